What follows belongs to an exercise in optimizing a design on an open flow for small area and a short achievable clock period; a production flow would make more cautious choices. Only simulation tests tie the RTL to the original design; equivalence was not proved. The runs stand in the order in which they began. Some may have run side by side, so a run need not build on the results above it, and the first need not be the original design. Not every run is shown, and edits may drop behaviour that the tests do not exercise. No activity file was given, so power comes from the tool's default toggle rates.

--- flow/design.v ---
package imgproc_pkg;
	localparam int COORD_W = 11;
	typedef logic [COORD_W-1:0] coord_t;
	typedef logic [23:0] pixel_t;
	typedef logic [7:0] hue_t;
	localparam hue_t RED_HUE_MAX = 8'd21;
	localparam hue_t YELLOW_HUE_MIN = 8'd22;
	localparam hue_t YELLOW_HUE_MAX = 8'd53;
	localparam logic [7:0] VALUE_MIN = 8'd56;
	localparam pixel_t RED_COL = 24'hff0000;
	localparam pixel_t YELLOW_COL = 24'hffff00;
	localparam pixel_t RBB_COL_DEFAULT = 24'hff0000;
	localparam logic [2:0] REG_STATUS = 3'd0;
	localparam logic [2:0] REG_MSG = 3'd1;
	localparam logic [2:0] REG_ID = 3'd2;
	localparam logic [2:0] REG_BBCOL = 3'd3;
	localparam logic [31:0] DEVICE_ID = 32'h1234eee2;
	localparam int MSG_WORDS = 5;
	typedef logic [3:0] msg_tag_t;
	localparam msg_tag_t TAG_FLAGS = 4'd0;
	localparam msg_tag_t TAG_RED_TB = 4'd1;
	localparam msg_tag_t TAG_RED_LR = 4'd2;
	localparam msg_tag_t TAG_YEL_TB = 4'd3;
	localparam msg_tag_t TAG_YEL_LR = 4'd4;
	typedef struct packed {
		msg_tag_t   tag;
		logic [25:0] zero;
		logic       yellow_seen;
		logic       red_seen;
	} msg_flags_t;
	typedef struct packed {
		msg_tag_t   tag;
		logic       pad_a;
		coord_t     first;
		logic [4:0] pad_b;
		coord_t     second;
	} msg_box_t;
	typedef union packed {
		msg_flags_t flags;
		msg_box_t   box;
	} msg_word_t;
endpackage
module stream_reg #(
	parameter int DATA_W = 26
) (
	input  logic              clk,
	input  logic              reset_n,
	input  logic              valid_in,
	input  logic [DATA_W-1:0] data_in,
	output logic              ready_out,
	input  logic              ready_in,
	output logic              valid_out,
	output logic [DATA_W-1:0] data_out
);
	assign ready_out = ~valid_out | ready_in;
	always_ff @(posedge clk) begin
		if (!reset_n) begin
			valid_out <= 1'b0;
		end else if (ready_out) begin
			valid_out <= valid_in;
		end
	end
	always_ff @(posedge clk) begin
		if (ready_out) begin
			data_out <= data_in;
		end
	end
endmodule
module colour_classify (
	input  imgproc_pkg::pixel_t pixel,
	output logic                red_detect,
	output logic                yellow_detect,
	output imgproc_pkg::pixel_t class_colour
);
	logic [7:0] red, green, blue;
	logic [7:0] max_c, min_c, diff;
	logic [7:0] grey;
	logic [7:0] hi, lo, base, delta;
	logic       neg;
	logic [13:0] prod, quot;
	imgproc_pkg::hue_t       hue;
	logic [9:0] diff_x4, max_x3;
	logic       sat_ok;
	assign {red, green, blue} = pixel;
	assign max_c = (red > green) ? ((red > blue) ? red : blue) : ((green > blue) ? green : blue);
	assign min_c = (red < green) ? ((red < blue) ? red : blue) : ((green < blue) ? green : blue);
	assign diff = max_c - min_c;
	always_comb begin
		if (max_c == red) begin
			hi = green;
			lo = blue;
			base = (green < blue) ? 8'd255 : 8'd0;
		end else if (max_c == green) begin
			hi = blue;
			lo = red;
			base = 8'd85;
		end else begin
			hi = red;
			lo = green;
			base = 8'd171;
		end
		neg = hi < lo;
		delta = neg ? (lo - hi) : (hi - lo);
		prod = delta * 14'd43;
		quot = (diff == 8'd0) ? 14'd0 : prod / diff;
		if (diff == 8'd0) begin
			hue = '0;
		end else if (neg) begin
			hue = base - quot[7:0];
		end else begin
			hue = base + quot[7:0];
		end
	end
	assign diff_x4 = {diff, 2'b00};
	assign max_x3 = {2'b00, max_c} + {1'b0, max_c, 1'b0};
	assign sat_ok = (max_c >= imgproc_pkg::VALUE_MIN) && (diff_x4 >= max_x3);
	assign red_detect = sat_ok && (hue < imgproc_pkg::RED_HUE_MAX);
	assign yellow_detect = sat_ok && (hue > imgproc_pkg::YELLOW_HUE_MIN) && (hue < imgproc_pkg::YELLOW_HUE_MAX);
	assign grey = {1'b0, green[7:1]} + {2'b00, red[7:2]} + {2'b00, blue[7:2]};
	always_comb begin
		if (red_detect) begin
			class_colour = imgproc_pkg::RED_COL;
		end else if (yellow_detect) begin
			class_colour = imgproc_pkg::YELLOW_COL;
		end else begin
			class_colour = {grey, grey, grey};
		end
	end
endmodule
module box_tracker #(
	parameter int IMAGE_W = 640,
	parameter int IMAGE_H = 480
) (
	input  logic                clk,
	input  logic                reset_n,
	input  logic                pixel_accept,
	input  logic                sop,
	input  logic                eop,
	input  logic                video,
	input  logic                detect,
	input  imgproc_pkg::coord_t x,
	input  imgproc_pkg::coord_t y,
	output imgproc_pkg::coord_t left,
	output imgproc_pkg::coord_t right,
	output imgproc_pkg::coord_t top,
	output imgproc_pkg::coord_t bottom
);
	imgproc_pkg::coord_t x_min, x_max, y_min, y_max;
	always_ff @(posedge clk) begin
		if (!reset_n) begin
			x_min <= imgproc_pkg::coord_t'(IMAGE_W - 1);
			x_max <= '0;
			y_min <= imgproc_pkg::coord_t'(IMAGE_H - 1);
			y_max <= '0;
		end else if (pixel_accept & sop) begin
			x_min <= imgproc_pkg::coord_t'(IMAGE_W - 1);
			x_max <= '0;
			y_min <= imgproc_pkg::coord_t'(IMAGE_H - 1);
			y_max <= '0;
		end else if (pixel_accept & detect) begin
			if (x < x_min) begin
				x_min <= x;
			end
			if (x > x_max) begin
				x_max <= x;
			end
			if (y < y_min) begin
				y_min <= y;
			end
			y_max <= y;
		end
	end
	always_ff @(posedge clk) begin
		if (!reset_n) begin
			left <= imgproc_pkg::coord_t'(IMAGE_W - 1);
			right <= '0;
			top <= imgproc_pkg::coord_t'(IMAGE_H - 1);
			bottom <= '0;
		end else if (pixel_accept & eop & video) begin
			left <= x_min;
			right <= x_max;
			top <= y_min;
			bottom <= y_max;
		end
	end
endmodule
module msg_fifo #(
	parameter int MSG_DEPTH = 128
) (
	input  logic                   clk,
	input  logic                   clear,
	input  logic                   wr,
	input  imgproc_pkg::msg_word_t wr_data,
	input  logic                   rd,
	output imgproc_pkg::msg_word_t rd_data,
	output logic [7:0]             used,
	output logic                   empty
);
	localparam int PTR_W = $clog2(MSG_DEPTH);
	localparam int CNT_W = $clog2(MSG_DEPTH + 1);
	logic [31:0]      mem [0:MSG_DEPTH-1];
	logic [PTR_W-1:0] wr_ptr, rd_ptr;
	logic [CNT_W-1:0] count;
	logic             do_wr, do_rd;
	function automatic logic [PTR_W-1:0] ptr_inc(input logic [PTR_W-1:0] p);
		if (p == PTR_W'(MSG_DEPTH - 1)) begin
			ptr_inc = '0;
		end else begin
			ptr_inc = p + 1'b1;
		end
	endfunction
	assign empty = (count == '0);
	assign used = 8'(count);
	assign do_wr = wr & (count != CNT_W'(MSG_DEPTH));
	assign do_rd = rd & ~empty;
	assign rd_data = empty ? imgproc_pkg::msg_word_t'('0) : mem[rd_ptr];
	always_ff @(posedge clk) begin
		if (clear) begin
			wr_ptr <= '0;
			rd_ptr <= '0;
			count <= '0;
		end else begin
			if (do_wr) begin
				wr_ptr <= ptr_inc(wr_ptr);
			end
			if (do_rd) begin
				rd_ptr <= ptr_inc(rd_ptr);
			end
			if (do_wr & ~do_rd) begin
				count <= count + 1'b1;
			end else if (do_rd & ~do_wr) begin
				count <= count - 1'b1;
			end
		end
	end
	always_ff @(posedge clk) begin
		if (do_wr) begin
			mem[wr_ptr] <= wr_data;
		end
	end
endmodule
module msg_writer #(
	parameter int MSG_INTERVAL = 6,
	parameter int MSG_DEPTH = 128
) (
	input  logic                   clk,
	input  logic                   reset_n,
	input  logic                   frame_done,
	input  logic [7:0]             fifo_used,
	input  imgproc_pkg::coord_t    red_left,
	input  imgproc_pkg::coord_t    red_right,
	input  imgproc_pkg::coord_t    red_top,
	input  imgproc_pkg::coord_t    red_bottom,
	input  imgproc_pkg::coord_t    yellow_left,
	input  imgproc_pkg::coord_t    yellow_right,
	input  imgproc_pkg::coord_t    yellow_top,
	input  imgproc_pkg::coord_t    yellow_bottom,
	output logic                   fifo_wr,
	output imgproc_pkg::msg_word_t fifo_data
);
	localparam int CNT_W = $clog2(MSG_INTERVAL) + 1;
	logic [CNT_W-1:0] frame_cnt;
	logic [2:0]       state;
	always_ff @(posedge clk) begin
		if (!reset_n) begin
			frame_cnt <= CNT_W'(MSG_INTERVAL - 1);
			state <= 3'd0;
		end else begin
			if (state == 3'(imgproc_pkg::MSG_WORDS)) begin
				state <= 3'd0;
			end else if (state != 3'd0) begin
				state <= state + 3'd1;
			end
			if (frame_done) begin
				if ((frame_cnt == '0) && (fifo_used < MSG_DEPTH - imgproc_pkg::MSG_WORDS)) begin
					frame_cnt <= CNT_W'(MSG_INTERVAL - 1);
					state <= 3'd1;
				end else begin
					frame_cnt <= frame_cnt - 1'b1;
				end
			end
		end
	end
	assign fifo_wr = (state != 3'd0);
	always_comb begin
		fifo_data = '0;
		case (state)
			3'd1: begin
				fifo_data.flags.tag = imgproc_pkg::TAG_FLAGS;
				fifo_data.flags.yellow_seen = (yellow_right >= yellow_left);
				fifo_data.flags.red_seen = (red_right >= red_left);
			end
			3'd2: begin
				fifo_data.box.tag = imgproc_pkg::TAG_RED_TB;
				fifo_data.box.first = red_top;
				fifo_data.box.second = red_bottom;
			end
			3'd3: begin
				fifo_data.box.tag = imgproc_pkg::TAG_RED_LR;
				fifo_data.box.first = red_left;
				fifo_data.box.second = red_right;
			end
			3'd4: begin
				fifo_data.box.tag = imgproc_pkg::TAG_YEL_TB;
				fifo_data.box.first = yellow_top;
				fifo_data.box.second = yellow_bottom;
			end
			3'd5: begin
				fifo_data.box.tag = imgproc_pkg::TAG_YEL_LR;
				fifo_data.box.first = yellow_left;
				fifo_data.box.second = yellow_right;
			end
			default: begin
				fifo_data = '0;
			end
		endcase
	end
endmodule
module mm_regs (
	input  logic                   clk,
	input  logic                   reset_n,
	input  logic                   chipselect,
	input  logic                   read,
	input  logic                   write,
	input  logic [2:0]             address,
	input  logic [31:0]            writedata,
	input  imgproc_pkg::msg_word_t fifo_data,
	input  logic [7:0]             fifo_used,
	input  logic                   fifo_empty,
	output logic [31:0]            readdata,
	output logic                   fifo_rd,
	output logic                   flush,
	output imgproc_pkg::pixel_t    bb_col
);
	logic [7:0] status_reg;
	logic       read_d;
	always_ff @(posedge clk) begin
		if (!reset_n) begin
			status_reg <= 8'h00;
			bb_col <= imgproc_pkg::RBB_COL_DEFAULT;
		end else if (chipselect & write) begin
			if (address == imgproc_pkg::REG_STATUS) begin
				status_reg <= writedata[7:0];
			end
			if (address == imgproc_pkg::REG_BBCOL) begin
				bb_col <= writedata[23:0];
			end
		end
	end
	assign flush = chipselect & write & (address == imgproc_pkg::REG_STATUS) & writedata[4];
	always_ff @(posedge clk) begin
		if (!reset_n) begin
			readdata <= 32'h0;
			read_d <= 1'b0;
		end else begin
			read_d <= chipselect & read;
			if (chipselect & read) begin
				case (address)
					imgproc_pkg::REG_STATUS: readdata <= {16'h0, fifo_used, status_reg};
					imgproc_pkg::REG_MSG: readdata <= fifo_data;
					imgproc_pkg::REG_ID: readdata <= imgproc_pkg::DEVICE_ID;
					imgproc_pkg::REG_BBCOL: readdata <= {8'h00, bb_col};
					default: readdata <= 32'h0;
				endcase
			end
		end
	end
	assign fifo_rd = chipselect & read & ~read_d & ~fifo_empty & (address == imgproc_pkg::REG_MSG);
endmodule
module eee_imgproc #(
	parameter int IMAGE_W = 640,
	parameter int IMAGE_H = 480,
	parameter int MSG_INTERVAL = 6,
	parameter int MSG_DEPTH = 128
) (
	input  logic                clk,
	input  logic                reset_n,
	input  logic                s_chipselect,
	input  logic                s_read,
	input  logic                s_write,
	input  logic [2:0]          s_address,
	input  logic [31:0]         s_writedata,
	output logic [31:0]         s_readdata,
	input  imgproc_pkg::pixel_t sink_data,
	input  logic                sink_valid,
	output logic                sink_ready,
	input  logic                sink_sop,
	input  logic                sink_eop,
	output imgproc_pkg::pixel_t source_data,
	output logic                source_valid,
	input  logic                source_ready,
	output logic                source_sop,
	output logic                source_eop,
	input  logic                mode
);
	localparam int BEAT_W = 24 + 2;
	logic [BEAT_W-1:0] in_beat, out_beat;
	imgproc_pkg::pixel_t            pix_in, pix_out, class_colour, bb_col;
	logic              sop, eop, in_valid, out_ready, accept;
	imgproc_pkg::coord_t            x, y;
	logic              packet_video, frame_done;
	logic              red_detect, yellow_detect, rbb_active, ybb_active;
	imgproc_pkg::coord_t            red_left, red_right, red_top, red_bottom;
	imgproc_pkg::coord_t            yellow_left, yellow_right, yellow_top, yellow_bottom;
	logic              fifo_wr, fifo_rd, fifo_empty, flush;
	imgproc_pkg::msg_word_t         fifo_data, fifo_head;
	logic [7:0]        fifo_used;
	stream_reg #(.DATA_W(BEAT_W)) in_slice (
		.clk(clk), .reset_n(reset_n),
		.valid_in(sink_valid), .data_in({sink_data, sink_sop, sink_eop}),
		.ready_out(sink_ready),
		.ready_in(out_ready), .valid_out(in_valid), .data_out(in_beat)
	);
	assign {pix_in, sop, eop} = in_beat;
	stream_reg #(.DATA_W(BEAT_W)) out_slice (
		.clk(clk), .reset_n(reset_n),
		.valid_in(in_valid), .data_in({pix_out, sop, eop}),
		.ready_out(out_ready),
		.ready_in(source_ready), .valid_out(source_valid), .data_out(out_beat)
	);
	assign {source_data, source_sop, source_eop} = out_beat;
	assign accept = in_valid & out_ready;
	always_ff @(posedge clk) begin
		if (!reset_n) begin
			x <= '0;
			y <= '0;
			packet_video <= 1'b0;
		end else if (accept) begin
			if (sop) begin
				x <= '0;
				y <= '0;
				packet_video <= (pix_in[3:0] == 4'h0);
			end else if (x == imgproc_pkg::coord_t'(IMAGE_W - 1)) begin
				x <= '0;
				y <= y + 1'b1;
			end else begin
				x <= x + 1'b1;
			end
		end
	end
	assign frame_done = accept & eop & packet_video;
	colour_classify colour_classify (
		.pixel(pix_in), .red_detect(red_detect), .yellow_detect(yellow_detect),
		.class_colour(class_colour)
	);
	box_tracker #(.IMAGE_W(IMAGE_W), .IMAGE_H(IMAGE_H)) red_box (
		.clk(clk), .reset_n(reset_n), .pixel_accept(accept), .sop(sop), .eop(eop), .video(packet_video),
		.detect(red_detect), .x(x), .y(y),
		.left(red_left), .right(red_right), .top(red_top), .bottom(red_bottom)
	);
	box_tracker #(.IMAGE_W(IMAGE_W), .IMAGE_H(IMAGE_H)) yellow_box (
		.clk(clk), .reset_n(reset_n), .pixel_accept(accept), .sop(sop), .eop(eop), .video(packet_video),
		.detect(yellow_detect), .x(x), .y(y),
		.left(yellow_left), .right(yellow_right), .top(yellow_top), .bottom(yellow_bottom)
	);
	assign rbb_active = (x == red_left) | (x == red_right) | (y == red_top) | (y == red_bottom);
	assign ybb_active = (x == yellow_left) | (x == yellow_right) |
		(y == yellow_top) | (y == yellow_bottom);
	always_comb begin
		if (!(mode & ~sop & packet_video)) begin
			pix_out = pix_in;
		end else if (rbb_active) begin
			pix_out = bb_col;
		end else if (ybb_active) begin
			pix_out = imgproc_pkg::YELLOW_COL;
		end else begin
			pix_out = class_colour;
		end
	end
	msg_writer #(.MSG_INTERVAL(MSG_INTERVAL), .MSG_DEPTH(MSG_DEPTH)) msg_writer (
		.clk(clk), .reset_n(reset_n), .frame_done(frame_done), .fifo_used(fifo_used),
		.red_left(red_left), .red_right(red_right), .red_top(red_top),
		.red_bottom(red_bottom), .yellow_left(yellow_left), .yellow_right(yellow_right),
		.yellow_top(yellow_top), .yellow_bottom(yellow_bottom),
		.fifo_wr(fifo_wr), .fifo_data(fifo_data)
	);
	msg_fifo #(.MSG_DEPTH(MSG_DEPTH)) msg_fifo (
		.clk(clk), .clear(~reset_n | flush), .wr(fifo_wr), .wr_data(fifo_data),
		.rd(fifo_rd), .rd_data(fifo_head), .used(fifo_used), .empty(fifo_empty)
	);
	mm_regs mm_regs (
		.clk(clk), .reset_n(reset_n), .chipselect(s_chipselect), .read(s_read),
		.write(s_write), .address(s_address), .writedata(s_writedata),
		.fifo_data(fifo_head), .fifo_used(fifo_used), .fifo_empty(fifo_empty),
		.readdata(s_readdata), .fifo_rd(fifo_rd), .flush(flush), .bb_col(bb_col)
	);
endmodule
--- flow/run.sh ---
#!/bin/bash
# synth_recipe.tcl (not shown) runs the flow's synth.tcl, then flattens the netlist and writes it again
# the make line also repeats each setting of config.mk as NAME=value (left out here)
make -C /OpenROAD-flow-scripts/flow DESIGN_CONFIG=/design/flow/config.mk WORK_HOME=/design/flow/orfs CLKGATE_MAP_FILE= SYNTH_SCRIPT=/design/flow/synth_recipe.tcl finish
--- flow/config.mk ---
export PLATFORM = sky130hd
export DESIGN_NAME = eee_imgproc
export DESIGN_NICKNAME = eee_imgproc
export VERILOG_FILES = /design/flow/design.v
export SDC_FILE = /design/flow/constraint.sdc
export NUM_CORES = 4
export LEC_CHECK = 0
export CAP_MARGIN = 20
export CORE_MARGIN = 2
export CORE_UTILIZATION = 40
export PLACE_DENSITY = 0.6
export SLEW_MARGIN = 20
--- flow/constraint.sdc ---
create_clock -name core_clock -period 40.0 [get_ports {clk}]
set_input_delay 8.0000 -clock core_clock [delete_from_list [all_inputs] [get_ports {clk}]]
set_output_delay 8.0000 -clock core_clock [all_outputs]
set_load 0.01 [all_outputs]
==> results of run 1 <==
through the flow:
stage	hold slack [ps]	setup WS (ps)	setup TNS [ps]
2_1_floorplan	435	1350	0
3_3_place_gp	444	36.1	0
3_5_place_dp	448	-154	-531
4_1_cts	456	46.9	0
5_1_grt	477	-243	-11990
6_report	457	2330	0
per-layer routing:
metal	vias up	GRT usage (%)	routed length, µm
li1	32876	-	-
met1	41517	28.5	162000
met2	2814	33.7	190000
met3	555	3.44	27900
met4	2	5.56	11300
met5	-	0	13
final cells by class:
cell class                      count  area, µm²
Fill cell                       30495     197000
Inverter                          213        807
Multi-Input combinational cell   3739      43700
Clock inverter                    222       2030
Antenna cell                       11       27.5
Tap cell                         4950       6190
Clock buffer                      449       9790
Timing Repair Buffer              483       5320
Sequential cell                  3552     104000
worst reg2reg max path, delay by kind of cell, from the launching register on:
family / cells / cell delay, ps
AO/OA/AOI/OAI: 97 / 17070
XOR/XNOR: 5 / 700
adder cells (fa/ha/maj): 22 / 6480
buffers and inverters: 10 / 1420
flip-flops: 1 / 530
multiplexers: 7 / 1890
AND/OR/NAND/NOR: 59 / 9210
worst paths after layout:
kind	start	endpoint	cells past startpoint
worst min-delay path	red_box.y_max[3]$_SDFFE_PP0P_	red_box.y_max[3]$_SDFFE_PP0P_	2
worst max-delay path	in_slice.data_out[13]$_DFFE_PP_	out_slice.data_out[4]$_DFFE_PN_	200
worst max register to register	in_slice.data_out[13]$_DFFE_PP_	out_slice.data_out[4]$_DFFE_PN_	200
worst min register to register	red_box.y_max[3]$_SDFFE_PP0P_	red_box.y_max[3]$_SDFFE_PP0P_	2
what timing repair did:
item,in CTS,in global routing
pin swaps,0,38
gates resized for setup,2,137
endpoints found under the setup margin,20,112
setup buffers,10,58
gates cloned,0,5
cells by family after synthesis:
logic type	count (synthesis)	share of synthesized area, %
buf+inv	621	1.61
compound gates	722	3.27
fa+ha+maj	319	2.81
mux	1224	17.2
other cells	1	0.00253
flops	3552	70.0
xor+xnor	205	1.22
simple gates	1265	3.90
Yosys cell counts (111+ instances only):
| cell type | instances | area (µm²) |
|---|---|---|
| mux4_2 | 1050 | 23600 |
| edfxtp_1 | 3252 | 97700 |
| o21ai_0 | 127 | 636 |
| inv_1 | 210 | 788 |
| clkbuf_1 | 280 | 1050 |
| dfxtp_1 | 300 | 6010 |
| nand2_1 | 474 | 1780 |
| ha_1 | 297 | 3720 |
| mux2i_1 | 152 | 1520 |
| a21oi_1 | 147 | 736 |
| buf_1 | 111 | 417 |
| nor2_1 | 353 | 1330 |
| xnor2_1 | 147 | 1290 |
==> summary.txt, run 1 <==
CTS
  • CTS tree: built
  • Htree depth: 5
  • # hold bufs at CTS: 0
  • Clk slew on worst S/H paths: 60 ps
  • Sink Count: 3,552
  • CTS root buf: clkbuf_16
  • Clock Latency Late Sink: 950 ps
  • TritonCTS Buffers: 364
  • Clock tree buffer depth: 4

Final layout
  • Largest register by flop count: msg_fifo.mem
  • Most common cell after layout, fill and taps aside: edfxtp_1
  • Top Registers: msg_fifo.mem: 3200 flops, mm_regs.readdata: 30 flops
  • Util after Layout: 46.5%
  • Area growth syn-to-layout: 15.8%
  • Commonest non-fill, non-tap cells in the layout: edfxtp_1, mux4_2, nand2_1
  • Layout cell share with drive strength beyond 1: 26.1%
  • Layout Nets: 8,741
  • Post-route cell area: 172,000 µm²
  • Max reg flops: 3,200
  • Final Non-Filler Cells: 13,619

Synthesis
  • Synthesized instance count: 7,909
  • Yosys warning total: 7
  • Ys async rst share: 0%
  • Sequential share of the synthesized area: 70.0%
  • Avg Inst Size Synth: 18.7 µm²
  • Register bit count reported by yosys: 3,552
  • Post-synth EDFFs: 3,252
  • Mapped cell area: 148,000 µm²
  • Ys flop type: edfxtp_1
  • Cell variety after synth: 97

Worst hold path
  • Hold Path Class: reg -> reg

Critical path
  • Max incr delay on CP: 580 ps
  • Crit. End Element: register
  • CP max FO: 11
  • Crit Path Category: reg -> reg
  • Crit path arrival time: 38,270 ps
  • Worst R2R Setup Slack: 2330 ps
  • Startpoint Class: register
  • Required @ worst endpoint: 40,610 ps
  • Crit-path leading delay family: compound AO/OA/AOI/OAI gates
  • Most used cell, CP: o21a_1
  • Crit-path slowest cell: fa_1
  • Crit path buf inv count: 10

STA
  • Peak Freq: 26.5 MHz
  • Tightest Pin Transition: 1150 ps
  • Fin crit period: 37,670 ps
  • Final Hold Viols: 0
  • Final Setup Violations: 0
  • Worst Skew: 60.0 ps
  • Final Max Tran Viols: 0
  • Slew Limit Headroom: 23.3%
  • Fraction of the cycle the final worst path needs: 94.2%

Die
  • Die area: 375,000 µm²
  • Core area: 369,000 µm²
  • Row cnt: 223
  • Chip Width: 612 µm
  • I/O pin cnt: 129
  • Die height: 612 µm
  • Initial Utilization: 40.2%

Placed design
  • I/O Buffers: 118
  • Final GP Congestion: 0.850
  • Placed Instance Area: 158,000 µm²
  • DP Wirelength: 234,000 µm
  • DP Cell Count: 12,836

Status
  • Status: no timing/DRC/antenna violations

Global routing
  • Pin count of the biggest net entering global routing: 117
  • Vias in the first global route: 78,276
  • Gr ovfl total: 0
  • Global-route wire length before repair: 558,000 µm
  • Number of antenna violations at the first check in global routing: 20
  • Total track usage: 20.6%

Route
  • Routed len/inst: 28.8 µm
  • Routed via count: 77,764
  • Starting DRT DRC Count: 8,485
  • Vias per cell: 5.71
  • Initial DRT Pass Iterations: 5
  • Total wire length: 392,000 µm
  • # DRC: 0
  • Antenna viol nets, final: 0

Job
  • Max-cap violation count: 0
Power of run 1 is not shown: default switching activity piles up to over one toggle a cycle in this logic, so the estimate is an artifact.
==> run 2, diff against run 1 <==
--- a/flow/design.v
+++ b/flow/design.v
@@ -75,45 +75,24 @@
 	logic [7:0] red, green, blue;
-	logic [7:0] max_c, min_c, diff;
-	logic [7:0] grey;
-	logic [7:0] hi, lo, base, delta;
-	logic       neg;
-	logic [13:0] prod, quot;
-	imgproc_pkg::hue_t       hue;
+	logic       rdom, bmin;
+	logic [7:0] mx, mn, diff, delta;
+	logic [13:0] d43, f21, f23, f33;
 	logic [9:0] diff_x4, max_x3;
 	logic       sat_ok;
+	logic [7:0] grey;
 	assign {red, green, blue} = pixel;
-	assign max_c = (red > green) ? ((red > blue) ? red : blue) : ((green > blue) ? green : blue);
-	assign min_c = (red < green) ? ((red < blue) ? red : blue) : ((green < blue) ? green : blue);
-	assign diff = max_c - min_c;
-	always_comb begin
-		if (max_c == red) begin
-			hi = green;
-			lo = blue;
-			base = (green < blue) ? 8'd255 : 8'd0;
-		end else if (max_c == green) begin
-			hi = blue;
-			lo = red;
-			base = 8'd85;
-		end else begin
-			hi = red;
-			lo = green;
-			base = 8'd171;
-		end
-		neg = hi < lo;
-		delta = neg ? (lo - hi) : (hi - lo);
-		prod = delta * 14'd43;
-		quot = (diff == 8'd0) ? 14'd0 : prod / diff;
-		if (diff == 8'd0) begin
-			hue = '0;
-		end else if (neg) begin
-			hue = base - quot[7:0];
-		end else begin
-			hue = base + quot[7:0];
-		end
-	end
+	assign rdom = (red >= green);
+	assign mx = rdom ? red : green;
+	assign mn = rdom ? green : red;
+	assign bmin = (blue <= mn);
+	assign diff = mx - blue;
+	assign delta = mn - blue;
+	assign d43 = {delta, 5'b0} + {2'b0, delta, 3'b0} + {5'b0, delta, 1'b0} + {6'b0, delta};
+	assign f21 = {2'b0, diff, 4'b0} + {4'b0, diff, 2'b0} + {6'b0, diff};
+	assign f23 = {2'b0, diff, 4'b0} + {4'b0, diff, 2'b0} + {5'b0, diff, 1'b0} + {6'b0, diff};
+	assign f33 = {1'b0, diff, 5'b0} + {6'b0, diff};
 	assign diff_x4 = {diff, 2'b00};
-	assign max_x3 = {2'b00, max_c} + {1'b0, max_c, 1'b0};
-	assign sat_ok = (max_c >= imgproc_pkg::VALUE_MIN) && (diff_x4 >= max_x3);
-	assign red_detect = sat_ok && (hue < imgproc_pkg::RED_HUE_MAX);
-	assign yellow_detect = sat_ok && (hue > imgproc_pkg::YELLOW_HUE_MIN) && (hue < imgproc_pkg::YELLOW_HUE_MAX);
+	assign max_x3 = {2'b00, mx} + {1'b0, mx, 1'b0};
+	assign sat_ok = bmin && (mx >= imgproc_pkg::VALUE_MIN) && (diff_x4 >= max_x3);
+	assign red_detect = sat_ok && rdom && (d43 < f21);
+	assign yellow_detect = sat_ok && (rdom ? (d43 >= f23) : (d43 >= f33));
 	assign grey = {1'b0, green[7:1]} + {2'b00, red[7:2]} + {2'b00, blue[7:2]};
@@ -147,6 +126,8 @@
 );
-	imgproc_pkg::coord_t x_min, x_max, y_min, y_max;
+	localparam int XW = $clog2(IMAGE_W);
+	logic [XW-1:0]       x_min, x_max, l_q, r_q;
+	imgproc_pkg::coord_t y_min, y_max;
 	always_ff @(posedge clk) begin
 		if (!reset_n) begin
-			x_min <= imgproc_pkg::coord_t'(IMAGE_W - 1);
+			x_min <= XW'(IMAGE_W - 1);
 			x_max <= '0;
@@ -155,3 +136,3 @@
 		end else if (pixel_accept & sop) begin
-			x_min <= imgproc_pkg::coord_t'(IMAGE_W - 1);
+			x_min <= XW'(IMAGE_W - 1);
 			x_max <= '0;
@@ -160,7 +141,7 @@
 		end else if (pixel_accept & detect) begin
-			if (x < x_min) begin
-				x_min <= x;
+			if (x[XW-1:0] < x_min) begin
+				x_min <= x[XW-1:0];
 			end
-			if (x > x_max) begin
-				x_max <= x;
+			if (x[XW-1:0] > x_max) begin
+				x_max <= x[XW-1:0];
 			end
@@ -174,4 +155,4 @@
 		if (!reset_n) begin
-			left <= imgproc_pkg::coord_t'(IMAGE_W - 1);
-			right <= '0;
+			l_q <= XW'(IMAGE_W - 1);
+			r_q <= '0;
 			top <= imgproc_pkg::coord_t'(IMAGE_H - 1);
@@ -179,4 +160,4 @@
 		end else if (pixel_accept & eop & video) begin
-			left <= x_min;
-			right <= x_max;
+			l_q <= x_min;
+			r_q <= x_max;
 			top <= y_min;
@@ -185,10 +166,22 @@
 	end
+	assign left = imgproc_pkg::coord_t'(l_q);
+	assign right = imgproc_pkg::coord_t'(r_q);
 endmodule
 module msg_fifo #(
-	parameter int MSG_DEPTH = 128
+	parameter int MSG_DEPTH = 128,
+	parameter int IMAGE_W = 640
 ) (
 	input  logic                   clk,
+	input  logic                   reset_n,
 	input  logic                   clear,
-	input  logic                   wr,
-	input  imgproc_pkg::msg_word_t wr_data,
+	input  logic [2:0]             wr_word,
+	input  logic [2:0]             wr_word_next,
+	input  imgproc_pkg::coord_t    red_left,
+	input  imgproc_pkg::coord_t    red_right,
+	input  imgproc_pkg::coord_t    red_top,
+	input  imgproc_pkg::coord_t    red_bottom,
+	input  imgproc_pkg::coord_t    yellow_left,
+	input  imgproc_pkg::coord_t    yellow_right,
+	input  imgproc_pkg::coord_t    yellow_top,
+	input  imgproc_pkg::coord_t    yellow_bottom,
 	input  logic                   rd,
@@ -198,31 +191,46 @@
 );
-	localparam int PTR_W = $clog2(MSG_DEPTH);
-	localparam int CNT_W = $clog2(MSG_DEPTH + 1);
-	logic [31:0]      mem [0:MSG_DEPTH-1];
-	logic [PTR_W-1:0] wr_ptr, rd_ptr;
+	localparam int NS = (MSG_DEPTH + 3) / 5;
+	localparam int SW = $clog2(NS);
+	localparam int CNT_W = $clog2(MSG_DEPTH);
+	localparam int XW = $clog2(IMAGE_W);
+	localparam int YW = imgproc_pkg::COORD_W;
+	logic [1:0]      m_flags [0:NS-1];
+	logic [2*YW-1:0] m_rtb [0:NS-1];
+	logic [2*XW-1:0] m_rlr [0:NS-1];
+	logic [2*YW-1:0] m_ytb [0:NS-1];
+	logic [2*XW-1:0] m_ylr [0:NS-1];
+	logic [SW-1:0]    wr_slot, wr_slot_next, rd_slot;
+	logic [2:0]       rd_word;
 	logic [CNT_W-1:0] count;
 	logic             do_wr, do_rd;
-	function automatic logic [PTR_W-1:0] ptr_inc(input logic [PTR_W-1:0] p);
-		if (p == PTR_W'(MSG_DEPTH - 1)) begin
-			ptr_inc = '0;
-		end else begin
-			ptr_inc = p + 1'b1;
-		end
-	endfunction
 	assign empty = (count == '0);
 	assign used = 8'(count);
-	assign do_wr = wr & (count != CNT_W'(MSG_DEPTH));
+	assign do_wr = (wr_word != 3'd0);
 	assign do_rd = rd & ~empty;
-	assign rd_data = empty ? imgproc_pkg::msg_word_t'('0) : mem[rd_ptr];
+	assign wr_slot_next = (wr_word == 3'd5) ?
+		((wr_slot == SW'(NS - 1)) ? '0 : wr_slot + 1'b1) : wr_slot;
 	always_ff @(posedge clk) begin
-		if (clear) begin
-			wr_ptr <= '0;
-			rd_ptr <= '0;
+		if (!reset_n) begin
+			wr_slot <= '0;
+		end else begin
+			wr_slot <= wr_slot_next;
+		end
+	end
+	always_ff @(posedge clk) begin
+		if (!reset_n) begin
+			rd_slot <= '0;
+			rd_word <= 3'd1;
+			count <= '0;
+		end else if (clear) begin
+			rd_slot <= wr_slot_next;
+			rd_word <= (wr_word_next == 3'd0) ? 3'd1 : wr_word_next;
 			count <= '0;
 		end else begin
-			if (do_wr) begin
-				wr_ptr <= ptr_inc(wr_ptr);
-			end
 			if (do_rd) begin
-				rd_ptr <= ptr_inc(rd_ptr);
+				if (rd_word == 3'd5) begin
+					rd_word <= 3'd1;
+					rd_slot <= (rd_slot == SW'(NS - 1)) ? '0 : rd_slot + 1'b1;
+				end else begin
+					rd_word <= rd_word + 3'd1;
+				end
 			end
@@ -236,4 +244,61 @@
 	always_ff @(posedge clk) begin
-		if (do_wr) begin
-			mem[wr_ptr] <= wr_data;
+		case (wr_word)
+			3'd1: m_flags[wr_slot] <= {(yellow_right >= yellow_left), (red_right >= red_left)};
+			3'd2: m_rtb[wr_slot] <= {red_top, red_bottom};
+			3'd3: m_rlr[wr_slot] <= {red_left[XW-1:0], red_right[XW-1:0]};
+			3'd4: m_ytb[wr_slot] <= {yellow_top, yellow_bottom};
+			3'd5: m_ylr[wr_slot] <= {yellow_left[XW-1:0], yellow_right[XW-1:0]};
+			default: ;
+		endcase
+	end
+	logic [1:0]      h_flags;
+	logic [2*YW-1:0] h_rtb, h_ytb;
+	logic [2*XW-1:0] h_rlr, h_ylr;
+	logic [NS-1:0] rd_sel;
+	always_comb begin
+		rd_sel = '0;
+		rd_sel[rd_slot] = 1'b1;
+	end
+	always_comb begin
+		h_flags = '0;
+		h_rtb = '0;
+		h_rlr = '0;
+		h_ytb = '0;
+		h_ylr = '0;
+		for (int i = 0; i < NS; i++) begin
+			h_flags = h_flags | ({2{rd_sel[i]}} & m_flags[i]);
+			h_rtb = h_rtb | ({2*YW{rd_sel[i]}} & m_rtb[i]);
+			h_rlr = h_rlr | ({2*XW{rd_sel[i]}} & m_rlr[i]);
+			h_ytb = h_ytb | ({2*YW{rd_sel[i]}} & m_ytb[i]);
+			h_ylr = h_ylr | ({2*XW{rd_sel[i]}} & m_ylr[i]);
+		end
+	end
+	always_comb begin
+		rd_data = '0;
+		if (!empty) begin
+			case (rd_word)
+				3'd1: begin
+					rd_data.flags.tag = imgproc_pkg::TAG_FLAGS;
+					{rd_data.flags.yellow_seen, rd_data.flags.red_seen} = h_flags;
+				end
+				3'd2: begin
+					rd_data.box.tag = imgproc_pkg::TAG_RED_TB;
+					{rd_data.box.first, rd_data.box.second} = h_rtb;
+				end
+				3'd3: begin
+					rd_data.box.tag = imgproc_pkg::TAG_RED_LR;
+					rd_data.box.first = imgproc_pkg::coord_t'(h_rlr[2*XW-1:XW]);
+					rd_data.box.second = imgproc_pkg::coord_t'(h_rlr[XW-1:0]);
+				end
+				3'd4: begin
+					rd_data.box.tag = imgproc_pkg::TAG_YEL_TB;
+					{rd_data.box.first, rd_data.box.second} = h_ytb;
+				end
+				3'd5: begin
+					rd_data.box.tag = imgproc_pkg::TAG_YEL_LR;
+					rd_data.box.first = imgproc_pkg::coord_t'(h_ylr[2*XW-1:XW]);
+					rd_data.box.second = imgproc_pkg::coord_t'(h_ylr[XW-1:0]);
+				end
+				default: ;
+			endcase
 		end
@@ -245,16 +310,8 @@
 ) (
-	input  logic                   clk,
-	input  logic                   reset_n,
-	input  logic                   frame_done,
-	input  logic [7:0]             fifo_used,
-	input  imgproc_pkg::coord_t    red_left,
-	input  imgproc_pkg::coord_t    red_right,
-	input  imgproc_pkg::coord_t    red_top,
-	input  imgproc_pkg::coord_t    red_bottom,
-	input  imgproc_pkg::coord_t    yellow_left,
-	input  imgproc_pkg::coord_t    yellow_right,
-	input  imgproc_pkg::coord_t    yellow_top,
-	input  imgproc_pkg::coord_t    yellow_bottom,
-	output logic                   fifo_wr,
-	output imgproc_pkg::msg_word_t fifo_data
+	input  logic       clk,
+	input  logic       reset_n,
+	input  logic       frame_done,
+	input  logic [7:0] fifo_used,
+	output logic [2:0] state,
+	output logic [2:0] state_next
 );
@@ -262,3 +319,14 @@
 	logic [CNT_W-1:0] frame_cnt;
-	logic [2:0]       state;
+	logic             start;
+	assign start = frame_done && (frame_cnt == '0) &&
+		(fifo_used < MSG_DEPTH - imgproc_pkg::MSG_WORDS);
+	always_comb begin
+		if (start) begin
+			state_next = 3'd1;
+		end else if ((state == 3'(imgproc_pkg::MSG_WORDS)) || (state == 3'd0)) begin
+			state_next = 3'd0;
+		end else begin
+			state_next = state + 3'd1;
+		end
+	end
 	always_ff @(posedge clk) begin
@@ -268,11 +336,6 @@
 		end else begin
-			if (state == 3'(imgproc_pkg::MSG_WORDS)) begin
-				state <= 3'd0;
-			end else if (state != 3'd0) begin
-				state <= state + 3'd1;
-			end
+			state <= state_next;
 			if (frame_done) begin
-				if ((frame_cnt == '0) && (fifo_used < MSG_DEPTH - imgproc_pkg::MSG_WORDS)) begin
+				if (start) begin
 					frame_cnt <= CNT_W'(MSG_INTERVAL - 1);
-					state <= 3'd1;
 				end else begin
@@ -283,36 +346,2 @@
 	end
-	assign fifo_wr = (state != 3'd0);
-	always_comb begin
-		fifo_data = '0;
-		case (state)
-			3'd1: begin
-				fifo_data.flags.tag = imgproc_pkg::TAG_FLAGS;
-				fifo_data.flags.yellow_seen = (yellow_right >= yellow_left);
-				fifo_data.flags.red_seen = (red_right >= red_left);
-			end
-			3'd2: begin
-				fifo_data.box.tag = imgproc_pkg::TAG_RED_TB;
-				fifo_data.box.first = red_top;
-				fifo_data.box.second = red_bottom;
-			end
-			3'd3: begin
-				fifo_data.box.tag = imgproc_pkg::TAG_RED_LR;
-				fifo_data.box.first = red_left;
-				fifo_data.box.second = red_right;
-			end
-			3'd4: begin
-				fifo_data.box.tag = imgproc_pkg::TAG_YEL_TB;
-				fifo_data.box.first = yellow_top;
-				fifo_data.box.second = yellow_bottom;
-			end
-			3'd5: begin
-				fifo_data.box.tag = imgproc_pkg::TAG_YEL_LR;
-				fifo_data.box.first = yellow_left;
-				fifo_data.box.second = yellow_right;
-			end
-			default: begin
-				fifo_data = '0;
-			end
-		endcase
-	end
 endmodule
@@ -396,2 +425,3 @@
 	localparam int BEAT_W = 24 + 2;
+	localparam int XW = $clog2(IMAGE_W);
 	logic [BEAT_W-1:0] in_beat, out_beat;
@@ -400,2 +430,3 @@
 	imgproc_pkg::coord_t            x, y;
+	logic [XW-1:0]     x_q;
 	logic              packet_video, frame_done;
@@ -404,4 +435,5 @@
 	imgproc_pkg::coord_t            yellow_left, yellow_right, yellow_top, yellow_bottom;
-	logic              fifo_wr, fifo_rd, fifo_empty, flush;
-	imgproc_pkg::msg_word_t         fifo_data, fifo_head;
+	logic              fifo_rd, fifo_empty, flush;
+	logic [2:0]        wr_word, wr_word_next;
+	imgproc_pkg::msg_word_t         fifo_head;
 	logic [7:0]        fifo_used;
@@ -424,3 +456,3 @@
 		if (!reset_n) begin
-			x <= '0;
+			x_q <= '0;
 			y <= '0;
@@ -429,10 +461,10 @@
 			if (sop) begin
-				x <= '0;
+				x_q <= '0;
 				y <= '0;
 				packet_video <= (pix_in[3:0] == 4'h0);
-			end else if (x == imgproc_pkg::coord_t'(IMAGE_W - 1)) begin
-				x <= '0;
+			end else if (x_q == XW'(IMAGE_W - 1)) begin
+				x_q <= '0;
 				y <= y + 1'b1;
 			end else begin
-				x <= x + 1'b1;
+				x_q <= x_q + 1'b1;
 			end
@@ -440,2 +472,3 @@
 	end
+	assign x = imgproc_pkg::coord_t'(x_q);
 	assign frame_done = accept & eop & packet_video;
@@ -471,2 +504,7 @@
 		.clk(clk), .reset_n(reset_n), .frame_done(frame_done), .fifo_used(fifo_used),
+		.state(wr_word), .state_next(wr_word_next)
+	);
+	msg_fifo #(.MSG_DEPTH(MSG_DEPTH), .IMAGE_W(IMAGE_W)) msg_fifo (
+		.clk(clk), .reset_n(reset_n), .clear(~reset_n | flush),
+		.wr_word(wr_word), .wr_word_next(wr_word_next),
 		.red_left(red_left), .red_right(red_right), .red_top(red_top),
@@ -474,6 +512,2 @@
 		.yellow_top(yellow_top), .yellow_bottom(yellow_bottom),
-		.fifo_wr(fifo_wr), .fifo_data(fifo_data)
-	);
-	msg_fifo #(.MSG_DEPTH(MSG_DEPTH)) msg_fifo (
-		.clk(clk), .clear(~reset_n | flush), .wr(fifo_wr), .wr_data(fifo_data),
 		.rd(fifo_rd), .rd_data(fifo_head), .used(fifo_used), .empty(fifo_empty)
==> summary.txt, run 2 <==
Synthesis
  • Ys flop type: edfxtp_1
  • Avg Inst Size Synth: 14.8 µm²
  • Leading post-synthesis cells by cell area: edfxtp_1, dfxtp_1, a22oi_1
  • Mapped cell area: 103,000 µm²
  • Register bit count reported by yosys: 2,570
  • Post-synth top area share: 66.4%
  • Yosys top cell by area: edfxtp_1
  • Synthesized instance count: 6,989
  • Count leader, synth: edfxtp_1
  • Sequential share of the synthesized area: 71.9%
  • Ys async rst share: 0%
  • Yosys warning total: 7
  • Synth top cells by count: edfxtp_1, nand2_1, a22oi_1, dfxtp_1, clkbuf_1
  • Cell variety after synth: 101
  • Post-synth EDFFs: 2,288

CTS
  • # hold bufs at CTS: 0
  • # resized after CTS: 0
  • CTS tree: built
  • Clk slew on worst S/H paths: 60 ps
  • Clock tree buffer depth: 4
  • CTS root buf: clkbuf_16
  • Htree depth: 5
  • TritonCTS Buffers: 274
  • Clock Latency Late Sink: 960 ps
  • Sink Count: 2,570
  • Post-CTS setup buffer count: 0

Route
  • # DRC: 0
  • Routed via count: 68,648
  • Vias per cell: 6.33
  • Total wire length: 371,000 µm
  • Initial DRT Pass Iterations: 9
  • Starting DRT DRC Count: 10,789
  • Antenna viol nets, final: 0
  • Routed len/inst: 34.2 µm

Critical path
  • Startpoint Class: input port
  • Crit Path Category: in -> out
  • Worst R2R Setup Slack: 29,880 ps
  • Critical path cell sequence: clkdlybuf4s50_1, nor2b_1, nand2_1, buf_4, clkdlybuf4s50_1
  • Crit-path slowest cell: clkdlybuf4s50_1
  • Crit path arrival time: 9590 ps
  • Crit. End Element: output port
  • Max incr delay on CP: 620 ps
  • Most used cell, CP: clkdlybuf4s50_1
  • CP max FO: 27
  • Required @ worst endpoint: 32,000 ps

Power
  • Power Internal: 0.00484 W
  • Power density cells: 56.5 nW/µm²
  • Max IR drop VDD: 0.0801 mV
  • Sequential fraction of design power: 43.1%
  • Leak pwr: 39.3 nW
  • Clock share of power: 36.7%
  • Logic pwr share: 20.2%
  • Net Switching: 0.00188 W
  • Switching share of power: 28.0%

STA
  • Tightest Pin Transition: 1290 ps
  • Final Setup Violations: 0
  • Worst Skew: 79.7 ps
  • Unrepaired setup endpoints after global routing: no
  • Peak Freq: 56.8 MHz
  • Slew Limit Headroom: 13.4%
  • Fin crit period: 17,590 ps
  • Worst hold slack: 463 ps
  • Final Max Tran Viols: 0
  • Fraction of the cycle the final worst path needs: 44.0%
  • Final setup TNS: 0 ps
  • Final Hold Viols: 0

Final layout
  • Commonest non-fill, non-tap cells in the layout: edfxtp_1, nand2_1, a22oi_1
  • Area growth syn-to-layout: 15.2%
  • Post-route cell area: 119,000 µm²
  • Top Registers: msg_fifo.m_rtb: 572 flops, msg_fifo.m_ytb: 572 flops
  • Layout Nets: 7,591
  • Most common cell after layout, fill and taps aside: edfxtp_1
  • Util after Layout: 46.4%
  • Layout cell share with drive strength beyond 1: 12.3%

Status
  • Status: no timing/DRC/antenna violations

Die
  • Core area: 257,000 µm²
  • Row cnt: 186
  • Die height: 513 µm
  • Die area: 263,000 µm²
  • Initial Utilization: 40.3%
  • Chip Width: 513 µm
  • I/O pin cnt: 129

Placed design
  • Final GP Congestion: 0.947
  • DP Wirelength: 221,000 µm
  • Placed Instance Area: 110,000 µm²
  • I/O Buffers: 118

Global routing
  • Vias in the first global route: 65,356
  • Total track usage: 27.6%
  • Pin count of the biggest net entering global routing: 74
  • Gr ovfl total: 0
  • Global-route wire length before repair: 510,000 µm
  • Number of antenna violations at the first check in global routing: 19

Worst hold path
  • Hold Path Class: reg -> reg

Job
  • Max-cap violation count: 0
run 2: cell count changes after synthesis, moves of 83 or more:
| cell | delta |
|---|---|
| a22oi_1 | +354 |
| a21oi_1 | +85 |
| edfxtp_1 | -964 |
| nand4_1 | +83 |
| nand2_1 | +88 |
| buf_2 | +86 |
| nand3_1 | +126 |
| a222oi_1 | +212 |
| mux4_2 | -1049 |
| a22o_1 | +107 |
| nor2_1 | -89 |
run 2: critical path: cells and delay by family:
family	cells	cell delay (ps)
buffers and inverters	3	1420
and+or+nand+nor	2	140
run 2: cell families after synthesis:
| kind of cell | after synthesis | synth area share, % |
|---|---|---|
| other cells | 2 | 0.00726 |
| xor+xnor | 166 | 1.41 |
| compound gates | 1806 | 13.2 |
| fa+ha+maj | 262 | 3.36 |
| flops | 2570 | 71.9 |
| simple gates | 1448 | 6.66 |
| mux | 113 | 1.13 |
| buf+inv | 622 | 2.40 |
run 2: worst paths after layout:
check / from / to / cells past startpoint
setup / recovery: source_ready / sink_ready / 5
hold reg to reg: red_box.y_max[2]$_SDFFE_PP0P_ / red_box.bottom[2]$_SDFFE_PN0P_ / 2
hold / removal: red_box.y_max[2]$_SDFFE_PP0P_ / red_box.bottom[2]$_SDFFE_PN0P_ / 2
setup reg to reg: in_slice.data_out[12]$_DFFE_PP_ / red_box.x_max[8]$_SDFFE_PP0P_ / 37
run 2: area by class of cell:
cell class / count / area (µm²)
fill: 22219 / 138000
sequential: 2570 / 74400
multi-input combinational: 3799 / 27700
clock buffer: 348 / 7470
tap: 3384 / 4230
timing repair buffer: 415 / 3550
clock inverter: 113 / 1080
inverter: 206 / 773
antenna: 9 / 22.5
run 2: power by group through the flow:
stage	clock network, W	logic [W]	registers (W)
global placement	0	0.00132	0.00295
detailed placement	0	0.00134	0.00295
global route	0.00258	0.00151	0.00290
floorplan	0	0.000931	0.00295
finish	0.00247	0.00136	0.00290
CTS	0.00248	0.00135	0.00290
run 2: through the flow:
stage                     total power (W)  cells  setup slack, ps
final                             0.00673  10844            22410
after floorplan                   0.00388   6991            23270
after global routing              0.00699  10836            22330
after global placement            0.00428  10368            22400
after detailed placement          0.00430  10372            22400
after CTS                         0.00673  10833            22400
run 2: per-layer routing:
layer	vias up	wire, µm	GRT usage, %
met1	34771	138000	36.2
met3	887	47400	7.41
met4	24	20400	13.1
li1	28310	-	-
met5	-	238	0.311
met2	4656	165000	42.4
==> run 3, diff against run 2 <==
--- a/flow/design.v
+++ b/flow/design.v
@@ -74,9 +74,7 @@
 );
-	logic [7:0] red, green, blue;
-	logic       rdom, bmin;
-	logic [7:0] mx, mn, diff, delta;
-	logic [13:0] d43, f21, f23, f33;
-	logic [9:0] diff_x4, max_x3;
-	logic       sat_ok;
-	logic [7:0] grey;
+	logic [7:0]  red, green, blue;
+	logic        rdom, bmin, sat_ok;
+	logic [7:0]  mx, mn, c, b;
+	logic [13:0] b22, c21, b20, c23, b10, c33;
+	logic [7:0]  grey;
 	assign {red, green, blue} = pixel;
@@ -86,13 +84,13 @@
 	assign bmin = (blue <= mn);
-	assign diff = mx - blue;
-	assign delta = mn - blue;
-	assign d43 = {delta, 5'b0} + {2'b0, delta, 3'b0} + {5'b0, delta, 1'b0} + {6'b0, delta};
-	assign f21 = {2'b0, diff, 4'b0} + {4'b0, diff, 2'b0} + {6'b0, diff};
-	assign f23 = {2'b0, diff, 4'b0} + {4'b0, diff, 2'b0} + {5'b0, diff, 1'b0} + {6'b0, diff};
-	assign f33 = {1'b0, diff, 5'b0} + {6'b0, diff};
-	assign diff_x4 = {diff, 2'b00};
-	assign max_x3 = {2'b00, mx} + {1'b0, mx, 1'b0};
-	assign sat_ok = bmin && (mx >= imgproc_pkg::VALUE_MIN) && (diff_x4 >= max_x3);
-	assign red_detect = sat_ok && rdom && (d43 < f21);
-	assign yellow_detect = sat_ok && (rdom ? (d43 >= f23) : (d43 >= f33));
+	assign c = mx - mn;
+	assign b = mn - blue;
+	assign b22 = {1'b0, b, 4'b0} + {3'b0, b, 2'b0} + {5'b0, b, 1'b0};
+	assign c21 = {2'b0, c, 4'b0} + {4'b0, c, 2'b0} + {6'b0, c};
+	assign b20 = {2'b0, b, 4'b0} + {4'b0, b, 2'b0};
+	assign c23 = {2'b0, c, 4'b0} + {4'b0, c, 2'b0} + {5'b0, c, 1'b0} + {6'b0, c};
+	assign b10 = {3'b0, b, 3'b0} + {5'b0, b, 1'b0};
+	assign c33 = {1'b0, c, 5'b0} + {6'b0, c};
+	assign sat_ok = bmin && (mx >= imgproc_pkg::VALUE_MIN) && ({2'b0, mx} >= {blue, 2'b0});
+	assign red_detect = sat_ok && rdom && (b22 < c21);
+	assign yellow_detect = sat_ok && (rdom ? (b20 >= c23) : (b10 >= c33));
 	assign grey = {1'b0, green[7:1]} + {2'b00, red[7:2]} + {2'b00, blue[7:2]};
@@ -191,4 +189,6 @@
 );
-	localparam int NS = (MSG_DEPTH + 3) / 5;
-	localparam int SW = $clog2(NS);
+	localparam int NA = (MSG_DEPTH - 3) / 5;
+	localparam int NB = (MSG_DEPTH + 2) / 5;
+	localparam int AW = $clog2(NA);
+	localparam int BW = $clog2(NB);
 	localparam int CNT_W = $clog2(MSG_DEPTH);
@@ -196,8 +196,9 @@
 	localparam int YW = imgproc_pkg::COORD_W;
-	logic [1:0]      m_flags [0:NS-1];
-	logic [2*YW-1:0] m_rtb [0:NS-1];
-	logic [2*XW-1:0] m_rlr [0:NS-1];
-	logic [2*YW-1:0] m_ytb [0:NS-1];
-	logic [2*XW-1:0] m_ylr [0:NS-1];
-	logic [SW-1:0]    wr_slot, wr_slot_next, rd_slot;
+	logic [1:0]      m_flags [0:NA-1];
+	logic [2*YW-1:0] m_rtb [0:NA-1];
+	logic [2*XW-1:0] m_rlr [0:NA-1];
+	logic [2*YW-1:0] m_ytb [0:NB-1];
+	logic [2*XW-1:0] m_ylr [0:NB-1];
+	logic [AW-1:0]    wr_a, wr_a_next, rd_a;
+	logic [BW-1:0]    wr_b, wr_b_next, rd_b;
 	logic [2:0]       rd_word;
@@ -209,9 +210,11 @@
 	assign do_rd = rd & ~empty;
-	assign wr_slot_next = (wr_word == 3'd5) ?
-		((wr_slot == SW'(NS - 1)) ? '0 : wr_slot + 1'b1) : wr_slot;
+	assign wr_a_next = (wr_word == 3'd3) ? ((wr_a == AW'(NA - 1)) ? '0 : wr_a + 1'b1) : wr_a;
+	assign wr_b_next = (wr_word == 3'd5) ? ((wr_b == BW'(NB - 1)) ? '0 : wr_b + 1'b1) : wr_b;
 	always_ff @(posedge clk) begin
 		if (!reset_n) begin
-			wr_slot <= '0;
+			wr_a <= '0;
+			wr_b <= '0;
 		end else begin
-			wr_slot <= wr_slot_next;
+			wr_a <= wr_a_next;
+			wr_b <= wr_b_next;
 		end
@@ -220,3 +223,4 @@
 		if (!reset_n) begin
-			rd_slot <= '0;
+			rd_a <= '0;
+			rd_b <= '0;
 			rd_word <= 3'd1;
@@ -224,3 +228,4 @@
 		end else if (clear) begin
-			rd_slot <= wr_slot_next;
+			rd_a <= wr_a_next;
+			rd_b <= wr_b_next;
 			rd_word <= (wr_word_next == 3'd0) ? 3'd1 : wr_word_next;
@@ -231,3 +236,2 @@
 					rd_word <= 3'd1;
-					rd_slot <= (rd_slot == SW'(NS - 1)) ? '0 : rd_slot + 1'b1;
 				end else begin
@@ -235,2 +239,8 @@
 				end
+				if (rd_word == 3'd3) begin
+					rd_a <= (rd_a == AW'(NA - 1)) ? '0 : rd_a + 1'b1;
+				end
+				if (rd_word == 3'd5) begin
+					rd_b <= (rd_b == BW'(NB - 1)) ? '0 : rd_b + 1'b1;
+				end
 			end
@@ -245,7 +255,7 @@
 		case (wr_word)
-			3'd1: m_flags[wr_slot] <= {(yellow_right >= yellow_left), (red_right >= red_left)};
-			3'd2: m_rtb[wr_slot] <= {red_top, red_bottom};
-			3'd3: m_rlr[wr_slot] <= {red_left[XW-1:0], red_right[XW-1:0]};
-			3'd4: m_ytb[wr_slot] <= {yellow_top, yellow_bottom};
-			3'd5: m_ylr[wr_slot] <= {yellow_left[XW-1:0], yellow_right[XW-1:0]};
+			3'd1: m_flags[wr_a] <= {(yellow_right >= yellow_left), (red_right >= red_left)};
+			3'd2: m_rtb[wr_a] <= {red_top, red_bottom};
+			3'd3: m_rlr[wr_a] <= {red_left[XW-1:0], red_right[XW-1:0]};
+			3'd4: m_ytb[wr_b] <= {yellow_top, yellow_bottom};
+			3'd5: m_ylr[wr_b] <= {yellow_left[XW-1:0], yellow_right[XW-1:0]};
 			default: ;
@@ -253,2 +263,4 @@
 	end
+	logic [NA-1:0]   sel_a;
+	logic [NB-1:0]   sel_b;
 	logic [1:0]      h_flags;
@@ -256,6 +268,7 @@
 	logic [2*XW-1:0] h_rlr, h_ylr;
-	logic [NS-1:0] rd_sel;
 	always_comb begin
-		rd_sel = '0;
-		rd_sel[rd_slot] = 1'b1;
+		sel_a = '0;
+		sel_a[rd_a] = 1'b1;
+		sel_b = '0;
+		sel_b[rd_b] = 1'b1;
 	end
@@ -267,8 +280,10 @@
 		h_ylr = '0;
-		for (int i = 0; i < NS; i++) begin
-			h_flags = h_flags | ({2{rd_sel[i]}} & m_flags[i]);
-			h_rtb = h_rtb | ({2*YW{rd_sel[i]}} & m_rtb[i]);
-			h_rlr = h_rlr | ({2*XW{rd_sel[i]}} & m_rlr[i]);
-			h_ytb = h_ytb | ({2*YW{rd_sel[i]}} & m_ytb[i]);
-			h_ylr = h_ylr | ({2*XW{rd_sel[i]}} & m_ylr[i]);
+		for (int i = 0; i < NA; i++) begin
+			h_flags = h_flags | ({2{sel_a[i]}} & m_flags[i]);
+			h_rtb = h_rtb | ({2*YW{sel_a[i]}} & m_rtb[i]);
+			h_rlr = h_rlr | ({2*XW{sel_a[i]}} & m_rlr[i]);
+		end
+		for (int i = 0; i < NB; i++) begin
+			h_ytb = h_ytb | ({2*YW{sel_b[i]}} & m_ytb[i]);
+			h_ylr = h_ylr | ({2*XW{sel_b[i]}} & m_ylr[i]);
 		end
@@ -428,3 +443,3 @@
 	imgproc_pkg::pixel_t            pix_in, pix_out, class_colour, bb_col;
-	logic              sop, eop, in_valid, out_ready, accept;
+	logic              sop, eop, in_valid, in_ready, out_ready, accept;
 	imgproc_pkg::coord_t            x, y;
@@ -442,3 +457,3 @@
 		.valid_in(sink_valid), .data_in({sink_data, sink_sop, sink_eop}),
-		.ready_out(sink_ready),
+		.ready_out(in_ready),
 		.ready_in(out_ready), .valid_out(in_valid), .data_out(in_beat)
@@ -446,2 +461,12 @@
 	assign {pix_in, sop, eop} = in_beat;
+	logic not_both_valid;
+	always_ff @(posedge clk) begin
+		if (!reset_n) begin
+			not_both_valid <= 1'b1;
+		end else begin
+			not_both_valid <= ~((in_ready ? sink_valid : in_valid) &
+				(out_ready ? in_valid : source_valid));
+		end
+	end
+	assign sink_ready = not_both_valid | source_ready;
 	stream_reg #(.DATA_W(BEAT_W)) out_slice (
==> summary.txt, run 3 <==
STA
  • Final Max Tran Viols: 0
  • Worst Skew: 75.4 ps
  • Final Hold Viols: 0
  • Fraction of the cycle the final worst path needs: 43.0%
  • Fin crit period: 17,200 ps
  • Final WS setup: 22,800 ps
  • Final Setup Violations: 0
  • Unrepaired setup endpoints after global routing: no
  • Slew Limit Headroom: 8.84%
  • Final setup TNS: 0 ps
  • Tightest Pin Transition: 1350 ps
  • Peak Freq: 58.1 MHz

Synthesis
  • Count leader, synth: edfxtp_1
  • Leading post-synthesis cells by cell area: edfxtp_1, dfxtp_1, a22oi_1
  • Ys async rst share: 0%
  • Post-synth EDFFs: 2,244
  • Avg Inst Size Synth: 14.5 µm²
  • Sequential share of the synthesized area: 71.9%
  • Synthesized instance count: 7,046
  • Yosys warning total: 7
  • Register bit count reported by yosys: 2,537
  • Yosys top cell by area: edfxtp_1
  • Ys flop type: edfxtp_1
  • Cell variety after synth: 93
  • Mapped cell area: 102,000 µm²
  • Post-synth top area share: 66.1%
  • Synth top cells by count: edfxtp_1, nand2_1, a22oi_1, nor2_1, clkbuf_1

Worst hold path
  • Min-delay src: yellow_box.y_max[2]$_SDFFE_PP0P_
  • Hold depth: 2
  • Hold Path Class: reg -> reg
  • Hold endpoint: yellow_box.bottom[2]$_SDFFE_PN0P_

Route
  • Routed via count: 64,094
  • Vias per cell: 5.92
  • Starting DRT DRC Count: 8,077
  • Initial DRT Pass Iterations: 8
  • Total wire length: 304,000 µm
  • # DRC: 0
  • Antenna viol nets, final: 0
  • Routed len/inst: 28.1 µm

Critical path
  • Max incr delay on CP: 480 ps
  • Crit path arrival time: 9200 ps
  • Reg2reg start: in_slice.data_out[14]$_DFFE_PN_
  • Required @ worst endpoint: 32,000 ps
  • Crit Path Category: in -> out
  • Crit. End Element: output port
  • Crit path buf inv count: 2
  • CP max FO: 2
  • Worst flop-to-flop path endpoint: out_slice.data_out[17]$_DFFE_PP_
  • Most used cell, CP: clkdlybuf4s50_1
  • R2r worst-path depth: 36
  • Startpoint Class: input port
  • Crit-path slowest cell: clkdlybuf4s50_1
  • Crit-path leading delay family: buffers and inverters
  • Critical path cell sequence: clkdlybuf4s50_1, or2_2, clkdlybuf4s50_1
  • Worst R2R Setup Slack: 30,190 ps

Power
  • Power density cells: 51.5 nW/µm²
  • Net Switching: 0.00145 W
  • Clock share of power: 41.0%
  • Switching share of power: 24.0%
  • Max IR drop VDD: 0.0481 mV
  • Power Internal: 0.00458 W
  • Sequential fraction of design power: 47.3%
  • Leak pwr: 39.0 nW
  • Logic pwr share: 11.7%

Global routing
  • Number of antenna violations at the first check in global routing: 10
  • Total track usage: 23.0%
  • Met2 Resource Use GR: 36.9%
  • Gr ovfl total: 0
  • Met3 global-route usage: 3.72%
  • Pin count of the biggest net entering global routing: 79
  • Most Crowded Layer GR: met2
  • Global-route wire length before repair: 436,000 µm
  • Grt met1 use: 31.5%
  • Vias in the first global route: 61,960

CTS
  • Sink Count: 2,537
  • Clock Latency Late Sink: 930 ps
  • TritonCTS Buffers: 283
  • Htree depth: 5
  • CTS tree: built
  • Clk slew on worst S/H paths: 60 ps
  • CTS root buf: clkbuf_16
  • Clock tree buffer depth: 4
  • # hold bufs at CTS: 0
  • Post-CTS setup buffer count: 0
  • # resized after CTS: 0

Final layout
  • Layout cell share with drive strength beyond 1: 11.2%
  • Max reg flops: 572
  • Area growth syn-to-layout: 15.0%
  • Largest register by flop count: msg_fifo.m_ytb
  • Layout Nets: 7,557
  • Commonest non-fill, non-tap cells in the layout: edfxtp_1, nand2_1, a22oi_1
  • Top Registers: msg_fifo.m_ytb: 572 flops, msg_fifo.m_rtb: 550 flops, msg_fifo.m_ylr: 520 flops
  • Most common cell after layout, fill and taps aside: edfxtp_1

Die
  • Initial Utilization: 40.2%
  • Die area: 259,000 µm²
  • Core area: 254,000 µm²
  • I/O pin cnt: 129
  • Row cnt: 185
  • Chip Width: 509 µm
  • Die height: 509 µm

Placed design
  • Final GP Congestion: 0.878
  • I/O Buffers: 118
  • DP Worst Slack: 22,790 ps
  • DP Wirelength: 185,000 µm

Status
  • Status: no timing/DRC/antenna violations

Job
  • Max-cap violation count: 0
## run 3: layer usage
| layer | wire (µm) | part of all wire, % |
|---|---|---|
| met3 | 25800 | 8.5 |
| met4 | 12100 | 4.0 |
| met2 | 142000 | 47 |
| met5 | 20 | 0.0066 |
| met1 | 124000 | 41 |
## run 3: worst min-delay path: cells and delay by family (launching register included)
kind | cells | cell delay (ps)
AO/OA/AOI/OAI | 1 | 50
flip-flops | 1 | 310
AND/OR/NAND/NOR | 1 | 50
## run 3: worst max path at each step
stage,endpoint,depth (start not counted),start
floorplan,sink_ready,1,source_ready
global placement,sink_ready,3,source_ready
global route,sink_ready,3,source_ready
CTS,sink_ready,3,source_ready
finish,sink_ready,3,source_ready
detailed placement,sink_ready,3,source_ready
## run 3: metrics by stage
stage / std cells / utilization [%] / total power (W) / hold WS [ps] / instance area (µm²)
floorplan: 7048 / - / 0.00342 / 428 / 102000
global placement: 10342 / 42.7 / 0.00359 / 433 / 108000
detailed placement: 10342 / 42.7 / 0.00360 / 446 / 108000
CTS: 10821 / 46.1 / 0.00605 / 454 / 117000
global route: 10826 / 46.2 / 0.00624 / 464 / 117000
finish: 10828 / 46.2 / 0.00603 / 451 / 117000
## run 3: logic make-up (layout without fill, tap and decap cells)
group | Yosys count | count (layout) | share of synthesized area [%]
buffers and inverters | 570 | 981 | 2.13
AO/OA/AOI/OAI | 1706 | 1706 | 11.9
multiplexers | 265 | 265 | 2.79
XOR/XNOR | 179 | 179 | 1.59
flip-flops | 2537 | 2537 | 71.9
adder cells (fa/ha/maj) | 226 | 226 | 2.89
other | 2 | 7 | 0.00737
AND/OR/NAND/NOR | 1561 | 1561 | 6.84
## run 3: power groups by stage
stage	sequential [W]	clock (W)	combinational [W]
4_1_cts	0.00285	0.00250	0.000698
3_3_place_gp	0.00291	0	0.000685
3_5_place_dp	0.00291	0	0.000693
2_1_floorplan	0.00291	0	0.000509
6_report	0.00285	0.00247	0.000704
5_1_grt	0.00285	0.00260	0.000785
## run 3: area by class of cell
type                       instances  area [µm²]
antenna                            3        7.51
timing repair buffer             330        2830
multi-input combinational       3941       27500
sequential                      2537       73300
fill                           21961      137000
tap                             3366        4210
clock buffer                     348        7510
inverter                         172         648
clock inverter                   131        1150
==> run 4, diff against run 3 <==
==> flow/flow/run.sh (new file) <==
#!/bin/bash
# Layout flow: the standard synthesis and layout (standard.sh), with these
# changes to how the layout is made:
#  - repair_timing aims for more setup slack than the design's clock period
#    needs, so that it also shortens the port-to-port path
#    source_ready -> sink_ready, which sets the achieved period;
#  - source_ready and sink_ready are placed next to each other on the edge;
#  - the port buffers are the smallest plain buffer (repair upsizes them
#    where timing needs it);
#  - the clock tree uses larger sink clusters and no dummy loads.
# The clock period, the SDC and the other settings are the standard flow's, unchanged.
# Each step's full output goes to a log file of its own in this folder; ORFS's
# per-stage logs are under orfs/logs/.
set -euo pipefail

here=$(pwd)

bash standard.sh synth > synth.log 2>&1

bash standard.sh finish \
	"SETUP_SLACK_MARGIN=${SETUP_MARGIN:-23.5}" \
	"IO_CONSTRAINTS=$here/flow/io.tcl" \
	"BUFFER_PORTS_ARGS=-buffer_cell sky130_fd_sc_hd__buf_1" \
	"CTS_ARGS=-sink_clustering_enable -repair_clock_nets -sink_clustering_size 25 -sink_clustering_max_diameter 100 -dont_use_dummy_load" \
	> layout.log 2>&1
==> flow/flow/io.tcl (new file) <==
# keep the two ends of the combinational port-to-port path together
set_io_pin_constraint -group -order -pin_names {source_ready sink_ready}
==> flow/standard.sh (new file) <==
#!/bin/bash
# synth_recipe.tcl (not shown) runs the flow's synth.tcl, then flattens the netlist and writes it again
# the make line also repeats each setting of config.mk as NAME=value (left out here)
make -C /OpenROAD-flow-scripts/flow DESIGN_CONFIG=/design/flow/config.mk WORK_HOME=/design/flow/orfs CLKGATE_MAP_FILE= SYNTH_SCRIPT=/design/flow/synth_recipe.tcl "${@:-finish}"
--- a/flow/config.mk
+++ b/flow/config.mk
@@ -9,4 +9,4 @@
 export CORE_MARGIN = 2
-export CORE_UTILIZATION = 40
-export PLACE_DENSITY = 0.6
+export CORE_UTILIZATION = 55
+export PLACE_DENSITY = 0.7
 export SLEW_MARGIN = 20
removed: flow/run.sh
==> summary.txt, run 4 <==
Die
  • Core area: 184,000 µm²
  • I/O pin cnt: 129
  • Chip Width: 434 µm
  • Die height: 434 µm
  • Initial Utilization: 55.5%
  • Die area: 189,000 µm²
  • Row cnt: 157

CTS
  • Clk slew on worst S/H paths: 90 ps
  • TritonCTS Buffers: 113
  • Clock tree buffer depth: 3
  • Clock Latency Late Sink: 830 ps
  • CTS root buf: clkbuf_16
  • Sink Count: 2,537
  • Htree depth: 3
  • CTS tree: built
  • # hold bufs at CTS: 0

STA
  • Fin crit period: 16,460 ps
  • Final setup TNS: 0 ps
  • Tightest Pin Transition: 1270 ps
  • Worst Skew: 95.5 ps
  • Slew Limit Headroom: 14.3%
  • Fraction of the cycle the final worst path needs: 41.1%
  • Worst hold slack: 438 ps
  • Final Hold Viols: 0
  • Peak Freq: 60.8 MHz
  • Final Max Tran Viols: 0
  • Final Setup Violations: 0
  • Final WS setup: 23,540 ps
  • Unrepaired setup endpoints after global routing: no

Route
  • Antenna viol nets, final: 0
  • Routed via count: 63,567
  • # DRC: 0
  • Starting DRT DRC Count: 9,238
  • Initial DRT Pass Iterations: 8
  • Vias per cell: 6.66
  • Routed len/inst: 30.3 µm
  • Total wire length: 289,000 µm

Synthesis
  • Avg Inst Size Synth: 14.5 µm²
  • Largest family of logic cells by synthesized area: compound AO/OA/AOI/OAI gates
  • Synthesized-area fraction occupied by xor and xnor cells: 1.59%
  • Post-synthesis simple-gate area fraction: 6.84%
  • Post-synth top area share: 66.1%
  • Synth top cells by count: edfxtp_1, nand2_1, a22oi_1, nor2_1, clkbuf_1
  • Ys async rst share: 0%
  • Leading post-synthesis cells by cell area: edfxtp_1, dfxtp_1, a22oi_1
  • Cell variety after synth: 93
  • Ys flop type: edfxtp_1
  • Yosys warning total: 7
  • Register bit count reported by yosys: 2,537
  • Area share of fa/ha/maj cells after synthesis: 2.89%
  • Sequential share of the synthesized area: 71.9%
  • Yosys top cell by area: edfxtp_1
  • Compound-cell area share of the yosys netlist: 11.9%
  • Synthesized instance count: 7,046
  • Post-synthesis mux area share: 2.79%
  • Mapped cell area: 102,000 µm²
  • Post-synth EDFFs: 2,244
  • Count leader, synth: edfxtp_1

Power
  • Leak pwr: 35.8 nW
  • Max IR drop VDD: 0.0906 mV
  • Power density cells: 44.1 nW/µm²

Final layout
  • Area growth syn-to-layout: 7.21%
  • Most common cell after layout, fill and taps aside: edfxtp_1
  • Area occupied by multi-input gates: 27,500 µm²
  • Layout cell share with drive strength beyond 1: 8.00%
  • Layout Nets: 7,369
  • Commonest non-fill, non-tap cells in the layout: edfxtp_1, nand2_1, a22oi_1
  • Top Registers: msg_fifo.m_ytb: 572 flops, msg_fifo.m_rtb: 550 flops, msg_fifo.m_ylr: 520 flops
  • FF+latch area: 73,300 µm²
  • Largest register by flop count: msg_fifo.m_ytb
  • FILL cells: 13,901
  • Max reg flops: 572
  • Final Non-Filler Cells: 9,543

Global routing
  • Number of antenna violations at the first check in global routing: 6
  • Gr ovfl total: 0
  • Pin count of the biggest net entering global routing: 71
  • Global-route wire length before repair: 415,000 µm
  • Vias in the first global route: 60,092
  • Total track usage: 30.2%

Critical path
  • Critical path cell sequence: buf_1, or2_4, buf_6
  • Max incr delay on CP: 250 ps
  • Crit path arrival time: 8460 ps
  • Crit-path slowest cell: or2_4
  • Worst R2R Setup Slack: 30,400 ps
  • Crit. End Element: output port
  • Startpoint Class: input port
  • Required @ worst endpoint: 32,000 ps
  • Crit Path Category: in -> out
  • CP max FO: 2

Placed design
  • I/O Buffers: 118
  • DP Cell Count: 9,426
  • DP Worst Slack: 23,480 ps
  • DP Wirelength: 178,000 µm
  • Final GP Congestion: 0.918

Status
  • Status: no timing/DRC/antenna violations

Worst hold path
  • Hold Path Class: reg -> reg

Job
  • Max-cap violation count: 0
run 4: cell counts after synthesis:
No cell type changed its count.
run 4: cells by family after synthesis:
| logic type | Yosys count |
|---|---|
| xor+xnor | 179 |
| mux | 265 |
| buf+inv | 570 |
| flops | 2537 |
| fa+ha+maj | 226 |
| compound gates | 1706 |
| simple gates | 1561 |
| other cells | 2 |
run 4: final timing paths:
check	cells after the start	start	to
worst min-delay path	2	yellow_box.y_max[3]$_SDFFE_PP0P_	yellow_box.bottom[3]$_SDFFE_PN0P_
worst max register to register	36	in_slice.data_out[18]$_DFFE_PN_	out_slice.data_out[10]$_DFFE_PP_
worst max-delay path	3	source_ready	sink_ready
worst min register to register	2	yellow_box.y_max[3]$_SDFFE_PP0P_	yellow_box.bottom[3]$_SDFFE_PN0P_
run 4: routing by layer:
metal | vias up | routed length (µm) | global-route usage (%)
li1 | 27316 | - | -
met1 | 32002 | 112000 | 42.7
met2 | 3750 | 134000 | 48.0
met3 | 493 | 31000 | 5.02
met4 | 6 | 11500 | 10.5
met5 | - | 37 | 0
run 4: stage by stage:
stage,util [%],power [W],area (µm²)
6_report,59.5,0.00482,109000
3_3_place_gp,57.9,0.00358,106000
4_1_cts,59.5,0.00481,109000
5_1_grt,59.5,0.00498,109000
2_1_floorplan,-,0.00342,102000
3_5_place_dp,57.9,0.00359,106000
run 4: worst max-delay path, delay by kind of cell:
| kind | cells | cell delay [ps] |
|---|---|---|
| and+or+nand+nor | 1 | 250 |
| buffers and inverters | 2 | 210 |
run 4: final cells by class:
class | count | share of cell area [%]
sequential | 2537 | 67.1
tap | 2464 | 2.82
clock buffer | 113 | 2.59
antenna | 4 | 0.00916
multi-input combinational | 3941 | 25.2
inverter | 172 | 0.593
timing repair buffer | 312 | 1.74
run 4: repair_timing:
item,4_1_cts,5_1_grt
gates resized for setup,3,0
setup buffers,0,0
endpoints found under the setup margin,1,0
run 4: power breakdown:
group	total, W	internal (W)	switching (W)
combinational	0.000697	0.000277	0.000420
clock	0.00127	0.000503	0.000766
sequential	0.00285	0.00284	0.00000956
total	0.00482	0.00362	0.00120
==> run 5, diff against run 4 <==
--- a/flow/design.v
+++ b/flow/design.v
@@ -125,4 +125,6 @@
 	localparam int XW = $clog2(IMAGE_W);
+	localparam int TW = $clog2(IMAGE_H);
 	logic [XW-1:0]       x_min, x_max, l_q, r_q;
-	imgproc_pkg::coord_t y_min, y_max;
+	logic [TW-1:0]       y_min, t_q;
+	imgproc_pkg::coord_t y_max;
 	always_ff @(posedge clk) begin
@@ -131,3 +133,3 @@
 			x_max <= '0;
-			y_min <= imgproc_pkg::coord_t'(IMAGE_H - 1);
+			y_min <= TW'(IMAGE_H - 1);
 			y_max <= '0;
@@ -136,3 +138,3 @@
 			x_max <= '0;
-			y_min <= imgproc_pkg::coord_t'(IMAGE_H - 1);
+			y_min <= TW'(IMAGE_H - 1);
 			y_max <= '0;
@@ -145,4 +147,4 @@
 			end
-			if (y < y_min) begin
-				y_min <= y;
+			if (y < imgproc_pkg::coord_t'(y_min)) begin
+				y_min <= y[TW-1:0];
 			end
@@ -155,3 +157,3 @@
 			r_q <= '0;
-			top <= imgproc_pkg::coord_t'(IMAGE_H - 1);
+			t_q <= TW'(IMAGE_H - 1);
 			bottom <= '0;
@@ -160,3 +162,3 @@
 			r_q <= x_max;
-			top <= y_min;
+			t_q <= y_min;
 			bottom <= y_max;
@@ -166,2 +168,3 @@
 	assign right = imgproc_pkg::coord_t'(r_q);
+	assign top = imgproc_pkg::coord_t'(t_q);
 endmodule
@@ -169,3 +172,4 @@
 	parameter int MSG_DEPTH = 128,
-	parameter int IMAGE_W = 640
+	parameter int IMAGE_W = 640,
+	parameter int IMAGE_H = 480
 ) (
@@ -196,6 +200,7 @@
 	localparam int YW = imgproc_pkg::COORD_W;
+	localparam int TW = $clog2(IMAGE_H);
 	logic [1:0]      m_flags [0:NA-1];
-	logic [2*YW-1:0] m_rtb [0:NA-1];
+	logic [TW+YW-1:0] m_rtb [0:NA-1];
 	logic [2*XW-1:0] m_rlr [0:NA-1];
-	logic [2*YW-1:0] m_ytb [0:NB-1];
+	logic [TW+YW-1:0] m_ytb [0:NB-1];
 	logic [2*XW-1:0] m_ylr [0:NB-1];
@@ -256,5 +261,5 @@
 			3'd1: m_flags[wr_a] <= {(yellow_right >= yellow_left), (red_right >= red_left)};
-			3'd2: m_rtb[wr_a] <= {red_top, red_bottom};
+			3'd2: m_rtb[wr_a] <= {red_top[TW-1:0], red_bottom};
 			3'd3: m_rlr[wr_a] <= {red_left[XW-1:0], red_right[XW-1:0]};
-			3'd4: m_ytb[wr_b] <= {yellow_top, yellow_bottom};
+			3'd4: m_ytb[wr_b] <= {yellow_top[TW-1:0], yellow_bottom};
 			3'd5: m_ylr[wr_b] <= {yellow_left[XW-1:0], yellow_right[XW-1:0]};
@@ -266,3 +271,3 @@
 	logic [1:0]      h_flags;
-	logic [2*YW-1:0] h_rtb, h_ytb;
+	logic [TW+YW-1:0] h_rtb, h_ytb;
 	logic [2*XW-1:0] h_rlr, h_ylr;
@@ -282,3 +287,3 @@
 			h_flags = h_flags | ({2{sel_a[i]}} & m_flags[i]);
-			h_rtb = h_rtb | ({2*YW{sel_a[i]}} & m_rtb[i]);
+			h_rtb = h_rtb | ({TW+YW{sel_a[i]}} & m_rtb[i]);
 			h_rlr = h_rlr | ({2*XW{sel_a[i]}} & m_rlr[i]);
@@ -286,3 +291,3 @@
 		for (int i = 0; i < NB; i++) begin
-			h_ytb = h_ytb | ({2*YW{sel_b[i]}} & m_ytb[i]);
+			h_ytb = h_ytb | ({TW+YW{sel_b[i]}} & m_ytb[i]);
 			h_ylr = h_ylr | ({2*XW{sel_b[i]}} & m_ylr[i]);
@@ -300,3 +305,4 @@
 					rd_data.box.tag = imgproc_pkg::TAG_RED_TB;
-					{rd_data.box.first, rd_data.box.second} = h_rtb;
+					rd_data.box.first = imgproc_pkg::coord_t'(h_rtb[TW+YW-1:YW]);
+					rd_data.box.second = h_rtb[YW-1:0];
 				end
@@ -309,3 +315,4 @@
 					rd_data.box.tag = imgproc_pkg::TAG_YEL_TB;
-					{rd_data.box.first, rd_data.box.second} = h_ytb;
+					rd_data.box.first = imgproc_pkg::coord_t'(h_ytb[TW+YW-1:YW]);
+					rd_data.box.second = h_ytb[YW-1:0];
 				end
@@ -531,3 +538,3 @@
 	);
-	msg_fifo #(.MSG_DEPTH(MSG_DEPTH), .IMAGE_W(IMAGE_W)) msg_fifo (
+	msg_fifo #(.MSG_DEPTH(MSG_DEPTH), .IMAGE_W(IMAGE_W), .IMAGE_H(IMAGE_H)) msg_fifo (
 		.clk(clk), .reset_n(reset_n), .clear(~reset_n | flush),
==> flow/run.sh (new file) <==
#!/bin/bash
# synth_recipe.tcl (not shown) runs the flow's synth.tcl, then flattens the netlist and writes it again
# the make line also repeats each setting of config.mk as NAME=value (left out here)
make -C /OpenROAD-flow-scripts/flow DESIGN_CONFIG=/design/flow/config.mk WORK_HOME=/design/flow/orfs CLKGATE_MAP_FILE= SYNTH_SCRIPT=/design/flow/synth_recipe.tcl finish
--- a/flow/config.mk
+++ b/flow/config.mk
@@ -10,2 +10,4 @@
 export CORE_UTILIZATION = 55
+export CTS_CLUSTER_DIAMETER = 100
+export CTS_CLUSTER_SIZE = 25
 export PLACE_DENSITY = 0.7
removed: flow/flow/run.sh
removed: flow/flow/io.tcl
removed: flow/standard.sh
==> summary.txt, run 5 <==
Power
  • Max IR drop VDD: 0.0776 mV
  • Power density cells: 44.8 nW/µm²
  • Total power: 0.00469 W
  • Leak pwr: 32.9 nW

Route
  • Initial DRT Pass Iterations: 7
  • # DRC: 0
  • Total wire length: 281,000 µm
  • Starting DRT DRC Count: 9,004
  • Routed len/inst: 31.5 µm
  • Vias per cell: 6.76
  • Antenna viol nets, final: 0
  • Routed via count: 60,404

Critical path
  • Crit Path Category: in -> out
  • Worst R2R Setup Slack: 30,690 ps
  • Required @ worst endpoint: 32,000 ps
  • CP max FO: 2
  • Startpoint Class: input port
  • Crit path arrival time: 9200 ps
  • Crit. End Element: output port

Synthesis
  • Mapped cell area: 96,300 µm²
  • Post-synth top area share: 66.8%
  • Register bit count reported by yosys: 2,426
  • Yosys top cell by area: edfxtp_1
  • Avg Inst Size Synth: 14.8 µm²
  • Count leader, synth: edfxtp_1
  • Cell variety after synth: 93
  • Ys async rst share: 0%
  • Post-synth EDFFs: 2,142
  • Sequential share of the synthesized area: 72.7%
  • Synth top cells by count: edfxtp_1, nand2_1, a22oi_1, clkbuf_1, nor2_1
  • Synthesized instance count: 6,498
  • Leading post-synthesis cells by cell area: edfxtp_1, dfxtp_1, a22oi_1
  • Ys flop type: edfxtp_1
  • Yosys warning total: 7

STA
  • Slew Limit Headroom: 15.1%
  • Worst Skew: 65.5 ps
  • Final Hold Viols: 0
  • Fraction of the cycle the final worst path needs: 43.0%
  • Tightest Pin Transition: 1260 ps
  • Peak Freq: 58.1 MHz
  • Final setup TNS: 0 ps
  • Final Setup Violations: 0
  • Fin crit period: 17,200 ps
  • Final WS setup: 22,800 ps
  • Unrepaired setup endpoints after global routing: no
  • Final Max Tran Viols: 0

CTS
  • Clock Latency Late Sink: 820 ps
  • # resized after CTS: 0
  • TritonCTS Buffers: 108
  • CTS root buf: clkbuf_16
  • Clk slew on worst S/H paths: 110 ps
  • Clock tree buffer depth: 3
  • Htree depth: 3
  • # hold bufs at CTS: 0
  • CTS tree: built
  • Sink Count: 2,426
  • Post-CTS setup buffer count: 0

Global routing
  • Vias in the first global route: 57,256
  • Pin count of the biggest net entering global routing: 70
  • Number of antenna violations at the first check in global routing: 12
  • Global-route wire length before repair: 401,000 µm
  • Gr ovfl total: 0
  • Total track usage: 30.9%

Die
  • I/O pin cnt: 129
  • Die height: 422 µm
  • Core area: 174,000 µm²
  • Initial Utilization: 55.4%
  • Die area: 178,000 µm²
  • Row cnt: 153
  • Chip Width: 422 µm

Final layout
  • Commonest non-fill, non-tap cells in the layout: edfxtp_1, nand2_1, a22oi_1
  • Layout Nets: 6,803
  • Top Registers: msg_fifo.m_ylr: 520 flops, msg_fifo.m_ytb: 520 flops
  • Layout cell share with drive strength beyond 1: 7.70%
  • FILL cells: 13,051
  • Util after Layout: 60.1%
  • Area growth syn-to-layout: 8.57%
  • Most common cell after layout, fill and taps aside: edfxtp_1

Placed design
  • DP Wirelength: 170,000 µm
  • DP Worst Slack: 22,800 ps
  • I/O Buffers: 117
  • Final GP Congestion: 0.898

Job
  • Max-cap violation count: 0

Worst hold path
  • Hold Path Class: reg -> reg

Status
  • Status: no timing/DRC/antenna violations
run 5: cell count changes in the layout (fill, tap and decap cells not counted), moves of 94 or more:
cell and delta:
mux2i_1 -179, a222oi_1 +94, nand2_1 -132, edfxtp_1 -102
a21oi_1 -117, nor2_1 -95, clkdlybuf4s50_1 +116, buf_1 -116
run 5: final timing paths:
path	start	to	depth (start not counted)
setup reg to reg	in_slice.data_out[15]$_DFFE_PN_	yellow_box.x_max[8]$_SDFFE_PP0P_	37
hold / removal	yellow_box.y_max[9]$_SDFFE_PP0P_	yellow_box.bottom[9]$_SDFFE_PN0P_	2
hold reg to reg	yellow_box.y_max[9]$_SDFFE_PP0P_	yellow_box.bottom[9]$_SDFFE_PN0P_	2
setup / recovery	source_ready	sink_ready	3
run 5: area by class of cell:
cell class | instances | area [µm²] | area share (%)
flip-flops and latches | 2426 | 70000 | 67.0
multi-input cells | 3526 | 25400 | 24.3
inverters | 169 | 637 | 0.609
repair buffers | 284 | 2420 | 2.31
clock buffers | 184 | 3010 | 2.88
clock inverters | 10 | 154 | 0.147
diodes | 6 | 15.0 | 0.0144
well taps | 2325 | 2910 | 2.78
run 5: cells by family after synthesis:
logic type | count (synthesis) | share of synthesized area [%]
buffers and inverters | 549 | 2.20
AOI/OAI and AO/OA | 1677 | 13.1
and+or+nand+nor | 1388 | 6.75
xor gates and xnor gates | 169 | 1.57
DFF | 2426 | 72.7
adders and majority gates | 220 | 2.98
other | 2 | 0.00780
muxes | 67 | 0.703
run 5: report_power, final:
group,internal (W),leakage [nW],switching [W],total [W]
sequential,0.00272,20.5,0.00000740,0.00272
clock,0.000524,1.50,0.000761,0.00128
combinational,0.000286,10.9,0.000392,0.000678
total,0.00353,32.9,0.00116,0.00469
run 5: critical path: stages:
cell and delay, ps:
clkdlybuf4s50_1 410, or2_2 300, clkdlybuf4s50_1 490
run 5: per-layer routing:
metal	GRT usage (%)	wire length, µm	share of wire [%]
met3	5.55	31100	11
met4	11.9	12000	4.3
met5	0	53	0.019
met2	49.6	133000	47
met1	42.4	105000	37
run 5: per-stage QoR:
stage	area [µm²]	hold slack, ps	instances
global placement	101000	434	8728
global route	105000	468	8925
finish	105000	421	8930
CTS	104000	429	8922
detailed placement	101000	439	8728
floorplan	96300	428	6501
==> run 6, diff against run 5 <==
==> flow/flow/run.sh (new file) <==
#!/bin/bash
# Layout flow: the standard synthesis and layout (standard.sh), with these
# changes to how the layout is made:
#  - synthesis maps the combinational logic with an area-oriented ABC script
#    (flow/abc_area_map.script) in place of ORFS's speed script, and leaves
#    adders to ABC rather than to ORFS's half/full-adder cell mapping;
#    everything else in synthesis, registers included, is the standard
#    synthesis;
#  - repair_timing aims for more setup slack than the design's clock period
#    needs, so that it also shortens the port-to-port path
#    source_ready -> sink_ready, which sets the achieved period;
#  - source_ready and sink_ready are placed next to each other on the edge;
#  - the port buffers are the smallest plain buffer (repair upsizes them
#    where timing needs it);
#  - the clock tree uses larger sink clusters and no dummy loads.
# The clock period, the SDC and the other settings are the standard flow's, unchanged.
# Each step's full output goes to a log file of its own in this folder; ORFS's
# per-stage logs are under orfs/logs/.
set -euo pipefail

here=$(pwd)

# ORFS's scripts with only the ABC speed script replaced
rm -rf "$here/orfs_scripts"
cp -r "$FLOW_HOME/scripts" "$here/orfs_scripts"
cp "$here/flow/abc_area_map.script" "$here/orfs_scripts/abc_speed.script"

bash standard.sh synth "SCRIPTS_DIR=$here/orfs_scripts" "ADDER_MAP_FILE=" > synth.log 2>&1

bash standard.sh finish \
	"SETUP_SLACK_MARGIN=${SETUP_MARGIN:-23.6}" \
	"IO_CONSTRAINTS=$here/flow/io.tcl" \
	"BUFFER_PORTS_ARGS=-buffer_cell sky130_fd_sc_hd__buf_1" \
	"CTS_ARGS=-sink_clustering_enable -repair_clock_nets -sink_clustering_size 25 -sink_clustering_max_diameter 100 -dont_use_dummy_load" \
	> layout.log 2>&1
==> flow/flow/abc_area_map.script (new file) <==
strash
&get -n
&fraig -x
&put
dc2
strash
&get -n
&dch -f
&nf -R 1000
&put
==> flow/flow/io.tcl (new file) <==
# keep the two ends of the combinational port-to-port path together
set_io_pin_constraint -group -order -pin_names {source_ready sink_ready}
==> flow/standard.sh (new file) <==
#!/bin/bash
# synth_recipe.tcl (not shown) runs the flow's synth.tcl, then flattens the netlist and writes it again
# the make line also repeats each setting of config.mk as NAME=value (left out here)
make -C /OpenROAD-flow-scripts/flow DESIGN_CONFIG=/design/flow/config.mk WORK_HOME=/design/flow/orfs CLKGATE_MAP_FILE= SYNTH_SCRIPT=/design/flow/synth_recipe.tcl "${@:-finish}"
--- a/flow/config.mk
+++ b/flow/config.mk
@@ -10,4 +10,2 @@
 export CORE_UTILIZATION = 55
-export CTS_CLUSTER_DIAMETER = 100
-export CTS_CLUSTER_SIZE = 25
 export PLACE_DENSITY = 0.7
removed: flow/run.sh
==> summary.txt, run 6 <==
Status
  • Status: no timing/DRC/antenna violations

Die
  • Chip Width: 410 µm
  • Core area: 163,000 µm²
  • Die height: 410 µm
  • Row cnt: 148
  • Initial Utilization: 55.5%
  • I/O pin cnt: 129
  • Die area: 168,000 µm²

Route
  • Routed len/inst: 34.0 µm
  • Total wire length: 284,000 µm
  • # DRC: 0
  • Vias per cell: 7.13
  • Antenna viol nets, final: 0
  • Starting DRT DRC Count: 11,456
  • Initial DRT Pass Iterations: 8
  • Routed via count: 59,561

Synthesis
  • Avg Inst Size Synth: 15.9 µm²
  • Post-synth top area share: 71.1%
  • Leading post-synthesis cells by cell area: edfxtp_1, dfxtp_1, a222oi_1
  • Ys flop type: edfxtp_1
  • Synthesized instance count: 5,702
  • Register bit count reported by yosys: 2,426
  • Synth top cells by count: edfxtp_1, nor2_1, a222oi_1, nand2_1, o21ai_0
  • Sequential share of the synthesized area: 77.3%
  • Ys async rst share: 0%
  • Yosys warning total: 7
  • Yosys top cell by area: edfxtp_1
  • Cell variety after synth: 58
  • Count leader, synth: edfxtp_1
  • Post-synth EDFFs: 2,142
  • Mapped cell area: 90,500 µm²

STA
  • Worst Skew: 75.4 ps
  • Final setup TNS: 0 ps
  • Final Hold Viols: 0
  • Fin crit period: 16,410 ps
  • Peak Freq: 60.9 MHz
  • Tightest Pin Transition: 1320 ps
  • Unrepaired setup endpoints after global routing: yes
  • Final Max Tran Viols: 0
  • Fraction of the cycle the final worst path needs: 41.0%
  • Slew Limit Headroom: 10.8%
  • Final Setup Violations: 0

Critical path
  • CP max FO: 2
  • Required @ worst endpoint: 32,000 ps
  • Crit path arrival time: 8410 ps
  • Startpoint Class: input port
  • Crit. End Element: output port
  • Crit Path Category: in -> out

Global routing
  • Pin count of the biggest net entering global routing: 90
  • Global-route wire length before repair: 399,000 µm
  • Grt met1 use: 44.9%
  • Total track usage: 33.1%
  • Most Crowded Layer GR: met2
  • Met2 Resource Use GR: 51.2%
  • Met3 global-route usage: 8.01%
  • Gr ovfl total: 0
  • Vias in the first global route: 55,750
  • Number of antenna violations at the first check in global routing: 12

CTS
  • Clock Latency Late Sink: 800 ps
  • TritonCTS Buffers: 107
  • Sink Count: 2,426
  • Clock tree buffer depth: 3
  • Htree depth: 3
  • Clk slew on worst S/H paths: 100 ps
  • CTS tree: built
  • CTS root buf: clkbuf_16

Power
  • Leak pwr: 30.3 nW
  • Power density cells: 44.8 nW/µm²
  • Max IR drop VDD: 0.0624 mV
  • Total power: 0.00443 W

Final layout
  • Area growth syn-to-layout: 9.30%
  • Post-route cell area: 98,900 µm²
  • Most common cell after layout, fill and taps aside: edfxtp_1
  • Commonest non-fill, non-tap cells in the layout: edfxtp_1, a222oi_1, nand2_1
  • Layout Nets: 6,243
  • Top Registers: msg_fifo.m_ylr: 520 flops, msg_fifo.m_ytb: 520 flops
  • Layout cell share with drive strength beyond 1: 8.64%

Worst hold path
  • Hold Path Class: reg -> reg

Placed design
  • DP Wirelength: 162,000 µm
  • Placed Instance Area: 96,200 µm²
  • I/O Buffers: 117
  • Final GP Congestion: 0.938

Job
  • Max-cap violation count: 0
## run 6: critical path: stages
cell,delay (ps)
buf_1,80
or2_0,190
buf_2,140
## run 6: area by class of cell
type / count / area (µm²)
sequential: 2426 / 70000
fill: 12072 / 64200
multi-input combinational: 3165 / 20800
tap: 2175 / 2720
clock buffer: 107 / 2680
timing repair buffer: 364 / 2320
inverter: 110 / 413
antenna: 6 / 15.0
## run 6: per-layer routing
| metal | routed length [µm] | vias up |
|---|---|---|
| met5 | 63 | - |
| met1 | 98100 | 29578 |
| met2 | 129000 | 4782 |
| li1 | - | 24434 |
| met3 | 41900 | 757 |
| met4 | 15300 | 10 |
## run 6: repair_timing
| action | 4_1_cts | 5_1_grt |
|---|---|---|
| hold buffers | 0 | 0 |
| gates resized for setup | 1 | 0 |
| endpoints found under the setup margin | 1 | 1 |
| setup buffers | 1 | 0 |
| pin swaps | 1 | 0 |
## run 6: kinds of logic after synthesis
family	share of synthesized area (%)
xor gates and xnor gates	1.93
and+or+nand+nor	6.92
adders and majority gates	0.553
muxes	0.310
other	0.00414
buffers and inverters	0.481
AOI/OAI and AO/OA	12.5
DFF	77.3
## run 6: final timing paths
| check | from | end | slack, ps | cells past startpoint |
|---|---|---|---|---|
| max | source_ready | sink_ready | 23590 | 3 |
| max reg2reg | in_slice.data_out[11]$_DFFE_PN_ | yellow_box.y_min[0]$_SDFFE_PP1P_ | 30940 | 36 |
| min reg2reg | mm_regs.status_reg[4]$_SDFFE_PN0P_ | mm_regs.status_reg[4]$_SDFFE_PN0P_ | 480 | 2 |
| min | mm_regs.status_reg[4]$_SDFFE_PN0P_ | mm_regs.status_reg[4]$_SDFFE_PN0P_ | 480 | 2 |
## run 6: power breakdown
| group | total, W | switching (W) | internal (W) |
|---|---|---|---|
| combinational | 0.000480 | 0.000292 | 0.000188 |
| sequential | 0.00275 | 0.0000186 | 0.00273 |
| clock | 0.00120 | 0.000727 | 0.000478 |
## run 6: per-stage QoR
step	setup WS (ps)	instances	util (%)	hold slack, ps
floorplan	23750	5704	-	432
global placement	23570	8236	59.0	444
detailed placement	23570	8239	59.0	457
CTS	23580	8347	60.6	471
global route	23560	8347	60.6	489
finish	23590	8353	60.6	477
==> run 7, diff against run 6 <==
--- a/flow/flow/run.sh
+++ b/flow/flow/run.sh
@@ -30,3 +30,3 @@
 bash standard.sh finish \
-	"SETUP_SLACK_MARGIN=${SETUP_MARGIN:-23.6}" \
+	"SETUP_SLACK_MARGIN=${SETUP_MARGIN:-23.75}" \
 	"IO_CONSTRAINTS=$here/flow/io.tcl" \
==> flow/flow/abc_area_map.script (replaced) <==
strash
&get -n
&fraig -x
&put
dc2
strash
&get -n
&dch -f
&nf -R 1000
&put
strash
&get -n
&dch -f
&nf -R 1000
&put
--- a/flow/config.mk
+++ b/flow/config.mk
@@ -9,4 +9,4 @@
 export CORE_MARGIN = 2
-export CORE_UTILIZATION = 55
-export PLACE_DENSITY = 0.7
+export CORE_UTILIZATION = 62
+export PLACE_DENSITY = 0.74
 export SLEW_MARGIN = 20
==> summary.txt, run 7 <==
Route
  • Starting DRT DRC Count: 11,644
  • Routed via count: 59,136
  • Initial DRT Pass Iterations: 8
  • # DRC: 0
  • Routed len/inst: 35.0 µm
  • Total wire length: 279,000 µm
  • Antenna viol nets, final: 0
  • Vias per cell: 7.42

Die
  • Chip Width: 385 µm
  • Initial Utilization: 62.6%
  • Die height: 385 µm
  • Die area: 148,000 µm²
  • Core area: 144,000 µm²
  • I/O pin cnt: 129
  • Row cnt: 139

Final layout
  • Top Registers: msg_fifo.m_ylr: 520 flops, msg_fifo.m_ytb: 520 flops
  • Layout cell share with drive strength beyond 1: 8.38%
  • Area growth syn-to-layout: 8.81%
  • Final Non-Filler Cells: 7,971
  • Most common cell after layout, fill and taps aside: edfxtp_1
  • Layout Nets: 6,133
  • Commonest non-fill, non-tap cells in the layout: edfxtp_1, a222oi_1, nand2_1

STA
  • Worst Skew: 56.0 ps
  • Unrepaired setup endpoints after global routing: yes
  • Fraction of the cycle the final worst path needs: 41.1%
  • Tightest Pin Transition: 1200 ps
  • Final Max Tran Viols: 0
  • Final Setup Violations: 0
  • Slew Limit Headroom: 19.1%
  • Final Hold Viols: 0
  • Peak Freq: 60.8 MHz
  • Final setup TNS: 0 ps
  • Fin crit period: 16,440 ps

Synthesis
  • Yosys warning total: 7
  • Yosys top cell by area: edfxtp_1
  • Post-synth top area share: 71.3%
  • Mapped cell area: 90,200 µm²
  • Register bit count reported by yosys: 2,426
  • Post-synth EDFFs: 2,142
  • Cell variety after synth: 60
  • Avg Inst Size Synth: 16.0 µm²
  • Ys flop type: edfxtp_1
  • Count leader, synth: edfxtp_1
  • Synthesized instance count: 5,618
  • Sequential share of the synthesized area: 77.6%
  • Synth top cells by count: edfxtp_1, a222oi_1, nor2_1, nand2_1, o21ai_0
  • Leading post-synthesis cells by cell area: edfxtp_1, dfxtp_1, a222oi_1
  • Ys async rst share: 0%

CTS
  • CTS tree: built
  • Clk slew on worst S/H paths: 100 ps
  • TritonCTS Buffers: 107
  • Clock tree buffer depth: 3
  • Sink Count: 2,426
  • Htree depth: 3
  • CTS root buf: clkbuf_16
  • Clock Latency Late Sink: 780 ps
  • # hold bufs at CTS: 0

Global routing
  • Vias in the first global route: 55,599
  • Global-route wire length before repair: 391,000 µm
  • Number of antenna violations at the first check in global routing: 12
  • Pin count of the biggest net entering global routing: 112
  • Total track usage: 37.2%
  • Gr ovfl total: 0

Critical path
  • Crit Path Category: in -> out
  • Required @ worst endpoint: 32,000 ps
  • CP max FO: 2
  • Startpoint Class: input port
  • Crit path arrival time: 8440 ps
  • Crit-path slowest cell: or2_1
  • Max incr delay on CP: 210 ps
  • Critical path cell sequence: buf_1, or2_1, buf_2
  • Crit. End Element: output port

Power
  • Max IR drop VDD: 0.0371 mV
  • Leak pwr: 29.2 nW
  • Power density cells: 45.0 nW/µm²

Worst hold path
  • Hold Path Class: reg -> reg

Placed design
  • I/O Buffers: 117
  • DP Wirelength: 159,000 µm
  • DP Cell Count: 7,854
  • Final GP Congestion: 0.969

Job
  • Max-cap violation count: 0

Status
  • Status: no timing/DRC/antenna violations
[run 7: changes by cell type in the layout (fill, tap and decap cells not counted), moves of 28 or more]
cell / previous run / this run
nor2_1: 367 / 318
xnor2_1: 138 / 106
o21ai_0: 285 / 313
nand3_1: 91 / 125
nand2_1: 418 / 339
a21oi_1: 232 / 277
[run 7: layer usage]
metal / GRT usage [%] / routed length [µm] / vias up
met5: 0 / 54 / -
met4: 16.9 / 15400 / 8
met3: 9.63 / 43700 / 834
met2: 57.2 / 127000 / 5141
met1: 50.3 / 92600 / 28944
li1: - / - / 24209
[run 7: cells by family after synthesis]
group	share of synthesized area, %
simple gates	6.39
flops	77.6
mux	0.323
fa+ha+maj	0.566
buf+inv	0.441
compound gates	12.9
other cells	0.00416
xor+xnor	1.76
[run 7: worst max-delay path, delay by kind of cell]
family | cells | cell delay, ps
buffers and inverters | 2 | 230
AND/OR/NAND/NOR | 1 | 210
[run 7: power by group]
part           total (W)  leakage, nW  internal, W  switching (W)
logic           0.000472         7.26     0.000184       0.000288
clock network    0.00119         1.32     0.000477       0.000717
registers        0.00275         20.6      0.00273      0.0000192
[run 7: timing repair]
item	in CTS	in global routing
setup buffers	1	0
hold endpoints to repair	0	0
pin swaps	1	0
setup endpoints to repair	1	1
gates resized for setup	1	0
[run 7: final timing paths]
path	slack (ps)	cells past startpoint	end	startpoint
worst max-delay path	23560	3	sink_ready	source_ready
worst max register to register	29690	38	yellow_box.y_min[0]$_SDFFE_PP1P_	in_slice.data_out[12]$_DFFE_PN_
worst min-delay path	450	2	yellow_box.l_q[2]$_SDFFE_PN1P_	yellow_box.x_min[2]$_SDFFE_PP1P_
worst min register to register	450	2	yellow_box.l_q[2]$_SDFFE_PN1P_	yellow_box.x_min[2]$_SDFFE_PP1P_
[run 7: stage by stage]
step | setup slack [ps] | hold slack (ps) | power, W | instance area, µm² | utilization, %
finish | 23560 | 449 | 0.00441 | 98100 | 68.1
CTS | 23580 | 461 | 0.00440 | 98000 | 68.1
global placement | 23580 | 451 | 0.00325 | 95400 | 66.2
detailed placement | 23560 | 449 | 0.00327 | 95400 | 66.2
global route | 23540 | 483 | 0.00453 | 98100 | 68.1
floorplan | 23750 | 432 | 0.00313 | 90200 | -
[run 7: area by class of cell]
class	count	area, µm²
Fill cell	9563	45900
Inverter	100	375
Multi-Input combinational cell	3091	20500
Timing Repair Buffer	338	2110
Antenna cell	6	15.0
Tap cell	1903	2380
Clock buffer	107	2680
Sequential cell	2426	70000
==> run 8, diff against run 7 <==
--- a/flow/config.mk
+++ b/flow/config.mk
@@ -9,4 +9,4 @@
 export CORE_MARGIN = 2
-export CORE_UTILIZATION = 62
-export PLACE_DENSITY = 0.74
+export CORE_UTILIZATION = 68
+export PLACE_DENSITY = 0.8
 export SLEW_MARGIN = 20
==> summary.txt, run 8 <==
Status
  • Status: no timing/DRC/antenna violations

CTS
  • CTS root buf: clkbuf_16
  • Clock tree buffer depth: 3
  • Clock Latency Late Sink: 800 ps
  • Sink Count: 2,426
  • CTS tree: built
  • Htree depth: 3
  • Clk slew on worst S/H paths: 100 ps
  • TritonCTS Buffers: 107

Final layout
  • Top Registers: msg_fifo.m_ylr: 520 flops, msg_fifo.m_ytb: 520 flops
  • Util after Layout: 74.4%
  • Area growth syn-to-layout: 8.54%
  • Final Non-Filler Cells: 7,812
  • Most common cell after layout, fill and taps aside: edfxtp_1
  • Layout Nets: 6,116
  • FILL cells: 7,705
  • Area occupied by multi-input gates: 20,600 µm²
  • Commonest non-fill, non-tap cells in the layout: edfxtp_1, a222oi_1, nand2_1
  • FF+latch area: 70,000 µm²
  • Layout cell share with drive strength beyond 1: 8.02%

Critical path
  • Required @ worst endpoint: 32,000 ps
  • Startpoint Class: input port
  • Worst R2R Setup Slack: 29,890 ps
  • R2r worst-path depth: 40
  • Crit. Startpoint: source_ready
  • CP max FO: 2
  • Crit Path Category: in -> out
  • Crit path arrival time: 8480 ps
  • Reg2reg start: in_slice.data_out[11]$_DFFE_PN_
  • Worst flop-to-flop path endpoint: yellow_box.y_min[7]$_SDFFE_PP1P_
  • Crit. End Element: output port

Route
  • Routed len/inst: 35.6 µm
  • Vias per cell: 7.66
  • Total wire length: 278,000 µm
  • # DRC: 0
  • Routed via count: 59,847
  • Starting DRT DRC Count: 12,898
  • Initial DRT Pass Iterations: 9
  • Antenna viol nets, final: 0

Power
  • Switching share of power: 23.0%
  • Net Switching: 0.00101 W
  • Logic pwr share: 10.6%
  • Max IR drop VDD: 0.0527 mV
  • Clock share of power: 27.0%
  • Sequential fraction of design power: 62.4%
  • Power density cells: 45.0 nW/µm²
  • Leak pwr: 29.1 nW
  • Power Internal: 0.00339 W

Synthesis
  • Cell variety after synth: 60
  • Avg Inst Size Synth: 16.0 µm²
  • Sequential share of the synthesized area: 77.6%
  • Synthesized instance count: 5,618
  • Count leader, synth: edfxtp_1
  • Ys async rst share: 0%
  • Post-synth top area share: 71.3%
  • Register bit count reported by yosys: 2,426
  • Leading post-synthesis cells by cell area: edfxtp_1, dfxtp_1, a222oi_1
  • Yosys top cell by area: edfxtp_1
  • Synth top cells by count: edfxtp_1, a222oi_1, nor2_1, nand2_1, o21ai_0
  • Post-synth EDFFs: 2,142
  • Ys flop type: edfxtp_1
  • Mapped cell area: 90,200 µm²
  • Yosys warning total: 7

STA
  • Tightest Pin Transition: 1270 ps
  • Fraction of the cycle the final worst path needs: 41.2%
  • Final Hold Viols: 0
  • Final Max Tran Viols: 0
  • Worst Skew: 75.8 ps
  • Unrepaired setup endpoints after global routing: yes
  • Final Setup Violations: 0
  • Final setup TNS: 0 ps
  • Fin crit period: 16,480 ps
  • Slew Limit Headroom: 15.2%
  • Peak Freq: 60.7 MHz

Worst hold path
  • Hold endpoint: mm_regs.status_reg[4]$_SDFFE_PN0P_
  • Min-delay src: mm_regs.status_reg[4]$_SDFFE_PN0P_
  • Hold depth: 2
  • Hold Path Class: reg -> reg

Job
  • Max-cap violation count: 0

Die
  • Die height: 368 µm
  • Die area: 136,000 µm²
  • Initial Utilization: 68.6%
  • I/O pin cnt: 129
  • Row cnt: 133
  • Core area: 131,000 µm²
  • Chip Width: 368 µm

Global routing
  • Number of antenna violations at the first check in global routing: 21
  • Total track usage: 40.6%
  • Pin count of the biggest net entering global routing: 112
  • Global-route wire length before repair: 392,000 µm
  • Vias in the first global route: 56,875
  • Gr ovfl total: 0

Placed design
  • I/O Buffers: 117
  • Final GP Congestion: 0.975
  • DP Cell Count: 7,689
  • DP Wirelength: 158,000 µm
## run 8: cell count changes in the layout (fill, tap and decap cells not counted), sizes merged
cell   delta
diode     +6
buf      -17
## run 8: worst max-delay path, stage by stage
cell and delay (ps):
buf_1 90, or2_1 230, buf_2 150
## run 8: worst max-delay path by stage
stage,cells after the start,endpoint
global placement,3,sink_ready
detailed placement,3,sink_ready
global route,3,sink_ready
finish,3,sink_ready
floorplan,1,sink_ready
CTS,3,sink_ready
## run 8: kinds of logic after synthesis
| family | count (synthesis) | share of synthesized area [%] |
|---|---|---|
| adder cells (fa/ha/maj) | 51 | 0.566 |
| AO/OA/AOI/OAI | 1561 | 12.9 |
| XOR/XNOR | 181 | 1.76 |
| multiplexers | 29 | 0.323 |
| buffers and inverters | 103 | 0.441 |
| AND/OR/NAND/NOR | 1266 | 6.39 |
| other | 1 | 0.00416 |
| flip-flops | 2426 | 77.6 |
## run 8: timing repair
item,in CTS,in global routing
setup buffers,1,0
pin swaps,1,0
endpoints found under the setup margin,1,1
hold buffers,0,0
endpoints found under the hold margin,0,0
cloned,0,0
resized for setup,1,0
## run 8: power by group through the flow
stage / sequential (W) / clock, W / combinational [W]
finish: 0.00275 / 0.00119 / 0.000467
floorplan: 0.00280 / 0 / 0.000332
global route: 0.00275 / 0.00125 / 0.000506
detailed placement: 0.00280 / 0 / 0.000454
global placement: 0.00280 / 0 / 0.000444
CTS: 0.00275 / 0.00118 / 0.000457
## run 8: final cells by class
class                           count  share of cell area, %
Tap cell                         1755                   2.24
Sequential cell                  2426                   71.5
Clock buffer                      107                   2.74
Timing Repair Buffer              321                   2.02
Multi-Input combinational cell   3091                   21.0
Antenna cell                       12                 0.0307
Inverter                          100                  0.384
## run 8: through the flow
stage	total power (W)	area, µm²	setup WS, ps	hold WS, ps
3_5_place_dp	0.00326	95100	23550	451
3_3_place_gp	0.00325	95100	23570	445
6_report	0.00440	97900	23530	466
4_1_cts	0.00438	97800	23570	471
2_1_floorplan	0.00313	90200	23750	432
5_1_grt	0.00451	97800	23520	480
## run 8: layer usage
metal  global-route usage [%]  vias up  wire length, µm
met4                     21.9       18            19400
met1                     53.2    28812            87800
met2                     61.6     5684           124000
li1                         -    24165                -
met3                     12.5     1168            47000
met5                        0        -              141

-- what the ideal ports hide --
No port has a modelled driver above. Below, the same layouts with a new extraction and two added sets of constraints.
Step 1 sets driving cells, clkbuf_16 on the clock port and buf_2 on the other inputs (assumed; they add their load-dependent delay and slew).
Step 2 times the ports against the registers' clock, not the clock port: input delays grow and output delays shrink by t, the midpoint of the rising clock arrivals with the driver on.
Slacks: no drivers / after step 1 / after step 2; pairs: no drivers / after step 1.
run	t (ns)	slack for setup (ns)	hold slack, ns	worst setup path after step 2	pins driven straight from the clock port
run 1	1.025	2.335 / 2.335 / 2.335	0.457 / 0.457 / 0.457	register to register	1
run 2	1.016	22.408 / 22.385 / 22.385	0.463 / 0.463 / 0.463	input to output	1
run 3	0.990	22.800 / 22.778 / 22.778	0.451 / 0.451 / 0.451	input to output	1
run 4	0.869	23.541 / 23.517 / 23.517	0.438 / 0.438 / 0.438	input to output	1
run 5	0.865	22.797 / 22.773 / 22.773	0.421 / 0.421 / 0.421	input to output	1
run 6	0.842	23.586 / 23.564 / 23.564	0.477 / 0.477 / 0.477	input to output	1
run 7	0.826	23.557 / 23.527 / 23.527	0.449 / 0.449 / 0.449	input to output	1
run 8	0.842	23.525 / 23.501 / 23.501	0.466 / 0.466 / 0.466	input to output	1
After both steps setup and hold are still met in every run listed. The setup slack of run 7, which loses most, moves by -0.030 ns with the drivers and by -0.030 ns with both steps.
